Source: an optimization exercise on an open RTL-to-GDS flow (aim: small area). Production flows keep margins and buffers that such runs may drop. At most, simulation tests tie the RTL to the original design; equivalence was not proved. Order is by start time. A run may have started before the one above it ended, and the first run may already hold edits. The series may have gaps, and a smaller design here may also do less where the tests do not look. The RTL of runs 3, 4, 10 and 13 was laid out without a check of its function. Power is estimated from default activity; no workload was simulated. The flow treats the clock pin as an ideal source, which a real chip does not have.

--- flow/design.v ---
package pePkg;
  localparam int DATA_WIDTH = 8;
  localparam logic [DATA_WIDTH-1:0] LAYER_MAX_POOL = DATA_WIDTH'(2);
  localparam logic [DATA_WIDTH-1:0] LAYER_RELU = DATA_WIDTH'(3);
endpackage
module featureBuffer #(
  parameter int BUFFER_DEPTH = 256
) (
  input logic clock,
  input logic writeEnable,
  input logic [$clog2(BUFFER_DEPTH)-1:0] writeAddress,
  input logic [pePkg::DATA_WIDTH-1:0] writeData,
  input logic [$clog2(BUFFER_DEPTH)-1:0] readAddress,
  output logic [pePkg::DATA_WIDTH-1:0] readData
);
  logic [pePkg::DATA_WIDTH-1:0] storage [BUFFER_DEPTH];
  always_ff @(posedge clock) begin
    if (writeEnable) begin
      storage[writeAddress] <= writeData;
    end
  end
  assign readData = storage[readAddress];
endmodule
module featureEngine (
  input logic first,
  input logic isRelu,
  input logic [pePkg::DATA_WIDTH-1:0] readData,
  input logic [pePkg::DATA_WIDTH-1:0] runningMax,
  output logic [pePkg::DATA_WIDTH-1:0] maxNext
);
  logic signed [pePkg::DATA_WIDTH-1:0] base;
  logic signed [pePkg::DATA_WIDTH-1:0] data;
  assign base = first ? {~isRelu, {(pePkg::DATA_WIDTH - 1){1'b0}}} : runningMax;
  assign data = readData;
  assign maxNext = (data > base) ? data : base;
endmodule
module dnnProcessingElement #(
  parameter int BUFFER_DEPTH = 256,
  parameter int GAP_CYCLES = 11
) (
  input logic clock,
  input logic reset,
  input logic [pePkg::DATA_WIDTH-1:0] dataIn,
  input logic isNewData,
  input logic isBusy,
  output logic [pePkg::DATA_WIDTH-1:0] dataOut,
  output logic doTransmit
);
  localparam int DW = pePkg::DATA_WIDTH;
  localparam int AW = $clog2(BUFFER_DEPTH);
  typedef enum logic [2:0] {
    stateIdle,
    stateHeader,
    stateLoad,
    stateEngine,
    stateDelay,
    stateSend
  } peState;
  peState state;
  logic isRelu;
  logic lastNewData;
  logic newByte;
  logic [DW-1:0] hC, hP, hQ, hR, hS, hX, hY;
  logic [DW-1:0] cs, cr, cq, cp, cc;
  logic [DW-1:0] sInc, rInc, qInc, pInc, cInc;
  logic sEnd, rEnd, qEnd, pEnd, cEnd;
  logic [AW-1:0] rowBase, winBase, pBase;
  logic [AW-1:0] rowLen, rowStep;
  logic [AW-1:0] writeIndex;
  logic [AW-1:0] writeNext;
  logic [AW-1:0] readAddress;
  logic [AW-1:0] opA, opB, sum;
  logic [DW-1:0] readData;
  logic [DW-1:0] runningMax;
  logic [DW-1:0] maxNext;
  logic [3:0] gap;
  logic loading, engine;
  logic writeEnable;
  logic [DW-1:0] writeData;
  logic sendNow;
  assign newByte = isNewData != lastNewData;
  assign loading = state == stateLoad;
  assign engine = state == stateEngine;
  assign sInc = cs + 1'b1;
  assign rInc = cr + 1'b1;
  assign qInc = cq + 1'b1;
  assign pInc = cp + 1'b1;
  assign cInc = cc + 1'b1;
  assign qEnd = qInc == hQ;
  assign pEnd = pInc == hP;
  assign cEnd = cInc == hC;
  assign sEnd = sInc == ((loading && !qEnd) ? hX : hS);
  assign rEnd = rInc == ((loading && !pEnd) ? hY : hR);
  assign readAddress = rowBase + cs;
  assign writeNext = writeIndex + 1'b1;
  always_comb begin
    opA = rowBase;
    opB = AW'(1);
    if (engine) begin
      if (!rEnd) begin
        opB = rowLen;
      end else if (!qEnd) begin
        opA = winBase;
        opB = hX;
      end else if (!pEnd) begin
        opA = pBase;
        opB = rowStep;
      end else begin
        opA = readAddress;
      end
    end
  end
  assign sum = opA + opB;
  featureEngine u_featureEngine (
    .first((cs == '0) && (cr == '0)),
    .isRelu(isRelu),
    .readData(readData),
    .runningMax(runningMax),
    .maxNext(maxNext)
  );
  assign writeEnable = (loading && newByte) || (engine && sEnd && rEnd);
  assign writeData = loading ? dataIn : maxNext;
  featureBuffer #(
    .BUFFER_DEPTH(BUFFER_DEPTH)
  ) u_featureBuffer (
    .clock(clock),
    .writeEnable(writeEnable),
    .writeAddress(writeIndex),
    .writeData(writeData),
    .readAddress(readAddress),
    .readData(readData)
  );
  assign sendNow = (state == stateSend) && !isBusy && (gap == 4'(GAP_CYCLES - 1));
  always_ff @(posedge clock) begin
    lastNewData <= isNewData;
    runningMax <= maxNext;
  end
  always_ff @(posedge clock) begin
    if (reset) begin
      dataOut <= '0;
      doTransmit <= 1'b0;
    end else begin
      doTransmit <= sendNow;
      if (sendNow) begin
        dataOut <= readData;
      end
    end
  end
  always_ff @(posedge clock) begin
    if (reset) begin
      state <= stateIdle;
    end else begin
      case (state)
        stateIdle: begin
          if (newByte) begin
            cs <= '0;
            if (dataIn == pePkg::LAYER_MAX_POOL) begin
              isRelu <= 1'b0;
              state <= stateHeader;
            end else if (dataIn == pePkg::LAYER_RELU) begin
              isRelu <= 1'b1;
              hR <= 8'd1;
              hS <= 8'd1;
              hX <= 8'd1;
              hY <= 8'd1;
              state <= stateHeader;
            end
          end
        end
        stateHeader: begin
          if (newByte) begin
            case (cs[2:0])
              3'd0: hC <= dataIn;
              3'd1: hP <= dataIn;
              3'd2: hQ <= dataIn;
              3'd3: hR <= dataIn;
              3'd4: hS <= dataIn;
              3'd5: hX <= dataIn;
              default: hY <= dataIn;
            endcase
            cs <= sInc;
            if (cs[2:0] == (isRelu ? 3'd2 : 3'd6)) begin
              state <= stateLoad;
              cs <= '0;
              cr <= '0;
              cq <= '0;
              cp <= '0;
              cc <= '0;
              writeIndex <= '0;
              rowLen <= '0;
              rowStep <= '0;
            end
          end
        end
        stateLoad: begin
          if (newByte) begin
            writeIndex <= writeNext;
            if (!sEnd) begin
              cs <= sInc;
            end else begin
              cs <= '0;
              if (!qEnd) begin
                cq <= qInc;
              end else begin
                cq <= '0;
                if (rowLen == '0) begin
                  rowLen <= writeNext;
                end
                if (!rEnd) begin
                  cr <= rInc;
                end else begin
                  cr <= '0;
                  if (!pEnd) begin
                    cp <= pInc;
                    if (rowStep == '0) begin
                      rowStep <= writeNext;
                    end
                  end else begin
                    cp <= '0;
                    if (!cEnd) begin
                      cc <= cInc;
                    end else begin
                      cc <= '0;
                      state <= stateEngine;
                      writeIndex <= '0;
                      rowBase <= '0;
                      winBase <= '0;
                      pBase <= '0;
                    end
                  end
                end
              end
            end
          end
        end
        stateEngine: begin
          if (sEnd && rEnd) begin
            writeIndex <= writeNext;
          end
          if (!sEnd) begin
            cs <= sInc;
          end else begin
            cs <= '0;
            if (!rEnd) begin
              cr <= rInc;
              rowBase <= sum;
            end else begin
              cr <= '0;
              if (!qEnd) begin
                cq <= qInc;
                rowBase <= sum;
                winBase <= sum;
              end else begin
                cq <= '0;
                if (!pEnd) begin
                  cp <= pInc;
                  rowBase <= sum;
                  winBase <= sum;
                  pBase <= sum;
                end else begin
                  cp <= '0;
                  if (!cEnd) begin
                    cc <= cInc;
                    rowBase <= sum;
                    winBase <= sum;
                    pBase <= sum;
                  end else begin
                    cc <= '0;
                    rowBase <= '0;
                    gap <= '0;
                    state <= stateDelay;
                  end
                end
              end
            end
          end
        end
        stateDelay: begin
          gap <= gap + 1'b1;
          if (gap == (isRelu ? 4'd3 : 4'd4)) begin
            gap <= '0;
            state <= stateSend;
          end
        end
        stateSend: begin
          if (!isBusy) begin
            gap <= gap + 1'b1;
          end
          if (sendNow) begin
            gap <= '0;
            rowBase <= sum;
            if (sum == writeIndex) begin
              state <= stateIdle;
            end
          end
        end
        default: begin
          state <= stateIdle;
        end
      endcase
    end
  end
endmodule
--- flow/run.sh ---
#!/bin/bash
# synth_recipe.tcl (not shown) runs the flow's synth.tcl, then flattens the netlist and writes it again
# the make line also repeats each setting of config.mk as NAME=value (left out here)
make -C /OpenROAD-flow-scripts/flow DESIGN_CONFIG=/design/flow/config.mk WORK_HOME=/design/flow/orfs CLKGATE_MAP_FILE= SYNTH_SCRIPT=/design/flow/synth_recipe.tcl finish
--- flow/config.mk ---
export PLATFORM = sky130hd
export DESIGN_NAME = dnnProcessingElement
export DESIGN_NICKNAME = dnnProcessingElement
export VERILOG_FILES = /design/flow/design.v
export SDC_FILE = /design/flow/constraint.sdc
export NUM_CORES = 4
export LEC_CHECK = 0
export CAP_MARGIN = 20
export CORE_MARGIN = 2
export CORE_UTILIZATION = 40
export SLEW_MARGIN = 20
--- flow/constraint.sdc ---
create_clock -name core_clock -period 14.0 [get_ports {clock}]
set_input_delay 2.8000 -clock core_clock [delete_from_list [all_inputs] [get_ports {clock}]]
set_output_delay 2.8000 -clock core_clock [all_outputs]
set_load 0.01 [all_outputs]
==> reports/metrics.cfg, run 1 <==
[outcome]
status = finished clean

[sta]
period_needed_ns = 9.37
worstMarginPinSlew_ns = 1.17
fmax_mhz = 107
tns_ns = 0
fin_crit_sh = 0.669
rsz0062_at_grt = no
finalWorstSetupSlack_ns = 4.63
finalMaxSlewViolations = 0
finalHoldViolCount = 0
skew_ns = 0.0458
relSlewSlack = 0.219
setup_viol = 0

[pwr]
pwr_density_cell_nw_per_um2 = 240
leakage_nw = 30.4
vdd_drop_max_uv = 696

[yosys]
netlist_top_cells_area = edfxtp_1 (74%), mux4_2 (17%), nor2_1 (1.5%)
ys_seq_elements = 2218
netlist_area_sq_um = 88600
synth.most_common_cell = edfxtp_1
synth_enable_flop_cells = 2197
synth_cell_types = 68
ys_async_sr_fraction = 0
synth_flop_cell = edfxtp_1
syn-num-nets = 4236
synthTopCellsByCount = edfxtp_1 (2,197), mux4_2 (672), nor2_1 (345)
seq_area_frac_synth = 0.749
yosysTopAreaCellShare = 0.744
netlist_instances = 4184
avgSynthCellArea_sq_um = 21.2
synth_top_area_cell = edfxtp_1
ys_warn_count = 2

[route]
top_layer_used = met5
drc = 0
antenna_left = 0
wl_met1_microns = 87700
via_per_inst = 5.62
first_iter_violations = 4121
wl_per_cell_microns = 28.5
wl_met3_microns = 14400
vias = 41700
dr_wl_met2_microns = 103000
drtPass1Iterations = 7
wl_microns = 212000

[finish]
largest_register_ffs = 2048
largest-register = u_featureBuffer.storage
drive_above_1_share = 0.262
final_cells = 7419
areaGrowthSynthToFinish_pct = 12.2
fillers = 18500
layout.nets = 4331

[hold_path]
min_path_cells = 2
hold_path.class = reg2reg
hold_path_startpoint = runningMax[2]

[worst_setup_path]
cp-end-kind = flop
rrSetupSlack_ns = 4.63
critPathLaunch = cs[0]
arrival_ns = 9.86
start_kind = flop
path_class = reg2reg
rr_worst_depth = 25
reg2reg_from = cs[0]
cp_max_fo = 97
required_ns = 14.49

[global_routing]
grt_overflow = 0
grt.total_usage = 0.188
grt_max_degree = 245
grt_pass1_vias = 42300
grt_pass1_wl_microns = 305000
antenna_found_initial = 17

[die]
die_w_microns = 475
ios = 21
core-area_sq_um = 220000
chipHeight_microns = 475
die_area_sq_um = 225000
rows = 172
floorplan.initialDensity = 0.403

[clock_tree]
cts.sinks = 2218
cts_resized = 0
clk_path_buf_depth = 3
hold_buffers = 0
numCtsBuffers = 214
cts_tree = done
cts_post_setup_buffers_inserted = 0
cts_max_level = 4
clk_pin_slew_ns = 0.07
cts-root-buf = clkbuf_16
clkLatencyLatePin_ns = 0.86

[job]
cap_violations = 0

[placement]
placedCellCount = 7014
portBuffers = 20
dpl_worst_slack_ns = 4.40
globalplace.congestion = 0.878
place.detailed.hpwl_microns = 130000

==> cell families (layout without fill, tap and decap cells) <==
| logic type | Yosys count | count (layout) | share of synthesized area |
|---|---|---|---|
| buffers and inverters | 244 | 518 | 0.0110 |
| muxes | 718 | 718 | 0.176 |
| xor gates and xnor gates | 104 | 104 | 0.0111 |
| adders and majority gates | 40 | 40 | 0.00582 |
| and+or+nand+nor | 724 | 724 | 0.0371 |
| other | 0 | 3 | 0 |
| AOI/OAI and AO/OA | 136 | 136 | 0.00992 |
| DFF | 2218 | 2218 | 0.749 |
==> layout make-up <==
class,instances,area [sq um],share of cell area
Timing Repair Buffer,99,1060,0.0107
Clock inverter,127,1090,0.0110
Inverter,24,90.1,0.000906
Sequential cell,2218,66400,0.668
Multi-Input combinational cell,1722,21500,0.216
Tap cell,2958,3700,0.0372
Antenna cell,3,7.51,0.0000755
Clock buffer,268,5590,0.0562
==> critical path: stages, from the launching register on <==
cell and delay [ns]:
edfxtp_1 0.53, ha_4 0.23, fa_4 1.09, buf_12 0.48
buf_4 0.55, mux4_2 0.42, mux4_2 0.46, mux4_2 0.45
mux2_2 0.32, nand2_1 0.08, o21ai_0 0.19, ha_1 0.37
nor2b_1 0.14, o21a_1 0.15, o21ai_0 0.14, nand2b_1 0.08
a21oi_1 0.16, nor2b_1 0.06, o21ai_0 0.16, a21oi_1 0.09
a21oi_1 0.76, nand3_1 0.16, nand2_1 0.11, nor2_1 0.07
nor2_4 0.65, buf_4 0.81
==> metrics by stage <==
step	instance area, sq um	hold WS [ns]	util	total power [W]
2_1_floorplan	88600	0.448	-	0.0145
3_3_place_gp	92500	0.470	0.421	0.0181
3_5_place_dp	92600	0.467	0.421	0.0185
4_1_cts	99300	0.477	0.451	0.0240
5_1_grt	99400	0.506	0.452	0.0248
6_report	99400	0.475	0.452	0.0239
==> where the power goes <==
group          total (W)  internal (W)  leakage (nW)  switching (W)
Sequential        0.0116        0.0116          20.1      0.0000573
Clock            0.00556       0.00309          3.27        0.00247
Combinational    0.00668       0.00148          7.07        0.00520
Total             0.0239        0.0161          30.4        0.00773
==> cells in the final DEF (no fill, tap or decap), types with 44 or more instances in the layout <==
cell type	count
xnor2_1	49
clkbuf_1	52
mux4_2	672
nor2_1	317
nor2_2	82
buf_4	56
edfxtp_1	2197
nand2_1	145
xor2_1	44
clkbuf_16	215
clkinv_1	53
==> metal layers <==
layer	GRT usage	up-vias
met2	0.303	1468
li1	-	17500
met3	0.0387	309
met4	0.0587	18
met1	0.257	22400
met5	0.0104	-
==> path summary, 6_finish.rpt <==
| check | end |
|---|---|
| worst max register to register | u_featureBuffer.storage[127][3] |
| worst min-delay path | runningMax[2] |
| worst max-delay path | u_featureBuffer.storage[127][3] |
| worst min register to register | runningMax[2] |
==> inputs of run 2 (changes only) <==
--- a/flow/design.v
+++ b/flow/design.v
@@ -9,10 +9,14 @@
   input logic clock,
   input logic writeEnable,
-  input logic [$clog2(BUFFER_DEPTH)-1:0] writeAddress,
+  input logic [7:0] writeAddress,
   input logic [pePkg::DATA_WIDTH-1:0] writeData,
-  input logic [$clog2(BUFFER_DEPTH)-1:0] readAddress,
+  input logic [7:0] readAddress,
   output logic [pePkg::DATA_WIDTH-1:0] readData
 );
-  logic [pePkg::DATA_WIDTH-1:0] storage [BUFFER_DEPTH];
+  localparam int DW = pePkg::DATA_WIDTH;
+  localparam int GROUPS = 85;
+  logic [DW-1:0] storage [256];
+  logic [15:0] rowSel, colSel;
+  logic [255:0] readSelect;
   always_ff @(posedge clock) begin
     if (writeEnable) begin
@@ -20,5 +24,62 @@
     end
   end
-  assign readData = storage[readAddress];
+  always_comb begin
+    rowSel = '0;
+    colSel = '0;
+    rowSel[readAddress[7:4]] = 1'b1;
+    colSel[readAddress[3:0]] = 1'b1;
+    for (int i = 0; i < 256; i++) begin
+      readSelect[i] = rowSel[i / 16] & colSel[i % 16];
+    end
+  end
+  for (genvar b = 0; b < DW; b++) begin : g_bit
+    logic [GROUPS:0] termN;
+    logic [21:0] level1;
+    logic [5:0] level2N;
+    logic [1:0] level3;
+    for (genvar g = 0; g < GROUPS; g++) begin : g_group
+      peAoi222 u_aoi (
+        .a0(readSelect[3 * g]), .b0(storage[3 * g][b]),
+        .a1(readSelect[3 * g + 1]), .b1(storage[3 * g + 1][b]),
+        .a2(readSelect[3 * g + 2]), .b2(storage[3 * g + 2][b]),
+        .y(termN[g])
+      );
+    end
+    peNand2 u_last (.a(readSelect[255]), .b(storage[255][b]), .y(termN[GROUPS]));
+    for (genvar g = 0; g < 21; g++) begin : g_l1
+      peNand4 u_n (.a(termN[4 * g]), .b(termN[4 * g + 1]), .c(termN[4 * g + 2]),
+                   .d(termN[4 * g + 3]), .y(level1[g]));
+    end
+    peNand2 u_l1 (.a(termN[84]), .b(termN[85]), .y(level1[21]));
+    for (genvar g = 0; g < 5; g++) begin : g_l2
+      peNor4 u_n (.a(level1[4 * g]), .b(level1[4 * g + 1]), .c(level1[4 * g + 2]),
+                  .d(level1[4 * g + 3]), .y(level2N[g]));
+    end
+    peNor2 u_l2 (.a(level1[20]), .b(level1[21]), .y(level2N[5]));
+    peNand3 u_l3a (.a(level2N[0]), .b(level2N[1]), .c(level2N[2]), .y(level3[0]));
+    peNand3 u_l3b (.a(level2N[3]), .b(level2N[4]), .c(level2N[5]), .y(level3[1]));
+    assign readData[b] = level3[0] | level3[1];
+  end
+endmodule
+module peAoi222 (
+  input logic a0, b0, a1, b1, a2, b2,
+  output logic y
+);
+  assign y = ~((a0 & b0) | (a1 & b1) | (a2 & b2));
+endmodule
+module peNand2 (input logic a, b, output logic y);
+  assign y = ~(a & b);
+endmodule
+module peNand3 (input logic a, b, c, output logic y);
+  assign y = ~(a & b & c);
+endmodule
+module peNand4 (input logic a, b, c, d, output logic y);
+  assign y = ~(a & b & c & d);
+endmodule
+module peNor2 (input logic a, b, output logic y);
+  assign y = ~(a | b);
+endmodule
+module peNor4 (input logic a, b, c, d, output logic y);
+  assign y = ~(a | b | c | d);
 endmodule
 module featureEngine (
--- a/flow/config.mk
+++ b/flow/config.mk
@@ -10,2 +10,4 @@
 export CORE_UTILIZATION = 40
 export SLEW_MARGIN = 20
+export SYNTH_HIERARCHICAL = 1
+export SYNTH_MINIMUM_KEEP_SIZE = 0
==> run 2 against run 1 <==
Area after synthesis decreased by 5.2%. Largest power group unchanged. Flip-flop and latch count unchanged. Combinational power decreased by 58%. Final cell count increased by 6.7%. Clock skew increased by 0.015 ns. Critical path depth decreased by 1. Still clean.
==> reports/metrics.cfg, run 2 <==
[worst_setup_path]
cp_slowest_cell = xnor2_1
r2r_end = u_featureBuffer.storage[159][5]
path_class = reg2reg
required_ns = 14.52  ; +0.03 ns
arrival_ns = 10.75  ; +0.89 ns
cp-end-kind = flop
crit_family = compound AO/OA/AOI/OAI gates
crit_buf_inv = 2  ; -1
rr_worst_depth = 24  ; -4.0%
cp_cell_sequence = ha_1 -> a21oi_1 -> o21bai_1 -> a21oi_1 -> xnor2_1 -> inv_1 -> ha_1 -> and3b_1 -> a32oi_4 -> a21oi_1 -> a222oi_1 -> nand4_1 -> nor4_2 -> nand3_1 -> or2_2 -> ha_1 -> nand2_1 -> o32ai_1 -> a31oi_1 -> a21oi_4 -> mux2i_1 -> nand2_1 -> nand2_4 -> buf_4
rrSetupSlack_ns = 3.77  ; -0.86 ns
cp_max_fo = 84  ; -13%
slowest_delay_ns = 0.82  ; -0.27 ns
reg2reg_from = cs[2]
start_kind = flop

[sta]
period_needed_ns = 10.23  ; +0.863 ns
worstMarginPinSlew_ns = 1.26  ; +0.0920 ns
relSlewSlack = 0.155  ; -0.0642
fin_crit_sh = 0.731  ; +0.0617
hold_slack_ns = 0.539  ; +0.0642 ns
setup_viol = 0  ; unchanged
fmax_mhz = 97.8  ; -8.4%
finalHoldViolCount = 0  ; unchanged
skew_ns = 0.0609  ; +0.0151 ns
tns_ns = 0  ; unchanged
finalMaxSlewViolations = 0  ; unchanged
rsz0062_at_grt = no

[die]
floorplan.initialDensity = 0.402  ; -0.00143
core-area_sq_um = 209000  ; -4.9%
chipHeight_microns = 462  ; -2.6%
die_area_sq_um = 214000  ; -5.2%
die_w_microns = 462  ; -2.6%
rows = 168  ; -2.3%
ios = 21  ; unchanged

[yosys]
ys_warn_count = 8  ; +6
yosys.area_share.xor_xnor = 0.0121  ; +0.00103
netlist_area_sq_um = 84000  ; -5.2%
synthAdderAreaFrac = 0.00700  ; +0.00119
yosysTopAreaCellShare = 0.786  ; +0.0412
netlist_instances = 4655  ; +11%
synth.most_common_cell = edfxtp_1
seq_area_frac_synth = 0.791  ; +0.0414
synth_top_area_cell = edfxtp_1
synthTopCellsByCount = edfxtp_1 (2,197), a222oi_1 (680), nor2_1 (398)
ys_async_sr_fraction = 0  ; unchanged
ys_seq_elements = 2218  ; unchanged
synthSimpleGateAreaFrac = 0.0671  ; +0.0301
syn-num-nets = 4712  ; +11%
synth_enable_flop_cells = 2197  ; unchanged
synth_flop_cell = edfxtp_1
netlist_top_cells_area = edfxtp_1 (79%), a222oi_1 (8.1%), nor2_1 (1.8%)
avgSynthCellArea_sq_um = 18.0  ; -15%
synth_comb_area_leader = compound AO/OA/AOI/OAI gates
synth_compound_area_frac = 0.110  ; +0.100
synthMuxAreaShare = 0.00353  ; -0.173
synth_cell_types = 95  ; +40%

[global_routing]
grt.total_usage = 0.230  ; +0.0416
grt_max_degree = 225  ; -8.2%
grt_pass1_wl_microns = 354000  ; +16%
antenna_found_initial = 14  ; -3
grt_overflow = 0  ; unchanged
grt_pass1_vias = 48400  ; +14%

[route]
vias = 51100  ; +22%
wl_met1_microns = 96900  ; +11%
wl_per_cell_microns = 31.7  ; +11%
top_layer_used = met5
first_iter_violations = 10000  ; +140%
drtPass1Iterations = 10  ; +3
wl_met3_microns = 29200  ; +100%
drc = 0  ; unchanged
antenna_left = 0  ; unchanged
dr_wl_met2_microns = 114000  ; +10%
wl_microns = 251000  ; +18%
via_per_inst = 6.45  ; +15%

[finish]
layout.nets = 4982  ; +15%
drive_above_1_share = 0.121  ; -0.141
areaGrowthSynthToFinish_pct = 14.1
layout_commonest_cell = edfxtp_1
largest-register = u_featureBuffer.storage
final_cell_mix = edfxtp_1 (2,197), a222oi_1 (680), nor2_1 (398)
largest_register_ffs = 2048  ; unchanged

[clock_tree]
cts_resized = 0  ; unchanged
numCtsBuffers = 215  ; +0.47%
cts.sinks = 2218  ; unchanged
cts_tree = done
cts_post_setup_buffers_inserted = 0  ; unchanged
cts-root-buf = clkbuf_16
clk_pin_slew_ns = 0.06  ; about the same
clkLatencyLatePin_ns = 0.89  ; +0.03 ns
clk_path_buf_depth = 3  ; unchanged
hold_buffers = 0  ; unchanged
cts_max_level = 4  ; unchanged

[hold_path]
hold_end = runningMax[3]
hold_path.class = reg2reg
min_path_cells = 2  ; unchanged
hold_path_startpoint = runningMax[3]

[job]
cap_violations = 0  ; unchanged

[placement]
place.detailed.hpwl_microns = 155000  ; +19%
globalplace.congestion = 0.894  ; +1.8%
portBuffers = 20  ; unchanged

[pwr]
vdd_drop_max_uv = 353  ; -49%
pwr_density_cell_nw_per_um2 = 189  ; -21%
leakage_nw = 29.3  ; -3.6%

[outcome]
status = finished clean

## run 2: worst max path at each step
stage / from / to / slack [ns] / cells after the start
after global routing: cs[2] / u_featureBuffer.storage[165][5] / 3.50 / 24
final: cs[2] / u_featureBuffer.storage[159][5] / 3.77 / 24
after global placement: cs[1] / u_featureBuffer.storage[3][5] / 3.85 / 25
after CTS: cs[1] / u_featureBuffer.storage[107][7] / 3.77 / 25
after detailed placement: cs[1] / u_featureBuffer.storage[98][7] / 3.78 / 25
after floorplan: cs[1] / u_featureBuffer.storage[0][5] / 4.38 / 26
## run 2: Yosys stat by module, one instance, submodules excluded, excerpt
| module | area [sq um] | copies in the design |
|---|---|---|
| dnnProcessingElement | 9290 | 1 |
| peAoi222 | 10.0 | 680 |
| featureEngine | 364 | 1 |
| peNand4 | 6.26 | 168 |
| peNor4 | 12.5 | 40 |
| peNand3 | 5.00 | 16 |
| peNor2 | 3.75 | 8 |
| peNand2 | 3.75 | 16 |
## run 2: layer usage
layer | vias up | global-route usage
li1 | 21000 | -
met1 | 26100 | 0.317
met2 | 3390 | 0.352
met3 | 577 | 0.0551
met4 | 8 | 0.0907
met5 | - | 0.00385
## run 2: worst register-to-register path: cells and delay by family, from the launching register on
family | cells | cell delay [ns]
mux | 1 | 0.29
buf+inv | 2 | 1.04
simple gates | 8 | 2.71
compound gates | 9 | 3.09
flops | 1 | 0.56
xor+xnor | 1 | 0.82
fa+ha+maj | 3 | 1.23
## run 2: stage by stage
stage	setup slack [ns]	power, W	instances	instance area (sq um)	utilization
after floorplan	4.38	0.0115	4655	84000	-
after global placement	3.85	0.0123	7506	88600	0.424
after detailed placement	3.78	0.0125	7507	88600	0.424
after CTS	3.77	0.0182	7907	95600	0.457
after global routing	3.50	0.0186	7914	95800	0.458
final	3.77	0.0181	7917	95800	0.458
## run 2: report_power, final
part / total (W) / internal, W / switching, W
Clock: 0.00578 / 0.00327 / 0.00251
Sequential: 0.00949 / 0.00948 / 0.00000556
Combinational: 0.00283 / 0.000263 / 0.00257
Total: 0.0181 / 0.0130 / 0.00508
## run 2: logic make-up (layout without fill, tap and decap cells)
group	after synthesis	in the layout
other	0	4
adder cells (fa/ha/maj)	46	46
AND/OR/NAND/NOR	1068	1068
multiplexers	29	29
AO/OA/AOI/OAI	1015	1015
buffers and inverters	176	629
flip-flops	2218	2218
XOR/XNOR	103	103
## run 2: cell type report
cell class              instances  area, sq um
multi-input cells            2261        17200
inverters                      39          146
clock buffers                 271         5680
well taps                    2805         3510
clock inverters               129         1350
repair buffers                190         1530
flip-flops and latches       2218        66400
diodes                          4         10.0
fillers                     17700       113000
==> inputs of run 3 (changes only) <==
--- a/flow/design.v
+++ b/flow/design.v
@@ -17,18 +17,21 @@
   localparam int GROUPS = 85;
   logic [DW-1:0] storage [256];
-  logic [15:0] rowSel, colSel;
-  logic [255:0] readSelect;
-  always_ff @(posedge clock) begin
-    if (writeEnable) begin
-      storage[writeAddress] <= writeData;
+  logic [15:0] readRowN, readColN, writeRowN, writeColN;
+  logic [255:0] readSelect, writeSelect;
+  always_comb begin
+    for (int j = 0; j < 16; j++) begin
+      readRowN[j] = readAddress[7:4] != 4'(j);
+      readColN[j] = readAddress[3:0] != 4'(j);
+      writeRowN[j] = !(writeEnable && (writeAddress[7:4] == 4'(j)));
+      writeColN[j] = writeAddress[3:0] != 4'(j);
     end
   end
-  always_comb begin
-    rowSel = '0;
-    colSel = '0;
-    rowSel[readAddress[7:4]] = 1'b1;
-    colSel[readAddress[3:0]] = 1'b1;
-    for (int i = 0; i < 256; i++) begin
-      readSelect[i] = rowSel[i / 16] & colSel[i % 16];
+  for (genvar i = 0; i < 256; i++) begin : g_word
+    peNor2 u_readSelect (.a(readRowN[i / 16]), .b(readColN[i % 16]), .y(readSelect[i]));
+    peNor2 u_writeSelect (.a(writeRowN[i / 16]), .b(writeColN[i % 16]), .y(writeSelect[i]));
+    always_ff @(posedge clock) begin
+      if (writeSelect[i]) begin
+        storage[i] <= writeData;
+      end
     end
   end
@@ -36,5 +39,5 @@
     logic [GROUPS:0] termN;
     logic [21:0] level1;
-    logic [5:0] level2N;
+    logic [7:0] level2N;
     logic [1:0] level3;
     for (genvar g = 0; g < GROUPS; g++) begin : g_group
@@ -52,11 +55,13 @@
     end
     peNand2 u_l1 (.a(termN[84]), .b(termN[85]), .y(level1[21]));
-    for (genvar g = 0; g < 5; g++) begin : g_l2
-      peNor4 u_n (.a(level1[4 * g]), .b(level1[4 * g + 1]), .c(level1[4 * g + 2]),
-                  .d(level1[4 * g + 3]), .y(level2N[g]));
+    for (genvar g = 0; g < 7; g++) begin : g_l2
+      peNor3 u_n (.a(level1[3 * g]), .b(level1[3 * g + 1]), .c(level1[3 * g + 2]),
+                  .y(level2N[g]));
     end
-    peNor2 u_l2 (.a(level1[20]), .b(level1[21]), .y(level2N[5]));
-    peNand3 u_l3a (.a(level2N[0]), .b(level2N[1]), .c(level2N[2]), .y(level3[0]));
-    peNand3 u_l3b (.a(level2N[3]), .b(level2N[4]), .c(level2N[5]), .y(level3[1]));
+    peInv u_l2 (.a(level1[21]), .y(level2N[7]));
+    peNand4 u_l3a (.a(level2N[0]), .b(level2N[1]), .c(level2N[2]), .d(level2N[3]),
+                   .y(level3[0]));
+    peNand4 u_l3b (.a(level2N[4]), .b(level2N[5]), .c(level2N[6]), .d(level2N[7]),
+                   .y(level3[1]));
     assign readData[b] = level3[0] | level3[1];
   end
@@ -80,6 +85,9 @@
   assign y = ~(a | b);
 endmodule
-module peNor4 (input logic a, b, c, d, output logic y);
-  assign y = ~(a | b | c | d);
+module peNor3 (input logic a, b, c, output logic y);
+  assign y = ~(a | b | c);
+endmodule
+module peInv (input logic a, output logic y);
+  assign y = ~a;
 endmodule
 module featureEngine (
--- a/flow/config.mk
+++ b/flow/config.mk
@@ -9,4 +9,6 @@
 export CORE_MARGIN = 2
 export CORE_UTILIZATION = 40
+export CTS_BUF_LIST = sky130_fd_sc_hd__clkbuf_4
+export CTS_CLUSTER_SIZE = 30
 export SLEW_MARGIN = 20
 export SYNTH_HIERARCHICAL = 1
==> run 3 against run 2 <==
Register-to-register slack better by 0.52 ns. Critical path depth stayed put. Sequential power is 4.6% higher. Flip-flop and latch count stayed put. Sequential share of layout area is 2.0 points higher. Combinational power is 19% higher. Die area is 2.1% lower. Synthesized cell count is 2.9% lower. Utilization is 0.24 points lower. Non-clock buffer count is 102 lower. Critical path type unchanged. Critical endpoint is now u_featureBuffer.storage[86][6]. Highest routed layer is now met4.
==> reports/metrics.cfg, run 3 <==
[yosys]
netlist_instances = 4519  ; -2.9%
synthSimpleGateAreaFrac = 0.0730  ; +0.00590
ys_seq_elements = 2218  ; unchanged
ys_warn_count = 10  ; +2
synth_top_area_cell = edfxtp_1
syn-num-nets = 4568  ; -3.1%
synth_compound_area_frac = 0.0934  ; -0.0170
netlist_top_cells_area = edfxtp_1 (80%), a222oi_1 (8.3%), nor2_1 (3.0%)
synth_flop_cell = edfxtp_1
synth_cell_types = 71  ; -25%
yosysTopAreaCellShare = 0.803  ; +0.0174
synth_comb_area_leader = compound AO/OA/AOI/OAI gates
synthMuxAreaShare = 0.00481  ; +0.00128
yosys.area_share.xor_xnor = 0.0112  ; -0.000844
seq_area_frac_synth = 0.808  ; +0.0175
synthTopCellsByCount = edfxtp_1 (2,197), a222oi_1 (680), nor2_1 (648)
avgSynthCellArea_sq_um = 18.2  ; +0.78%
synth.most_common_cell = edfxtp_1
synthAdderAreaFrac = 0.00582  ; -0.00119
netlist_area_sq_um = 82200  ; -2.2%
ys_async_sr_fraction = 0  ; unchanged
synth_enable_flop_cells = 2197  ; unchanged

[clock_tree]
clk_pin_slew_ns = 0.06  ; about the same
numCtsBuffers = 572  ; +170%
cts.sinks = 2218  ; unchanged
clkLatencyLatePin_ns = 1.41  ; +0.52 ns
hold_buffers = 0  ; unchanged
cts_resized = 0  ; unchanged
cts-root-buf = clkbuf_4
cts_max_level = 6  ; +2
cts_tree = done
cts_post_setup_buffers_inserted = 0  ; unchanged
clk_path_buf_depth = 4  ; +1

[placement]
portBuffers = 20  ; unchanged
placedCellCount = 7263  ; -3.3%
place.detailed.hpwl_microns = 144000  ; -7.1%
place_area_sq_um = 86400  ; -2.5%
dpl_worst_slack_ns = 4.48  ; +0.695 ns
globalplace.congestion = 0.907  ; +1.4%

[die]
chipHeight_microns = 457  ; -1.1%
core-area_sq_um = 204000  ; -2.3%
floorplan.initialDensity = 0.402  ; +0.000480
ios = 21  ; unchanged
rows = 166  ; -1.2%
die_w_microns = 457  ; -1.1%
die_area_sq_um = 209000  ; -2.1%

[worst_setup_path]
slowest_delay_ns = 0.92  ; +0.10 ns
crit_buf_inv = 1  ; -1
arrival_ns = 10.66  ; -0.09 ns
path_class = reg2reg
cp_slowest_cell = buf_4
start_kind = flop
cp-end-kind = flop
required_ns = 14.96  ; +0.44 ns
cp_cell_sequence = ha_1 -> a21o_1 -> a21oi_1 -> o21bai_1 -> a2111oi_0 -> o21bai_1 -> nand2_1 -> nor2_1 -> nand2_1 -> nor2_1 -> a222oi_1 -> nand4_1 -> nor3_2 -> nand4_1 -> or2_2 -> ha_1 -> nand4_1 -> o32ai_1 -> a31oi_1 -> a21oi_4 -> mux2i_1 -> nand2_1 -> nand2_4 -> buf_4
crit_family = simple AND/OR/NAND/NOR gates
cp_max_fo = 89  ; +6.0%

[finish]
seq_area_sq_um = 66400  ; unchanged
final_area_sq_um = 93100  ; -2.8%
final_cell_mix = edfxtp_1 (2,197), clkbuf_4 (798), a222oi_1 (680)
fillers = 17600  ; -0.42%
largest_register_ffs = 2048  ; unchanged
multi_input_area_sq_um = 15700  ; -8.6%
largest-register = u_featureBuffer.storage
layout.nets = 5198  ; +4.3%
areaGrowthSynthToFinish_pct = 13.3
drive_above_1_share = 0.186  ; +0.0652
final_cells = 8208  ; +3.7%
layout_commonest_cell = edfxtp_1

[pwr]
vdd_drop_max_uv = 441  ; +25%
switching_share = 0.301  ; +0.0206
p_switching_w = 0.00559  ; +10%
pwr_density_cell_nw_per_um2 = 199  ; +5.4%
leakage_nw = 29.0  ; -1.1%
pwr-share-seq = 0.535  ; +0.011
power_frac_comb = 0.181  ; +0.025
power.total_w = 0.0185  ; +2.5%
p_int_w = 0.0130  ; -0.43%
clockPowerShare = 0.283  ; -0.036

[route]
antenna_left = 0  ; unchanged
drc = 0  ; unchanged
wl_per_cell_microns = 28.9  ; -8.9%
first_iter_violations = 9544  ; -4.8%
vias = 50800  ; -0.46%
wl_microns = 237000  ; -5.6%
via_per_inst = 6.19  ; -4.0%
drtPass1Iterations = 13  ; +3

[sta]
finalHoldViolCount = 0  ; unchanged
fmax_mhz = 103  ; +5.4%
fin_crit_sh = 0.693  ; -0.0374
worstMarginPinSlew_ns = 1.20  ; -0.0567 ns
setup_viol = 0  ; unchanged
period_needed_ns = 9.71  ; -0.523 ns
tns_ns = 0  ; unchanged
finalMaxSlewViolations = 0  ; unchanged
rsz0062_at_grt = no
finalWorstSetupSlack_ns = 4.29  ; +0.523 ns
relSlewSlack = 0.197  ; +0.0422
skew_ns = 0.141  ; +0.0802 ns

[hold_path]
hold_path.class = reg2reg

[global_routing]
grt_max_degree = 188  ; -16%
grt_pass1_vias = 49500  ; +2.3%
grt_overflow = 0  ; unchanged
grt.total_usage = 0.221  ; -0.00869
antenna_found_initial = 5  ; -9
grt_pass1_wl_microns = 339000  ; -4.3%

[outcome]
status = finished clean

[job]
cap_violations = 0  ; unchanged

==> run 3: metal layers <==
| layer | track usage | part of all wire |
|---|---|---|
| met3 | 0.0616 | 0.11 |
| met4 | 0.108 | 0.046 |
| met5 | 0 | 0 |
| met2 | 0.340 | 0.46 |
| met1 | 0.290 | 0.38 |
==> run 3: per-stage QoR <==
| stage | utilization | hold slack, ns |
|---|---|---|
| global placement | 0.422 | 0.508 |
| global route | 0.456 | 0.563 |
| CTS | 0.455 | 0.532 |
| floorplan | - | 0.488 |
| finish | 0.456 | 0.532 |
| detailed placement | 0.423 | 0.521 |
==> run 3: per-module statistics from Yosys, one instance, submodules excluded, excerpt <==
module,times used,flops+latches,area [sq um]
peNand2,16,0,3.75
dnnProcessingElement,1,170,9250
peInv,8,0,3.75
featureEngine,1,0,364
peAoi222,680,0,10.0
peNor2,512,0,3.75
peNor3,56,0,10.0
peNand4,184,0,6.26
==> run 3: worst reg2reg max path: cells and delay by family (launching register included) <==
kind,cells,cell delay [ns]
buffers and inverters,1,0.94
multiplexers,1,0.27
flip-flops,1,0.51
AO/OA/AOI/OAI,9,2.78
adder cells (fa/ha/maj),2,0.66
AND/OR/NAND/NOR,11,4.08
==> run 3: cells by family after synthesis <==
family                     Yosys count
adders and majority gates           37
xor gates and xnor gates            94
DFF                               2218
AOI/OAI and AO/OA                  816
and+or+nand+nor                   1238
muxes                               39
buffers and inverters               77
==> run 3: power by group through the flow <==
| stage | Clock, W | Combinational [W] | Sequential [W] |
|---|---|---|---|
| after floorplan | 0 | 0.00149 | 0.0108 |
| after global placement | 0 | 0.00330 | 0.0101 |
| after detailed placement | 0 | 0.00342 | 0.0101 |
| after CTS | 0.00537 | 0.00341 | 0.00992 |
| after global routing | 0.00572 | 0.00364 | 0.00994 |
| final | 0.00525 | 0.00336 | 0.00993 |
==> run 3: worst paths after layout <==
check | start | to | slack [ns] | cells past startpoint
setup reg to reg | cs[1] | u_featureBuffer.storage[86][6] | 4.29 | 24
hold reg to reg | runningMax[3] | runningMax[3] | 0.53 | 2
hold / removal | runningMax[3] | runningMax[3] | 0.53 | 2
setup / recovery | cs[1] | u_featureBuffer.storage[86][6] | 4.29 | 24
==> run 3: area by class of cell <==
class                      instances  share of cell area
clock buffer                     798              0.0643
sequential                      2218               0.713
antenna                            8            0.000215
timing repair buffer              88             0.00817
multi-input combinational       2224               0.168
clock inverter                   139             0.00779
tap                             2688              0.0361
inverter                          45             0.00184
==> inputs of run 4 (changes only) <==
--- a/flow/config.mk
+++ b/flow/config.mk
@@ -8,7 +8,6 @@
 export CAP_MARGIN = 20
 export CORE_MARGIN = 2
-export CORE_UTILIZATION = 40
-export CTS_BUF_LIST = sky130_fd_sc_hd__clkbuf_4
-export CTS_CLUSTER_SIZE = 30
+export CORE_UTILIZATION = 60
+export CTS_BUF_LIST = sky130_fd_sc_hd__clkbuf_2 sky130_fd_sc_hd__clkbuf_4 sky130_fd_sc_hd__clkbuf_8
 export SLEW_MARGIN = 20
 export SYNTH_HIERARCHICAL = 1
==> run 4 against run 3 <==
Final cell count shrank 15%. Sequential power is essentially flat. First-iteration DRC count shrank 0.66%. Die area shrank 33%. Worst setup slack lost 0.19 ns. Via count shrank 2.3%. Still clean on timing, DRC and antenna. Fmax shrank 1.9%. Final area shrank 1.3%.
==> reports/metrics.cfg, run 4 <==
[yosys]
ys_seq_elements = 2218  ; unchanged
synth_flop_cell = edfxtp_1
synth_enable_flop_cells = 2197  ; unchanged
syn-num-nets = 4568  ; unchanged
synthMuxAreaShare = 0.00481  ; unchanged
synth.most_common_cell = edfxtp_1
ys_warn_count = 10  ; unchanged
netlist_top_cells_area = edfxtp_1 (80%), a222oi_1 (8.3%), nor2_1 (3.0%)
ys_async_sr_fraction = 0  ; unchanged
avgSynthCellArea_sq_um = 18.2  ; unchanged
synthSimpleGateAreaFrac = 0.0730  ; unchanged
synth_compound_area_frac = 0.0934  ; unchanged
synthTopCellsByCount = edfxtp_1 (2,197), a222oi_1 (680), nor2_1 (648)
synth_cell_types = 71  ; unchanged
netlist_area_sq_um = 82200  ; unchanged
netlist_instances = 4519  ; unchanged
synth_top_area_cell = edfxtp_1
synth_comb_area_leader = compound AO/OA/AOI/OAI gates
yosysTopAreaCellShare = 0.803  ; unchanged
yosys.area_share.xor_xnor = 0.0112  ; unchanged
seq_area_frac_synth = 0.808  ; unchanged
synthAdderAreaFrac = 0.00582  ; unchanged

[finish]
drive_above_1_share = 0.138  ; -0.0478
largest-register = u_featureBuffer.storage
layout_commonest_cell = edfxtp_1
fin_util = 0.678  ; +0.222
layout.nets = 4988  ; -4.0%
fillers = 9033  ; -49%
final_cell_mix = edfxtp_1 (2,197), a222oi_1 (680), nor2_1 (648)
largest_register_ffs = 2048  ; unchanged
areaGrowthSynthToFinish_pct = 11.9

[worst_setup_path]
critPathLaunch = cs[1]
crit_buf_inv = 2  ; +1
cp-end-kind = flop
crit_family = simple AND/OR/NAND/NOR gates
required_ns = 14.69  ; -0.27 ns
cp_slowest_cell = a222oi_1
rr_worst_depth = 25  ; +4.2%
arrival_ns = 10.59  ; -0.07 ns
rrSetupSlack_ns = 4.10  ; -0.19 ns
reg2reg_from = cs[1]
path_depth = 25  ; +4.2%
cp_max_fo = 71  ; -20%
start_kind = flop
path_class = reg2reg
slowest_delay_ns = 0.71  ; -0.21 ns
r2r_end = u_featureBuffer.storage[135][6]

[placement]
portBuffers = 20  ; unchanged
globalplace.congestion = 0.895  ; -1.3%
place.detailed.hpwl_microns = 141000  ; -2.2%

[route]
wl_microns = 237000  ; +0.11%
first_iter_violations = 9481  ; -0.66%
via_per_inst = 7.12  ; +15%
drc = 0  ; unchanged
antenna_left = 0  ; unchanged
drtPass1Iterations = 12  ; -1
vias = 49600  ; -2.3%
wl_per_cell_microns = 34.0  ; +18%

[die]
die_area_sq_um = 140000  ; -33%
rows = 135  ; -19%
floorplan.initialDensity = 0.606  ; +0.204
chipHeight_microns = 374  ; -18%
ios = 21  ; unchanged
die_w_microns = 374  ; -18%
core-area_sq_um = 136000  ; -34%

[clock_tree]
clkLatencyLatePin_ns = 1.03  ; -0.38 ns
numCtsBuffers = 356  ; -38%
cts_max_level = 5  ; -1
cts.sinks = 2218  ; unchanged
cts-root-buf = clkbuf_8
cts_post_setup_buffers_inserted = 0  ; unchanged
hold_buffers = 0  ; unchanged
cts_resized = 0  ; unchanged
clk_path_buf_depth = 4  ; unchanged
cts_tree = done
clk_pin_slew_ns = 0.06  ; about the same

[pwr]
clockPowerShare = 0.284  ; about the same
leakage_nw = 28.5  ; -1.7%
pwr-share-seq = 0.534  ; about the same
pwr_density_cell_nw_per_um2 = 203  ; +1.7%
p_switching_w = 0.00554  ; -0.87%
vdd_drop_max_uv = 423  ; -4.0%
switching_share = 0.298  ; -0.00388
p_int_w = 0.0131  ; +0.98%
power_frac_comb = 0.182  ; about the same

[hold_path]
min_path_cells = 2  ; unchanged
hold_path.class = reg2reg
hold_path_startpoint = runningMax[3]
hold_end = runningMax[3]

[sta]
worstMarginPinSlew_ns = 1.21  ; +0.00590 ns
setup_viol = 0  ; unchanged
hold_slack_ns = 0.541  ; +0.00909 ns
rsz0062_at_grt = no
tns_ns = 0  ; unchanged
relSlewSlack = 0.193  ; -0.00393
period_needed_ns = 9.90  ; +0.192 ns
finalHoldViolCount = 0  ; unchanged
finalMaxSlewViolations = 0  ; unchanged
fmax_mhz = 101  ; -1.9%
skew_ns = 0.0715  ; -0.0696 ns
fin_crit_sh = 0.707  ; +0.0137

[outcome]
status = finished clean

[global_routing]
antenna_found_initial = 13  ; +8
grt_pass1_vias = 47400  ; -4.4%
grt_max_degree = 181  ; -3.7%
grt_pass1_wl_microns = 335000  ; -1.2%
grt_overflow = 0  ; unchanged
grt.total_usage = 0.335  ; +0.114

[job]
cap_violations = 0  ; unchanged

[run 4: cell families (layout without fill, tap and decap cells)]
family / count (synthesis) / after routing
and+or+nand+nor: 1238 / 1238
xor gates and xnor gates: 94 / 94
buffers and inverters: 77 / 748
DFF: 2218 / 2218
muxes: 39 / 39
adders and majority gates: 37 / 37
AOI/OAI and AO/OA: 816 / 816
other: 0 / 7
[run 4: worst max path at each step]
stage | end | slack, ns
2_1_floorplan | u_featureBuffer.storage[0][6] | 5.08
3_3_place_gp | u_featureBuffer.storage[93][2] | 4.32
3_5_place_dp | u_featureBuffer.storage[24][3] | 4.26
4_1_cts | u_featureBuffer.storage[73][2] | 4.21
5_1_grt | u_featureBuffer.storage[135][6] | 3.53
6_report | u_featureBuffer.storage[135][6] | 4.10
[run 4: metal layers]
metal | routed length (microns) | up-vias | track usage | part of all wire
li1 | - | 20500 | - | -
met1 | 89200 | 25200 | 0.463 | 0.38
met2 | 111000 | 3347 | 0.519 | 0.47
met3 | 27300 | 528 | 0.0832 | 0.12
met4 | 9270 | 6 | 0.130 | 0.039
met5 | 44 | - | 0 | 0.00019
[run 4: final cells by class]
class	instances	area, sq um	share of cell area
clock inverter	132	810	0.00881
inverter	45	171	0.00186
tap	1781	2230	0.0242
sequential	2218	66400	0.722
antenna	7	17.5	0.000191
multi-input combinational	2224	15700	0.171
timing repair buffer	94	797	0.00867
clock buffer	477	5840	0.0635
[run 4: power by group through the flow]
| stage | Combinational (W) | Sequential [W] | Clock (W) |
|---|---|---|---|
| 4_1_cts | 0.00339 | 0.00994 | 0.00536 |
| 3_3_place_gp | 0.00329 | 0.0101 | 0 |
| 3_5_place_dp | 0.00339 | 0.0101 | 0 |
| 2_1_floorplan | 0.00149 | 0.0108 | 0 |
| 5_1_grt | 0.00363 | 0.00995 | 0.00564 |
| 6_report | 0.00339 | 0.00994 | 0.00529 |
[run 4: worst register-to-register path, stage by stage (launching register included)]
cell	delay (ns)
edfxtp_1	0.52
ha_1	0.35
a21o_1	0.16
a21oi_1	0.23
o21bai_1	0.12
a2111oi_0	0.48
o21bai_1	0.17
nand2_1	0.49
nor2b_1	0.29
nand2_1	0.67
nor2_1	0.35
a222oi_1	0.71
nand4_1	0.30
nor3_2	0.64
nand4_1	0.17
or2_2	0.34
ha_1	0.29
nand4_1	0.11
o32ai_1	0.28
a31oi_1	0.11
a21oi_4	0.34
mux2i_1	0.29
nand2_1	0.13
nand2_4	0.70
buf_4	0.68
buf_4	0.66
[run 4: modules after synthesis, one instance, submodules excluded, a selection]
module	flip-flops and latches	cells inside	copies in the design
peNor3	0	1	56
peNor2	0	1	512
peNand4	0	1	184
peNand2	0	1	16
peInv	0	1	8
dnnProcessingElement	170	865	1
featureEngine	0	48	1
peAoi222	0	1	680
[run 4: through the flow]
step	cell area (sq um)	total power, W	worst slack (ns)	instances
floorplan	82200	0.0123	5.08	4519
global placement	85200	0.0134	4.32	6361
detailed placement	85300	0.0135	4.26	6362
CTS	91900	0.0187	4.21	6971
global route	91900	0.0192	3.53	6973
finish	91900	0.0186	4.10	6978
==> inputs of run 5 (changes only) <==
--- a/flow/design.v
+++ b/flow/design.v
@@ -39,6 +39,6 @@
     logic [GROUPS:0] termN;
     logic [21:0] level1;
-    logic [7:0] level2N;
-    logic [1:0] level3;
+    logic [10:0] level2N;
+    logic [2:0] level3;
     for (genvar g = 0; g < GROUPS; g++) begin : g_group
       peAoi222 u_aoi (
@@ -55,14 +55,13 @@
     end
     peNand2 u_l1 (.a(termN[84]), .b(termN[85]), .y(level1[21]));
-    for (genvar g = 0; g < 7; g++) begin : g_l2
-      peNor3 u_n (.a(level1[3 * g]), .b(level1[3 * g + 1]), .c(level1[3 * g + 2]),
-                  .y(level2N[g]));
+    for (genvar g = 0; g < 11; g++) begin : g_l2
+      peNor2 u_n (.a(level1[2 * g]), .b(level1[2 * g + 1]), .y(level2N[g]));
     end
-    peInv u_l2 (.a(level1[21]), .y(level2N[7]));
     peNand4 u_l3a (.a(level2N[0]), .b(level2N[1]), .c(level2N[2]), .d(level2N[3]),
                    .y(level3[0]));
     peNand4 u_l3b (.a(level2N[4]), .b(level2N[5]), .c(level2N[6]), .d(level2N[7]),
                    .y(level3[1]));
-    assign readData[b] = level3[0] | level3[1];
+    peNand3 u_l3c (.a(level2N[8]), .b(level2N[9]), .c(level2N[10]), .y(level3[2]));
+    assign readData[b] = |level3;
   end
 endmodule
@@ -85,10 +84,4 @@
   assign y = ~(a | b);
 endmodule
-module peNor3 (input logic a, b, c, output logic y);
-  assign y = ~(a | b | c);
-endmodule
-module peInv (input logic a, output logic y);
-  assign y = ~a;
-endmodule
 module featureEngine (
   input logic first,
@@ -130,5 +123,5 @@
   logic lastNewData;
   logic newByte;
-  logic [DW-1:0] hC, hP, hQ, hR, hS, hX, hY;
+  logic [DW-1:0] hC, hP, hQ, hR, hS, hX;
   logic [DW-1:0] cs, cr, cq, cp, cc;
   logic [DW-1:0] sInc, rInc, qInc, pInc, cInc;
@@ -143,5 +136,4 @@
   logic [DW-1:0] runningMax;
   logic [DW-1:0] maxNext;
-  logic [3:0] gap;
   logic loading, engine;
   logic writeEnable;
@@ -160,5 +152,5 @@
   assign cEnd = cInc == hC;
   assign sEnd = sInc == ((loading && !qEnd) ? hX : hS);
-  assign rEnd = rInc == ((loading && !pEnd) ? hY : hR);
+  assign rEnd = rInc == ((loading && !pEnd) ? pBase : hR);
   assign readAddress = rowBase + cs;
   assign writeNext = writeIndex + 1'b1;
@@ -200,5 +192,5 @@
     .readData(readData)
   );
-  assign sendNow = (state == stateSend) && !isBusy && (gap == 4'(GAP_CYCLES - 1));
+  assign sendNow = (state == stateSend) && !isBusy && (cq[3:0] == 4'(GAP_CYCLES - 1));
   always_ff @(posedge clock) begin
     lastNewData <= isNewData;
@@ -232,5 +224,5 @@
               hS <= 8'd1;
               hX <= 8'd1;
-              hY <= 8'd1;
+              pBase <= 8'd1;
               state <= stateHeader;
             end
@@ -246,5 +238,5 @@
               3'd4: hS <= dataIn;
               3'd5: hX <= dataIn;
-              default: hY <= dataIn;
+              default: pBase <= dataIn;
             endcase
             cs <= sInc;
@@ -337,5 +329,4 @@
                     cc <= '0;
                     rowBase <= '0;
-                    gap <= '0;
                     state <= stateDelay;
                   end
@@ -346,7 +337,7 @@
         end
         stateDelay: begin
-          gap <= gap + 1'b1;
-          if (gap == (isRelu ? 4'd3 : 4'd4)) begin
-            gap <= '0;
+          cq <= qInc;
+          if (cq[3:0] == (isRelu ? 4'd3 : 4'd4)) begin
+            cq <= '0;
             state <= stateSend;
           end
@@ -354,8 +345,8 @@
         stateSend: begin
           if (!isBusy) begin
-            gap <= gap + 1'b1;
+            cq <= qInc;
           end
           if (sendNow) begin
-            gap <= '0;
+            cq <= '0;
             rowBase <= sum;
             if (sum == writeIndex) begin
--- a/flow/config.mk
+++ b/flow/config.mk
@@ -8,6 +8,8 @@
 export CAP_MARGIN = 20
 export CORE_MARGIN = 2
-export CORE_UTILIZATION = 60
-export CTS_BUF_LIST = sky130_fd_sc_hd__clkbuf_2 sky130_fd_sc_hd__clkbuf_4 sky130_fd_sc_hd__clkbuf_8
+export CORE_UTILIZATION = 40
+export CTS_BUF_LIST = sky130_fd_sc_hd__clkbuf_16
+export CTS_CLUSTER_DIAMETER = 80
+export CTS_CLUSTER_SIZE = 22
 export SLEW_MARGIN = 20
 export SYNTH_HIERARCHICAL = 1
==> run 5 against run 4 <==
Still clean on timing, DRC and antenna. First-iteration DRC count up 4.4%. Area after synthesis fell by 0.98%. Fmax up 1.9%. Count of clock-buffer cells in the layout down 359. Non-clock buffer count decreased by 10. Combinational power decreased by 43%. Worst setup slack better by 0.19 ns. Flip-flop and latch count is 12 lower. Sequential share of layout area increased by 1.9 points. Largest cell class unchanged. Largest power group unchanged. Highest routed layer is now met4.
==> reports/metrics.cfg, run 5 <==
[worst_setup_path]
cp_slowest_cell = nand2_1
slowest_delay_ns = 0.74  ; +0.03 ns
cp-end-kind = flop
rr_worst_depth = 25  ; unchanged
required_ns = 14.46  ; -0.23 ns
path_class = reg2reg
cp_max_fo = 73  ; +2.8%
cp_common_cell = nand4_1
arrival_ns = 10.17  ; -0.42 ns
start_kind = flop

[die]
die_area_sq_um = 207000  ; +48%
core-area_sq_um = 202000  ; +49%
die_w_microns = 455  ; +22%
chipHeight_microns = 455  ; +22%
rows = 165  ; +22%
ios = 21  ; unchanged
floorplan.initialDensity = 0.403  ; -0.203

[sta]
finalHoldViolCount = 0  ; unchanged
fin_crit_sh = 0.694  ; -0.0133
finalWorstSetupSlack_ns = 4.29  ; +0.186 ns
skew_ns = 0.0682  ; -0.00329 ns
worstMarginPinSlew_ns = 1.22  ; +0.00798 ns
fmax_mhz = 103  ; +1.9%
relSlewSlack = 0.185  ; -0.00832
rsz0062_at_grt = no
period_needed_ns = 9.71  ; -0.186 ns
tns_ns = 0  ; unchanged
setup_viol = 0  ; unchanged
finalMaxSlewViolations = 0  ; unchanged

[clock_tree]
clk_pin_slew_ns = 0.09  ; +0.03 ns
cts_max_level = 3  ; -2
clk_path_buf_depth = 3  ; -1
cts_tree = done
numCtsBuffers = 115  ; -68%
cts-root-buf = clkbuf_16
cts_post_setup_buffers_inserted = 0  ; unchanged
cts.sinks = 2206  ; -0.54%
cts_resized = 0  ; unchanged
hold_buffers = 0  ; unchanged
clkLatencyLatePin_ns = 0.82  ; -0.21 ns

[global_routing]
grt_max_degree = 173  ; -4.4%
grt_overflow = 0  ; unchanged
grt.total_usage = 0.217  ; -0.118
antenna_found_initial = 4  ; -9
grt_pass1_wl_microns = 325000  ; -2.8%
grt_pass1_vias = 44600  ; -5.9%

[yosys]
netlist_instances = 4489  ; -0.66%
synth_cell_types = 76  ; +7.0%
synth_flop_cell = edfxtp_1
ys_async_sr_fraction = 0  ; unchanged
seq_area_frac_synth = 0.812  ; +0.00354
ys_seq_elements = 2206  ; -0.54%
synth.most_common_cell = edfxtp_1
synth_enable_flop_cells = 2185  ; -0.55%
netlist_top_cells_area = edfxtp_1 (81%), a222oi_1 (8.4%), nor2_1 (3.4%)
synth_top_area_cell = edfxtp_1
synthTopCellsByCount = edfxtp_1 (2,185), nor2_1 (730), a222oi_1 (680)
yosysTopAreaCellShare = 0.806  ; +0.00349
netlist_area_sq_um = 81400  ; -0.98%
ys_warn_count = 10  ; unchanged
avgSynthCellArea_sq_um = 18.1  ; -0.31%
syn-num-nets = 4537  ; -0.68%

[route]
via_per_inst = 6.40  ; -10%
wl_microns = 230000  ; -2.8%
antenna_left = 0  ; unchanged
wl_per_cell_microns = 31.1  ; -8.5%
first_iter_violations = 9894  ; +4.4%
drtPass1Iterations = 10  ; -2
vias = 47500  ; -4.4%
drc = 0  ; unchanged

[finish]
layout_commonest_cell = edfxtp_1
largest_register_ffs = 2048  ; unchanged
largest-register = u_featureBuffer.storage
final_cell_mix = edfxtp_1 (2,185), nor2_1 (729), a222oi_1 (680)
fillers = 17300  ; +92%
layout.nets = 4710  ; -5.6%
fin_util = 0.441  ; -0.237
drive_above_1_share = 0.0591  ; -0.0791
areaGrowthSynthToFinish_pct = 9.46

[hold_path]
min_path_cells = 2  ; unchanged
hold_path.class = reg2reg

[pwr]
pwr_density_cell_nw_per_um2 = 161  ; -20%
vdd_drop_max_uv = 288  ; -32%
leakage_nw = 26.7  ; -6.2%

[placement]
place.detailed.hpwl_microns = 144000  ; +2.0%
globalplace.congestion = 0.890  ; -0.63%
dpl_worst_slack_ns = 4.63  ; +0.369 ns
portBuffers = 20  ; unchanged

[job]
cap_violations = 0  ; unchanged

[outcome]
status = finished clean

run 5: through the flow:
stage	hold WS (ns)	cell area, sq um	power [W]	std cells
6_report	0.556	89100	0.0144	7411
3_5_place_dp	0.533	85500	0.0109	7215
3_3_place_gp	0.518	85500	0.0108	7215
5_1_grt	0.588	89100	0.0148	7410
2_1_floorplan	0.488	81400	0.0102	4489
4_1_cts	0.548	89000	0.0144	7408
run 5: final timing paths:
| path | startpoint | end | slack (ns) |
|---|---|---|---|
| worst max-delay path | cs[0] | u_featureBuffer.storage[86][7] | 4.29 |
| worst min-delay path | runningMax[1] | runningMax[1] | 0.56 |
| worst max register to register | cs[0] | u_featureBuffer.storage[86][7] | 4.29 |
| worst min register to register | runningMax[1] | runningMax[1] | 0.56 |
run 5: logic make-up after synthesis:
family,count (synthesis),synth area share
AOI/OAI and AO/OA,810,0.0942
buffers and inverters,60,0.00289
xor gates and xnor gates,102,0.0121
and+or+nand+nor,1237,0.0687
DFF,2206,0.812
muxes,38,0.00477
adders and majority gates,36,0.00572
run 5: modules after synthesis (local to each module, per instance), excerpt:
module                cells  times used  cell area, sq um
peNand4                   1         184              6.26
peNor2                    1         600              3.75
featureEngine            48           1               364
peAoi222                  1         680              10.0
peNand3                   1           8              5.00
dnnProcessingElement    808           1              8690
peNand2                   1          16              3.75
run 5: per-layer routing:
layer | vias up | track usage | wire length, microns
li1 | 19700 | - | -
met1 | 24500 | 0.316 | 94000
met2 | 2921 | 0.332 | 105000
met3 | 355 | 0.0387 | 24000
met4 | 0 | 0.0651 | 7840
met5 | - | 0 | 0
run 5: final cells by class:
class,count,area [sq um],share of cell area
flip-flops and latches,2206,66000,0.741
multi-input cells,2223,15300,0.172
well taps,2672,3340,0.0375
clock buffers,118,2950,0.0332
repair buffers,84,766,0.00860
clock inverters,75,547,0.00614
inverters,32,120,0.00135
diodes,1,2.50,0.0000281
run 5: power by group:
part           switching (W)  internal (W)  leakage [nW]
Sequential        0.00000640       0.00876          20.0
Clock                0.00207       0.00162          1.88
Combinational        0.00175      0.000173          4.86
Total                0.00382        0.0106          26.7
run 5: worst max-delay path, delay by kind of cell, from the launching register on:
family	cells	cell delay, ns
fa+ha+maj	3	1.05
xor+xnor	1	0.31
buf+inv	2	1.43
flops	1	0.52
mux	1	0.28
compound gates	8	2.09
simple gates	10	3.52
==> inputs of run 6 (changes only) <==
--- a/flow/config.mk
+++ b/flow/config.mk
@@ -10,6 +10,6 @@
 export CORE_UTILIZATION = 40
 export CTS_BUF_LIST = sky130_fd_sc_hd__clkbuf_16
-export CTS_CLUSTER_DIAMETER = 80
-export CTS_CLUSTER_SIZE = 22
+export CTS_CLUSTER_DIAMETER = 100
+export CTS_CLUSTER_SIZE = 30
 export SLEW_MARGIN = 20
 export SYNTH_HIERARCHICAL = 1
==> run 6 against run 5 <==
Critical path depth did not move. Final area fell by 1.2%. Sequential power is essentially flat. Critical endpoint is now u_featureBuffer.storage[74][7]. Register-to-register slack is essentially flat.
==> reports/metrics.cfg, run 6 <==
[sta]
relSlewSlack = 0.187  ; +0.00266
finalWorstSetupSlack_ns = 4.28  ; -0.0117 ns
skew_ns = 0.0431  ; -0.0251 ns
tns_ns = 0  ; unchanged
rsz0062_at_grt = no
finalMaxSlewViolations = 0  ; unchanged
setup_viol = 0  ; unchanged
fmax_mhz = 103  ; -0.12%
fin_crit_sh = 0.695  ; +0.000838
finalHoldViolCount = 0  ; unchanged
worstMarginPinSlew_ns = 1.21  ; -0.00397 ns
period_needed_ns = 9.72  ; +0.0117 ns

[worst_setup_path]
required_ns = 14.45  ; about the same
cp-end-kind = flop
cp_max_fo = 73  ; unchanged
path_class = reg2reg
start_kind = flop
arrival_ns = 10.17  ; about the same

[clock_tree]
cts-root-buf = clkbuf_16
cts_post_setup_buffers_inserted = 0  ; unchanged
cts_max_level = 3  ; unchanged
clk_pin_slew_ns = 0.12  ; +0.03 ns
cts_tree = done
clk_path_buf_depth = 3  ; unchanged
cts.sinks = 2206  ; unchanged
hold_buffers = 0  ; unchanged
cts_resized = 0  ; unchanged
clkLatencyLatePin_ns = 0.79  ; -0.03 ns
numCtsBuffers = 84  ; -27%

[die]
core-area_sq_um = 202000  ; unchanged
die_area_sq_um = 207000  ; unchanged
rows = 165  ; unchanged
ios = 21  ; unchanged
die_w_microns = 455  ; unchanged
floorplan.initialDensity = 0.403  ; unchanged
chipHeight_microns = 455  ; unchanged

[placement]
dpl_worst_slack_ns = 4.63  ; unchanged
portBuffers = 20  ; unchanged
globalplace.congestion = 0.890  ; unchanged
place.detailed.hpwl_microns = 144000  ; unchanged
placedCellCount = 7215  ; unchanged

[yosys]
netlist_instances = 4489  ; unchanged
synth.most_common_cell = edfxtp_1
seq_area_frac_synth = 0.812  ; unchanged
ys_warn_count = 10  ; unchanged
avgSynthCellArea_sq_um = 18.1  ; unchanged
netlist_area_sq_um = 81400  ; unchanged
synth_top_area_cell = edfxtp_1
ys_async_sr_fraction = 0  ; unchanged
netlist_top_cells_area = edfxtp_1 (81%), a222oi_1 (8.4%), nor2_1 (3.4%)
yosysTopAreaCellShare = 0.806  ; unchanged
syn-num-nets = 4537  ; unchanged
synthTopCellsByCount = edfxtp_1 (2,185), nor2_1 (730), a222oi_1 (680)
ys_seq_elements = 2206  ; unchanged
synth_flop_cell = edfxtp_1
synth_cell_types = 76  ; unchanged
synth_enable_flop_cells = 2185  ; unchanged

[pwr]
leakage_nw = 26.2  ; -2.1%
switching_share = 0.268  ; +0.00229
p_switching_w = 0.00369  ; -3.3%
vdd_drop_max_uv = 299  ; +4.0%
pwr-share-seq = 0.637  ; +0.027
power_frac_comb = 0.139  ; +0.005
power.total_w = 0.0138  ; -4.1%
pwr_density_cell_nw_per_um2 = 157  ; -3.0%
clockPowerShare = 0.225  ; -0.031
p_int_w = 0.0101  ; -4.4%

[route]
drtPass1Iterations = 11  ; +1
antenna_left = 0  ; unchanged
first_iter_violations = 9819  ; -0.76%
vias = 47300  ; -0.41%
wl_microns = 230000  ; -0.40%
via_per_inst = 6.43  ; +0.37%
drc = 0  ; unchanged
wl_per_cell_microns = 31.2  ; +0.39%

[finish]
layout.nets = 4678  ; -0.68%
layout_commonest_cell = edfxtp_1
largest_register_ffs = 2048  ; unchanged
areaGrowthSynthToFinish_pct = 8.15
drive_above_1_share = 0.0509  ; -0.00823
largest-register = u_featureBuffer.storage
fin_util = 0.435  ; -0.00529
final_cell_mix = edfxtp_1 (2,185), nor2_1 (729), a222oi_1 (680)
final_cells = 7353  ; -0.78%

[global_routing]
grt.total_usage = 0.215  ; -0.00117
grt_overflow = 0  ; unchanged
grt_pass1_wl_microns = 324000  ; -0.50%
grt_pass1_vias = 44200  ; -0.92%
grt_max_degree = 173  ; unchanged
antenna_found_initial = 4  ; unchanged

[job]
cap_violations = 0  ; unchanged

[hold_path]
hold_path.class = reg2reg

[outcome]
status = finished clean

[run 6: worst paths after layout]
kind / slack (ns) / end / startpoint / cells past startpoint
setup / recovery: 4.28 / u_featureBuffer.storage[74][7] / cs[0] / 25
hold / removal: 0.56 / runningMax[1] / runningMax[1] / 2
setup reg to reg: 4.28 / u_featureBuffer.storage[74][7] / cs[0] / 25
hold reg to reg: 0.56 / runningMax[1] / runningMax[1] / 2
[run 6: critical path, cell delays in order (launching register included)]
cell,delay [ns]
edfxtp_1,0.54
ha_1,0.29
fa_1,0.41
a21o_1,0.17
a21oi_1,0.23
o21bai_1,0.10
a21oi_1,0.21
xnor2_1,0.31
and2b_2,0.31
nand2_1,0.73
nor2_1,0.36
a222oi_1,0.66
nand4_1,0.26
nor2_1,0.49
nand4_1,0.18
or3_1,0.46
ha_1,0.35
nand4_1,0.14
o32ai_1,0.28
a31oi_1,0.10
a21oi_4,0.32
mux2i_1,0.28
nand2_1,0.13
nand2_4,0.45
buf_4,0.72
buf_4,0.73
[run 6: cell type report]
cell class	count	area [sq um]
clock buffers	85	2130
clock inverters	50	320
inverters	32	120
multi-input cells	2223	15300
fillers	17400	114000
well taps	2672	3340
repair buffers	83	738
diodes	2	5.00
flip-flops and latches	2206	66000
[run 6: cells by family (layout without fill, tap and decap cells)]
logic type | Yosys count | after routing | share of synthesized area
adder cells (fa/ha/maj) | 36 | 36 | 0.00572
XOR/XNOR | 102 | 102 | 0.0121
other | 0 | 2 | 0
buffers and inverters | 60 | 250 | 0.00289
AND/OR/NAND/NOR | 1237 | 1237 | 0.0687
multiplexers | 38 | 38 | 0.00477
flip-flops | 2206 | 2206 | 0.812
AO/OA/AOI/OAI | 810 | 810 | 0.0942
[run 6: per-module statistics from Yosys, one instance, submodules excluded, excerpt]
module	cell area, sq um	copies in the design
peAoi222	10.0	680
peNor2	3.75	600
peNand2	3.75	16
peNand3	5.00	8
featureEngine	364	1
peNand4	6.26	184
dnnProcessingElement	8690	1
[run 6: per-layer routing]
metal  vias up  global-route usage  wire, microns  part of all wire
met5         -                   0             33           0.00014
li1      19600                   -              -                 -
met3       306              0.0374          24500              0.11
met2      2928               0.330         104000              0.45
met1     24400               0.316          93300              0.41
met4         4              0.0650           7710             0.034
[run 6: power by group through the flow]
stage,Combinational [W],Clock [W],Sequential (W)
global route,0.00207,0.00335,0.00877
global placement,0.00185,0,0.00892
CTS,0.00191,0.00315,0.00878
finish,0.00191,0.00310,0.00877
floorplan,0.000815,0,0.00935
detailed placement,0.00192,0,0.00893
[run 6: through the flow]
stage	instance area, sq um	hold slack, ns
finish	88000	0.560
global placement	85500	0.518
floorplan	81400	0.488
CTS	87900	0.551
detailed placement	85500	0.533
global route	88000	0.591
==> inputs of run 7 (changes only) <==
--- a/flow/config.mk
+++ b/flow/config.mk
@@ -6,5 +6,5 @@
 export NUM_CORES = 4
 export LEC_CHECK = 0
-export CAP_MARGIN = 20
+export CAP_MARGIN = 0
 export CORE_MARGIN = 2
 export CORE_UTILIZATION = 40
@@ -12,5 +12,5 @@
 export CTS_CLUSTER_DIAMETER = 100
 export CTS_CLUSTER_SIZE = 30
-export SLEW_MARGIN = 20
+export SLEW_MARGIN = 0
 export SYNTH_HIERARCHICAL = 1
 export SYNTH_MINIMUM_KEEP_SIZE = 0
==> run 7 against run 6 <==
Clock power down 1%. Flip-flop and latch count unchanged. Area after synthesis unchanged. Fmax up 0.75%. Clock skew down 0.0018 ns. Register-to-register slack better by 0.07 ns. Wire length down 0.11%. Sequential power about the same. Final area down 0.12%. Sequential share of layout area up 0.093 points. Critical path type unchanged. Largest cell class unchanged. Largest power group unchanged. Highest routed layer unchanged.
==> reports/metrics.cfg, run 7 <==
[hold_path]
min_path_cells = 2  ; unchanged
hold_end = runningMax[1]
hold_path_startpoint = runningMax[1]
hold_path.class = reg2reg

[die]
chipHeight_microns = 455  ; unchanged
rows = 165  ; unchanged
ios = 21  ; unchanged
die_w_microns = 455  ; unchanged
die_area_sq_um = 207000  ; unchanged
floorplan.initialDensity = 0.403  ; unchanged
core-area_sq_um = 202000  ; unchanged

[finish]
multi_input_area_sq_um = 15300  ; -0.24%
layout_commonest_cell = edfxtp_1
largest_register_ffs = 2048  ; unchanged
final_area_sq_um = 87900  ; -0.12%
drive_above_1_share = 0.0495  ; -0.00141
largest-register = u_featureBuffer.storage
seq_area_sq_um = 66000  ; unchanged
areaGrowthSynthToFinish_pct = 8.02
final_cell_mix = edfxtp_1 (2,185), nor2_1 (730), a222oi_1 (680)
layout.nets = 4677  ; -0.021%
fillers = 17500  ; +0.51%
fin_util = 0.435  ; -0.000538

[yosys]
netlist_instances = 4489  ; unchanged
synthSimpleGateAreaFrac = 0.0687  ; unchanged
netlist_area_sq_um = 81400  ; unchanged
seq_area_frac_synth = 0.812  ; unchanged
avgSynthCellArea_sq_um = 18.1  ; unchanged
syn-num-nets = 4537  ; unchanged
yosysTopAreaCellShare = 0.806  ; unchanged
synth_enable_flop_cells = 2185  ; unchanged
ys_warn_count = 10  ; unchanged
synth_top_area_cell = edfxtp_1
synth_comb_area_leader = compound AO/OA/AOI/OAI gates
synth_flop_cell = edfxtp_1
netlist_top_cells_area = edfxtp_1 (81%), a222oi_1 (8.4%), nor2_1 (3.4%)
synthAdderAreaFrac = 0.00572  ; unchanged
ys_seq_elements = 2206  ; unchanged
synthMuxAreaShare = 0.00477  ; unchanged
yosys.area_share.xor_xnor = 0.0121  ; unchanged
synthTopCellsByCount = edfxtp_1 (2,185), nor2_1 (730), a222oi_1 (680)
synth.most_common_cell = edfxtp_1
synth_compound_area_frac = 0.0942  ; unchanged
synth_cell_types = 76  ; unchanged
ys_async_sr_fraction = 0  ; unchanged

[worst_setup_path]
start_kind = flop
path_class = reg2reg
required_ns = 14.46  ; about the same
r2r_end = u_featureBuffer.storage[87][7]
cp_max_fo = 73  ; unchanged
rr_worst_depth = 25  ; unchanged
reg2reg_from = cs[0]
arrival_ns = 10.11  ; -0.06 ns
rrSetupSlack_ns = 4.35  ; +0.07 ns
cp-end-kind = flop

[sta]
finalHoldViolCount = 0  ; unchanged
rsz0062_at_grt = no
finalMaxSlewViolations = 0  ; unchanged
worstMarginPinSlew_ns = 1.32  ; +0.107 ns
fmax_mhz = 104  ; +0.75%
relSlewSlack = 0.116  ; -0.0716
tns_ns = 0  ; unchanged
fin_crit_sh = 0.689  ; -0.00515
period_needed_ns = 9.65  ; -0.0720 ns
skew_ns = 0.0413  ; -0.00179 ns
hold_slack_ns = 0.565  ; +0.00550 ns
setup_viol = 0  ; unchanged

[global_routing]
antenna_found_initial = 4  ; unchanged
grt.total_usage = 0.215  ; about the same
grt_overflow = 0  ; unchanged
grt_pass1_vias = 44400  ; +0.58%
grt_pass1_wl_microns = 324000  ; about the same
grt_max_degree = 173  ; unchanged

[placement]
globalplace.congestion = 0.890  ; unchanged
portBuffers = 20  ; unchanged
place.detailed.hpwl_microns = 144000  ; +0.13%
place_area_sq_um = 85500  ; about the same

[clock_tree]
cts.sinks = 2206  ; unchanged
cts-root-buf = clkbuf_16
cts_post_setup_buffers_inserted = 0  ; unchanged
clkLatencyLatePin_ns = 0.78  ; about the same
cts_max_level = 3  ; unchanged
clk_pin_slew_ns = 0.12  ; about the same
cts_tree = done
clk_path_buf_depth = 3  ; unchanged
hold_buffers = 0  ; unchanged
numCtsBuffers = 84  ; unchanged
cts_resized = 0  ; unchanged

[outcome]
status = finished clean

[route]
via_per_inst = 6.44  ; +0.17%
vias = 47300  ; +0.089%
wl_per_cell_microns = 31.2  ; about the same
drtPass1Iterations = 13  ; +2
wl_microns = 229000  ; -0.11%
drc = 0  ; unchanged
antenna_left = 0  ; unchanged
first_iter_violations = 9546  ; -2.8%

[pwr]
pwr_density_cell_nw_per_um2 = 156  ; -0.29%
vdd_drop_max_uv = 352  ; +17%
leakage_nw = 26.1  ; -0.28%

[job]
cap_violations = 0  ; unchanged

[run 7: changes by cell type in the layout (fill, tap and decap cells not counted), sizes merged]
cell / delta
inv: -10
clkinv: +3
diode: +2
buf: -1
bufinv: -1
clkinvlp: +1
[run 7: through the flow]
stage / setup slack [ns] / instances / power [W]
after floorplan: 5.00 / 4489 / 0.0102
after global placement: 4.70 / 7215 / 0.0108
after detailed placement: 4.65 / 7215 / 0.0108
after CTS: 4.60 / 7343 / 0.0138
after global routing: 3.91 / 7343 / 0.0141
final: 4.35 / 7347 / 0.0137
[run 7: logic make-up after synthesis]
| group | Yosys count |
|---|---|
| flops | 2206 |
| compound gates | 810 |
| simple gates | 1237 |
| buf+inv | 60 |
| xor+xnor | 102 |
| fa+ha+maj | 36 |
| mux | 38 |
[run 7: area by class of cell]
cell class | instances | area share
repair buffers | 82 | 0.00800
multi-input cells | 2223 | 0.174
clock buffers | 85 | 0.0242
diodes | 4 | 0.000114
flip-flops and latches | 2206 | 0.751
inverters | 32 | 0.00137
well taps | 2672 | 0.0380
clock inverters | 43 | 0.00316
[run 7: worst max path at each step]
| stage | startpoint | to | slack, ns | depth (start not counted) |
|---|---|---|---|---|
| CTS | cs[0] | u_featureBuffer.storage[74][7] | 4.60 | 25 |
| finish | cs[0] | u_featureBuffer.storage[87][7] | 4.35 | 25 |
| global route | cs[1] | u_featureBuffer.storage[87][7] | 3.91 | 26 |
| floorplan | cs[0] | u_featureBuffer.storage[0][5] | 5.00 | 23 |
| detailed placement | cs[0] | u_featureBuffer.storage[164][7] | 4.65 | 25 |
| global placement | cs[0] | u_featureBuffer.storage[162][7] | 4.70 | 25 |
[run 7: Yosys stat by module (local to each module, per instance), excerpt]
module / flip-flops and latches / copies in the design / area, sq um
featureEngine: 0 / 1 / 364
dnnProcessingElement: 158 / 1 / 8690
peAoi222: 0 / 680 / 10.0
peNand4: 0 / 184 / 6.26
peNand2: 0 / 16 / 3.75
peNor2: 0 / 600 / 3.75
peNand3: 0 / 8 / 5.00
[run 7: routing by layer]
layer,global-route usage,wire [microns],up-vias
met2,0.330,104000,2889
li1,-,-,19600
met3,0.0436,24400,321
met1,0.313,93300,24500
met5,0,14,-
met4,0.0610,7180,2
[run 7: where the power goes]
group / total, W / leakage, nW / internal (W) / switching (W)
Combinational: 0.00188 / 4.83 / 0.000144 / 0.00174
Sequential: 0.00878 / 20.0 / 0.00877 / 0.00000608
Clock: 0.00306 / 1.28 / 0.00113 / 0.00192
Total: 0.0137 / 26.1 / 0.0101 / 0.00367
[run 7: worst max-delay path, stage by stage (launching register included)]
cell and delay [ns]:
edfxtp_1 0.54, ha_1 0.30, fa_1 0.41, a21o_1 0.17
a21oi_1 0.23, o21bai_1 0.10, a21oi_1 0.19, xnor2_1 0.31
and2b_2 0.31, nand2_1 0.71, nor2_1 0.36, a222oi_1 0.63
nand4_1 0.24, nor2_1 0.49, nand4_1 0.17, or3_1 0.46
ha_1 0.35, nand4_1 0.14, o32ai_1 0.30, a31oi_1 0.11
a21oi_4 0.33, mux2i_1 0.29, nand2_1 0.13, nand2_4 0.47
buf_4 0.71, buf_4 0.73
==> inputs of run 8 (changes only) <==
--- a/flow/config.mk
+++ b/flow/config.mk
@@ -6,11 +6,11 @@
 export NUM_CORES = 4
 export LEC_CHECK = 0
-export CAP_MARGIN = 0
+export CAP_MARGIN = 20
 export CORE_MARGIN = 2
-export CORE_UTILIZATION = 40
+export CORE_UTILIZATION = 55
 export CTS_BUF_LIST = sky130_fd_sc_hd__clkbuf_16
 export CTS_CLUSTER_DIAMETER = 100
 export CTS_CLUSTER_SIZE = 30
-export SLEW_MARGIN = 0
+export SLEW_MARGIN = 20
 export SYNTH_HIERARCHICAL = 1
 export SYNTH_MINIMUM_KEEP_SIZE = 0
==> run 8 against run 7 <==
Fmax down 0.84%. Final area down 0.89%. First-iteration DRC count is 3.1% lower. Power hardly changed. Final cell count is 10% lower. Sequential power is essentially flat. Non-clock buffer count increased by 3. Flip-flop and latch count did not move. Combinational power about the same. Worst setup slack got worse by 0.081 ns. Critical path type unchanged.
==> reports/metrics.cfg, run 8 <==
[sta]
fin_crit_sh = 0.695  ; +0.00581
finalHoldViolCount = 0  ; unchanged
fmax_mhz = 103  ; -0.84%
rsz0062_at_grt = no
period_needed_ns = 9.73  ; +0.0814 ns
setup_viol = 0  ; unchanged
skew_ns = 0.0429  ; +0.00152 ns
relSlewSlack = 0.191  ; +0.0755
tns_ns = 0  ; unchanged
finalWorstSetupSlack_ns = 4.27  ; -0.0814 ns
finalMaxSlewViolations = 0  ; unchanged
worstMarginPinSlew_ns = 1.21  ; -0.113 ns

[die]
rows = 141  ; -15%
chipHeight_microns = 389  ; -15%
die_area_sq_um = 151000  ; -27%
core-area_sq_um = 147000  ; -27%
ios = 21  ; unchanged
die_w_microns = 389  ; -15%
floorplan.initialDensity = 0.552  ; +0.150

[yosys]
synth_enable_flop_cells = 2185  ; unchanged
seq_area_frac_synth = 0.812  ; unchanged
syn-num-nets = 4537  ; unchanged
synth.most_common_cell = edfxtp_1
ys_seq_elements = 2206  ; unchanged
synth_flop_cell = edfxtp_1
synthTopCellsByCount = edfxtp_1 (2,185), nor2_1 (730), a222oi_1 (680)
ys_async_sr_fraction = 0  ; unchanged
synth_top_area_cell = edfxtp_1
avgSynthCellArea_sq_um = 18.1  ; unchanged
ys_warn_count = 10  ; unchanged
yosysTopAreaCellShare = 0.806  ; unchanged
netlist_area_sq_um = 81400  ; unchanged
synth_cell_types = 76  ; unchanged
netlist_top_cells_area = edfxtp_1 (81%), a222oi_1 (8.4%), nor2_1 (3.4%)
netlist_instances = 4489  ; unchanged

[pwr]
vdd_drop_max_uv = 298  ; -15%
p_int_w = 0.0101  ; +0.34%
switching_share = 0.265  ; -0.00194
pwr-share-seq = 0.639  ; about the same
pwr_density_cell_nw_per_um2 = 158  ; +0.97%
clockPowerShare = 0.223  ; about the same
p_switching_w = 0.00364  ; -0.65%
leakage_nw = 26.2  ; +0.36%
power_frac_comb = 0.138  ; about the same

[route]
wl_per_cell_microns = 34.1  ; +9.4%
antenna_left = 0  ; unchanged
drc = 0  ; unchanged
via_per_inst = 7.12  ; +11%
drtPass1Iterations = 11  ; -2
vias = 47100  ; -0.51%
first_iter_violations = 9253  ; -3.1%
wl_microns = 226000  ; -1.5%

[finish]
fillers = 10800  ; -38%
seq_area_sq_um = 66000  ; unchanged
final_cell_mix = edfxtp_1 (2,185), nor2_1 (730), a222oi_1 (680)
drive_above_1_share = 0.0506  ; +0.00119
layout_commonest_cell = edfxtp_1
final_cells = 6612  ; -10%
largest_register_ffs = 2048  ; unchanged
multi_input_area_sq_um = 15300  ; +0.28%
areaGrowthSynthToFinish_pct = 7.06
layout.nets = 4680  ; +0.064%
fin_util = 0.591  ; +0.156
largest-register = u_featureBuffer.storage

[placement]
place.detailed.hpwl_microns = 140000  ; -2.8%
placedCellCount = 6474  ; -10%
globalplace.congestion = 0.888  ; -0.18%
dpl_worst_slack_ns = 4.49  ; -0.159 ns
portBuffers = 20  ; unchanged

[global_routing]
grt_pass1_vias = 44400  ; +0.0090%
grt.total_usage = 0.295  ; +0.0799
grt_overflow = 0  ; unchanged
antenna_found_initial = 11  ; +7
grt_max_degree = 185  ; +6.9%
grt_pass1_wl_microns = 320000  ; -1.2%

[clock_tree]
numCtsBuffers = 84  ; unchanged
cts_max_level = 3  ; unchanged
clkLatencyLatePin_ns = 0.76  ; -0.02 ns
clk_path_buf_depth = 3  ; unchanged
cts_resized = 0  ; unchanged
cts.sinks = 2206  ; unchanged
cts-root-buf = clkbuf_16
cts_tree = done
clk_pin_slew_ns = 0.11  ; about the same
cts_post_setup_buffers_inserted = 0  ; unchanged
hold_buffers = 0  ; unchanged

[worst_setup_path]
path_class = reg2reg
arrival_ns = 10.16  ; +0.05 ns
cp-end-kind = flop
required_ns = 14.43  ; -0.03 ns
cp_max_fo = 72  ; -1.4%
start_kind = flop
rr_worst_depth = 25  ; unchanged

[outcome]
status = finished clean

[job]
cap_violations = 0  ; unchanged

[hold_path]
min_path_cells = 2  ; unchanged
hold_path.class = reg2reg

[run 8: cell types whose count changed in the layout (fill, tap and decap cells not counted), moves of 2 or more]
cell       previous run  this run
inv_1                61        68
clkbuf_16            85        88
clkinv_8              3         0
nand2_4               8         5
nand2_8               0         3
buf_16                0         2
diode_2               4         2
nor3_1               11         9
nor3_2                1         3
[run 8: modules after synthesis, one instance, submodules excluded, a selection]
module	flip-flops and latches	cell area [sq um]
dnnProcessingElement	158	8690
featureEngine	0	364
peAoi222	0	10.0
peNand4	0	6.26
peNand3	0	5.00
peNand2	0	3.75
peNor2	0	3.75
[run 8: layout make-up]
cell class,instances,area share
inverters,32,0.00138
flip-flops and latches,2206,0.758
diodes,2,0.0000575
repair buffers,85,0.00893
multi-input cells,2223,0.176
well taps,1930,0.0277
clock buffers,88,0.0253
clock inverters,46,0.00276
[run 8: worst max-delay path, cell delays in order, from the launching register on]
cell	delay (ns)
edfxtp_1	0.52
ha_1	0.28
fa_1	0.41
a21o_1	0.17
a21oi_1	0.23
o21bai_1	0.09
a21oi_1	0.18
xnor2_1	0.31
and2b_2	0.32
nand2_1	0.82
nor2_1	0.40
a222oi_1	0.60
nand4_1	0.16
nor2_1	0.41
nand4_1	0.36
or3_1	0.52
ha_1	0.35
nand4_1	0.13
o32ai_1	0.30
a31oi_1	0.11
a21oi_4	0.33
mux2i_1	0.28
nand2_1	0.12
nand2_4	0.45
buf_4	0.69
buf_4	0.75
[run 8: layer usage]
layer,track usage,up-vias,share of wire
met1,0.439,24300,0.40
met2,0.451,2825,0.46
met3,0.0576,330,0.11
met4,0.0796,4,0.029
li1,-,19600,-
met5,0,-,0.000071
[run 8: cell families after synthesis]
family | share of synthesized area
flip-flops | 0.812
adder cells (fa/ha/maj) | 0.00572
XOR/XNOR | 0.0121
buffers and inverters | 0.00289
AND/OR/NAND/NOR | 0.0687
AO/OA/AOI/OAI | 0.0942
multiplexers | 0.00477
[run 8: through the flow]
stage | hold WS, ns | total power [W] | instance area [sq um]
5_1_grt | 0.588 | 0.0142 | 87100
3_3_place_gp | 0.540 | 0.0108 | 84500
2_1_floorplan | 0.488 | 0.0102 | 81400
6_report | 0.576 | 0.0137 | 87100
3_5_place_dp | 0.549 | 0.0108 | 84600
4_1_cts | 0.568 | 0.0138 | 87000
[run 8: worst paths after layout]
path	slack [ns]	end	from
worst min register to register	0.58	runningMax[4]	runningMax[4]
worst min-delay path	0.58	runningMax[4]	runningMax[4]
worst max-delay path	4.27	u_featureBuffer.storage[151][7]	cs[0]
worst max register to register	4.27	u_featureBuffer.storage[151][7]	cs[0]
[run 8: power groups by stage]
stage / Clock [W] / Combinational (W) / Sequential (W)
global route: 0.00333 / 0.00206 / 0.00877
global placement: 0 / 0.00185 / 0.00892
finish: 0.00306 / 0.00190 / 0.00877
CTS: 0.00311 / 0.00191 / 0.00877
floorplan: 0 / 0.000815 / 0.00935
detailed placement: 0 / 0.00192 / 0.00892
==> inputs of run 9 (changes only) <==
==> flow/flow/run.sh (new file) <==
#!/bin/bash
# Standard layout, with the clock tree built from larger sink clusters without
# dummy loads, and power recovery (downsizing off the critical paths) after
# global routing. Synthesis is the standard one, run unchanged.
set -euo pipefail
bash standard.sh synth > make_synth.log 2>&1
bash standard.sh \
  CTS_ARGS="-sink_clustering_enable -repair_clock_nets -sink_clustering_size 30 -sink_clustering_max_diameter 100 -buf_list sky130_fd_sc_hd__clkbuf_16 -dont_use_dummy_load" \
  RECOVER_POWER=100 \
  finish > make_finish.log 2>&1
==> flow/standard.sh (new file) <==
#!/bin/bash
# synth_recipe.tcl (not shown) runs the flow's synth.tcl, then flattens the netlist and writes it again
# the make line also repeats each setting of config.mk as NAME=value (left out here)
make -C /OpenROAD-flow-scripts/flow DESIGN_CONFIG=/design/flow/config.mk WORK_HOME=/design/flow/orfs CLKGATE_MAP_FILE= SYNTH_SCRIPT=/design/flow/synth_recipe.tcl "${@:-finish}"
--- a/flow/config.mk
+++ b/flow/config.mk
@@ -8,8 +8,5 @@
 export CAP_MARGIN = 20
 export CORE_MARGIN = 2
-export CORE_UTILIZATION = 55
-export CTS_BUF_LIST = sky130_fd_sc_hd__clkbuf_16
-export CTS_CLUSTER_DIAMETER = 100
-export CTS_CLUSTER_SIZE = 30
+export CORE_UTILIZATION = 40
 export SLEW_MARGIN = 20
 export SYNTH_HIERARCHICAL = 1
removed: flow/run.sh
==> run 9 against run 8 <==
The layout now fails its checks (capacitance limit, slew limit). Via count grew 0.22%. First-iteration DRC count increased by 4.5%. Wire length grew 1.5%. Worst setup slack lost 1.9 ns. Power fell by 0.47%. Area after synthesis unchanged. Sequential power up 0.9%. Clock skew is 0.043 ns higher. Flip-flop and latch count did not move. Non-clock buffer count is 2 lower. Final area grew 0.42%. Count of clock-buffer cells in the layout is 4 lower. Critical endpoint is now u_featureBuffer.storage[154][4]. Largest cell class unchanged.
==> reports/metrics.cfg, run 9 <==
[outcome]
status = finished with violations
check.faults = capacitance limit, slew limit

[yosys]
seq_area_frac_synth = 0.812  ; unchanged
netlist_top_cells_area = edfxtp_1 (81%), a222oi_1 (8.4%), nor2_1 (3.4%)
yosysTopAreaCellShare = 0.806  ; unchanged
synth_flop_cell = edfxtp_1
ys_async_sr_fraction = 0  ; unchanged
netlist_instances = 4489  ; unchanged
netlist_area_sq_um = 81400  ; unchanged
synth_top_area_cell = edfxtp_1
avgSynthCellArea_sq_um = 18.1  ; unchanged
synthTopCellsByCount = edfxtp_1 (2,185), nor2_1 (730), a222oi_1 (680)
ys_warn_count = 10  ; unchanged
ys_seq_elements = 2206  ; unchanged
syn-num-nets = 4537  ; unchanged
synth_cell_types = 76  ; unchanged
synth.most_common_cell = edfxtp_1
synth_enable_flop_cells = 2185  ; unchanged

[finish]
fillers = 17500  ; +62%
areaGrowthSynthToFinish_pct = 7.51
final_area_sq_um = 87500  ; +0.42%
largest-register = u_featureBuffer.storage
layout_commonest_cell = edfxtp_1
drive_above_1_share = 0.0424  ; -0.00829
largest_register_ffs = 2048  ; unchanged
antenna_cells = 0  ; -2
layout.nets = 4678  ; -0.043%
final_cell_mix = edfxtp_1 (2,185), nor2_1 (729), a222oi_1 (680)

[sta]
finalWorstSetupSlack_ns = 2.39  ; -1.88 ns
rsz0062_at_grt = no
finalHoldViolCount = 0  ; unchanged
period_needed_ns = 11.61  ; +1.88 ns
tns_ns = 0  ; unchanged
finalMaxSlewViolations = 670  ; +670
setup_viol = 0  ; unchanged
fmax_mhz = 86.1  ; -16%
worstMarginPinSlew_ns = 3.81  ; +2.61 ns
skew_ns = 0.0862  ; +0.0433 ns
relSlewSlack = -1.54  ; -1.73
fin_crit_sh = 0.829  ; +0.134

[die]
die_area_sq_um = 207000  ; +37%
chipHeight_microns = 455  ; +17%
floorplan.initialDensity = 0.403  ; -0.150
die_w_microns = 455  ; +17%
ios = 21  ; unchanged
rows = 165  ; +17%
core-area_sq_um = 202000  ; +37%

[global_routing]
grt_pass1_vias = 44100  ; -0.70%
met3_usage = 0.0360  ; -0.0216
grt_overflow = 0  ; unchanged
busiest_layer = met2
antenna_found_initial = 2  ; -9
use_met2 = 0.330  ; -0.121
gr-usage-met1 = 0.316  ; -0.123
grt_max_degree = 173  ; -6.5%
grt_pass1_wl_microns = 324000  ; +1.0%
grt.total_usage = 0.215  ; -0.0799

[clock_tree]
cts_max_level = 3  ; unchanged
clk_pin_slew_ns = 0.12  ; about the same
numCtsBuffers = 84  ; unchanged
cts_tree = done
clk_path_buf_depth = 3  ; unchanged
hold_buffers = 0  ; unchanged
cts_post_setup_buffers_inserted = 0  ; unchanged
clkLatencyLatePin_ns = 0.78  ; +0.02 ns
cts-root-buf = clkbuf_16
cts.sinks = 2206  ; unchanged
cts_resized = 0  ; unchanged

[placement]
globalplace.congestion = 0.890  ; +0.18%
dpl_worst_slack_ns = 4.63  ; +0.140 ns
place_area_sq_um = 85500  ; +1.1%
portBuffers = 20  ; unchanged
place.detailed.hpwl_microns = 144000  ; +2.8%

[route]
via_per_inst = 6.46  ; -9.2%
wl_microns = 229000  ; +1.5%
vias = 47200  ; +0.22%
drtPass1Iterations = 10  ; -1
antenna_left = 0  ; unchanged
drc = 0  ; unchanged
first_iter_violations = 9666  ; +4.5%
wl_per_cell_microns = 31.4  ; -8.1%

[worst_setup_path]
cp-end-kind = flop
crit_path_end = u_featureBuffer.storage[154][4]
arrival_ns = 12.00  ; +1.84 ns
path_class = reg2reg
cp_max_fo = 162  ; +130%
required_ns = 14.39  ; -0.04 ns
r2r_end = u_featureBuffer.storage[154][4]
rrSetupSlack_ns = 2.39  ; -1.88 ns
critPathLaunch = cs[0]
start_kind = flop
rr_worst_depth = 24  ; -4.0%
reg2reg_from = cs[0]

[pwr]
pwr_density_cell_nw_per_um2 = 156  ; -0.89%
power.total_w = 0.0137  ; -0.47%
vdd_drop_max_uv = 278  ; -6.6%
leakage_nw = 25.9  ; -1.3%

[job]
cap_violations = 9  ; +9

[hold_path]
hold_path.class = reg2reg

## run 9: per-stage QoR
step	instances	utilization	hold WS, ns
2_1_floorplan	4489	-	0.488
3_3_place_gp	7215	0.423	0.518
3_5_place_dp	7215	0.423	0.533
4_1_cts	7299	0.433	0.551
5_1_grt	7300	0.433	0.591
6_report	7300	0.433	0.564
## run 9: cells by family (layout without fill, tap and decap cells)
group | after synthesis | after routing | share of synthesized area
fa+ha+maj | 36 | 36 | 0.00572
simple gates | 1237 | 1237 | 0.0687
xor+xnor | 102 | 102 | 0.0121
flops | 2206 | 2206 | 0.812
buf+inv | 60 | 199 | 0.00289
compound gates | 810 | 810 | 0.0942
mux | 38 | 38 | 0.00477
## run 9: worst min-delay path by stage
stage | from | to | cells after the start
CTS | runningMax[1] | runningMax[1] | 2
global placement | runningMax[1] | runningMax[1] | 2
finish | runningMax[1] | runningMax[1] | 2
floorplan | runningMax[1] | runningMax[1] | 2
detailed placement | runningMax[1] | runningMax[1] | 2
global route | runningMax[6] | runningMax[6] | 2
## run 9: Yosys stat by module, one instance, submodules excluded, a selection
| module | copies in the design | cell area (sq um) |
|---|---|---|
| dnnProcessingElement | 1 | 8690 |
| featureEngine | 1 | 364 |
| peAoi222 | 680 | 10.0 |
| peNand2 | 16 | 3.75 |
| peNand3 | 8 | 5.00 |
| peNand4 | 184 | 6.26 |
| peNor2 | 600 | 3.75 |
## run 9: where the power goes
part | leakage (nW) | internal, W | switching, W
Sequential | 20.0 | 0.00884 | 0.00000634
Clock | 1.04 | 0.00109 | 0.00185
Combinational | 4.82 | 0.000146 | 0.00173
Total | 25.9 | 0.0101 | 0.00359
## run 9: routing by layer
metal / part of all wire / wire (microns)
met1: 0.41 / 93800
met2: 0.45 / 104000
met3: 0.10 / 23600
met4: 0.033 / 7670
met5: 0.000083 / 19
## run 9: area by class of cell
cell class	instances	area [sq um]	area share
Sequential cell	2206	66000	0.755
Tap cell	2672	3340	0.0382
Inverter	32	120	0.00137
Clock buffer	84	2100	0.0240
Multi-Input combinational cell	2223	15200	0.173
Timing Repair Buffer	83	707	0.00808
## run 9: critical path, stage by stage, from the launching register on
cell and delay [ns]:
edfxtp_1 0.54, ha_1 0.29, fa_1 0.41, a21o_1 0.17
a21oi_1 0.23, o21bai_1 0.10, a21oi_1 0.21, xnor2_1 0.31
and2b_1 0.28, nand2_1 0.73, nor2_1 0.35, a222oi_1 0.67
nand4_1 0.25, nor2_1 0.50, nand4_1 0.18, or3_1 0.47
ha_1 0.35, nand4_1 0.14, o32ai_1 0.29, a31oi_1 0.07
a21oi_1 0.73, mux2i_1 0.37, nand2_1 0.09, nand2_1 2.70
buf_12 0.50
==> inputs of run 10 (changes only) <==
--- a/flow/design.v
+++ b/flow/design.v
@@ -126,4 +126,5 @@
   logic [DW-1:0] cs, cr, cq, cp, cc;
   logic [DW-1:0] sInc, rInc, qInc, pInc, cInc;
+  logic [DW-1:0] sLimit;
   logic sEnd, rEnd, qEnd, pEnd, cEnd;
   logic [AW-1:0] rowBase, winBase, pBase;
@@ -151,5 +152,13 @@
   assign pEnd = pInc == hP;
   assign cEnd = cInc == hC;
-  assign sEnd = sInc == ((loading && !qEnd) ? hX : hS);
+  always_comb begin
+    sLimit = hS;
+    if (state == stateSend) begin
+      sLimit = writeIndex;
+    end else if (loading && !qEnd) begin
+      sLimit = hX;
+    end
+  end
+  assign sEnd = sInc == sLimit;
   assign rEnd = rInc == ((loading && !pEnd) ? pBase : hR);
   assign readAddress = rowBase + cs;
@@ -157,9 +166,7 @@
   always_comb begin
     opA = rowBase;
-    opB = AW'(1);
-    if (engine) begin
-      if (!rEnd) begin
-        opB = rowLen;
-      end else if (!qEnd) begin
+    opB = rowLen;
+    if (rEnd) begin
+      if (!qEnd) begin
         opA = winBase;
         opB = hX;
@@ -168,5 +175,5 @@
         opB = rowStep;
       end else begin
-        opA = readAddress;
+        opB = hS;
       end
     end
@@ -349,6 +356,6 @@
           if (sendNow) begin
             cq <= '0;
-            rowBase <= sum;
-            if (sum == writeIndex) begin
+            cs <= sInc;
+            if (sEnd) begin
               state <= stateIdle;
             end
==> flow/run.sh (new file) <==
#!/bin/bash
# synth_recipe.tcl (not shown) runs the flow's synth.tcl, then flattens the netlist and writes it again
# the make line also repeats each setting of config.mk as NAME=value (left out here)
make -C /OpenROAD-flow-scripts/flow DESIGN_CONFIG=/design/flow/config.mk WORK_HOME=/design/flow/orfs CLKGATE_MAP_FILE= SYNTH_SCRIPT=/design/flow/synth_recipe.tcl finish
--- a/flow/config.mk
+++ b/flow/config.mk
@@ -9,4 +9,7 @@
 export CORE_MARGIN = 2
 export CORE_UTILIZATION = 40
+export CTS_BUF_LIST = sky130_fd_sc_hd__clkbuf_16
+export CTS_CLUSTER_DIAMETER = 100
+export CTS_CLUSTER_SIZE = 30
 export SLEW_MARGIN = 20
 export SYNTH_HIERARCHICAL = 1
removed: flow/flow/run.sh
removed: flow/standard.sh
==> run 10 against run 9 <==
Now clean on timing, DRC and antenna. Sequential share of layout area fell by 0.59 points. Final area rose by 0.79%. Critical path depth rose by 2. Via count rose by 1.8%. Global-route usage rose by 0.19 points. Largest cell class unchanged.
==> reports/metrics.cfg, run 10 <==
[route]
wl_microns = 233000  ; +1.8%
antenna_left = 0  ; unchanged
vias = 48000  ; +1.8%
drc = 0  ; unchanged
via_per_inst = 6.51  ; +0.71%
drtPass1Iterations = 10  ; unchanged
wl_per_cell_microns = 31.6  ; +0.79%
first_iter_violations = 9915  ; +2.6%

[global_routing]
grt_pass1_vias = 45100  ; +2.3%
antenna_found_initial = 6  ; +4
grt.total_usage = 0.217  ; +0.00194
grt_pass1_wl_microns = 330000  ; +2.1%
grt_overflow = 0  ; unchanged
grt_max_degree = 205  ; +18%

[yosys]
synth_flop_cell = edfxtp_1
netlist_instances = 4529  ; +0.89%
ys_async_sr_fraction = 0  ; unchanged
seq_area_frac_synth = 0.809  ; -0.00234
avgSynthCellArea_sq_um = 18.0  ; -0.60%
synth_enable_flop_cells = 2185  ; unchanged
synthTopCellsByCount = edfxtp_1 (2,185), nor2_1 (706), a222oi_1 (680)
synthSimpleGateAreaFrac = 0.0712  ; +0.00245
synthAdderAreaFrac = 0.00570  ; -0.0000165
netlist_area_sq_um = 81600  ; +0.29%
synth_comb_area_leader = compound AO/OA/AOI/OAI gates
syn-num-nets = 4577  ; +0.88%
synth_top_area_cell = edfxtp_1
ys_warn_count = 10  ; unchanged
synth.most_common_cell = edfxtp_1
synth_cell_types = 80  ; +5.3%
yosysTopAreaCellShare = 0.804  ; -0.00232
netlist_top_cells_area = edfxtp_1 (80%), a222oi_1 (8.3%), nor2_1 (3.2%)
yosys.area_share.xor_xnor = 0.00894  ; -0.00318
synth_compound_area_frac = 0.0958  ; +0.00158
ys_seq_elements = 2206  ; unchanged
synthMuxAreaShare = 0.00583  ; +0.00106

[sta]
skew_ns = 0.0754  ; -0.0108 ns
finalHoldViolCount = 0  ; unchanged
fmax_mhz = 103  ; +20%
period_needed_ns = 9.71  ; -1.90 ns
rsz0062_at_grt = no
setup_viol = 0  ; unchanged
finalMaxSlewViolations = 0  ; -100%
tns_ns = 0  ; unchanged
relSlewSlack = 0.230  ; +1.77
worstMarginPinSlew_ns = 1.15  ; -2.66 ns
fin_crit_sh = 0.694  ; -0.136

[clock_tree]
hold_buffers = 0  ; unchanged
cts-root-buf = clkbuf_16
cts_resized = 0  ; unchanged
cts_post_setup_buffers_inserted = 0  ; unchanged
clkLatencyLatePin_ns = 0.79  ; about the same
cts_max_level = 3  ; unchanged
cts_tree = done
clk_pin_slew_ns = 0.12  ; about the same
cts.sinks = 2206  ; unchanged
numCtsBuffers = 85  ; +1.2%
clk_path_buf_depth = 3  ; unchanged

[finish]
areaGrowthSynthToFinish_pct = 8.05
final_cells = 7377  ; +1.1%
drive_above_1_share = 0.0525  ; +0.0102
layout.nets = 4715  ; +0.79%
largest-register = u_featureBuffer.storage
fillers = 17500  ; +0.097%
fin_util = 0.435  ; +0.00252
final_cell_mix = edfxtp_1 (2,185), nor2_1 (706), a222oi_1 (680)
layout_commonest_cell = edfxtp_1
largest_register_ffs = 2048  ; unchanged

[die]
die_area_sq_um = 208000  ; +0.29%
rows = 165  ; unchanged
die_w_microns = 456  ; +0.14%
core-area_sq_um = 203000  ; +0.20%
floorplan.initialDensity = 0.403  ; about the same
ios = 21  ; unchanged
chipHeight_microns = 456  ; +0.14%

[outcome]
status = finished clean

[pwr]
vdd_drop_max_uv = 305  ; +9.8%
pwr_density_cell_nw_per_um2 = 184  ; +18%
leakage_nw = 26.3  ; +1.6%

[worst_setup_path]
cp-end-kind = flop
cp_max_fo = 76  ; -53%
required_ns = 14.45  ; +0.06 ns
rr_worst_depth = 26  ; +8.3%
start_kind = flop
arrival_ns = 10.16  ; -1.84 ns
path_class = reg2reg

[hold_path]
hold_path.class = reg2reg
min_path_cells = 2  ; unchanged

[placement]
globalplace.congestion = 0.924  ; +3.9%
place.detailed.hpwl_microns = 144000  ; +0.22%
placedCellCount = 7252  ; +0.51%
portBuffers = 20  ; unchanged

[job]
cap_violations = 0  ; -9

-- run 10: per-layer routing --
| metal | global-route usage | routed length [microns] |
|---|---|---|
| met2 | 0.331 | 106000 |
| met4 | 0.0583 | 6990 |
| met5 | 0 | 84 |
| met1 | 0.314 | 93900 |
| met3 | 0.0492 | 26600 |
-- run 10: worst paths after layout --
path	from	to	slack [ns]
setup / recovery	cs[0]	u_featureBuffer.storage[72][7]	4.29
hold reg to reg	runningMax[6]	runningMax[6]	0.59
hold / removal	runningMax[6]	runningMax[6]	0.59
setup reg to reg	cs[0]	u_featureBuffer.storage[72][7]	4.29
-- run 10: cell type report --
class,count,area (sq um),area share
clock inverters,37,292,0.00331
well taps,2672,3340,0.0379
diodes,3,7.51,0.0000851
multi-input cells,2255,15500,0.176
repair buffers,84,731,0.00829
inverters,35,131,0.00149
flip-flops and latches,2206,66000,0.749
clock buffers,85,2130,0.0241
-- run 10: where the power goes --
group | internal [W] | switching [W] | total [W]
Combinational | 0.000291 | 0.00303 | 0.00332
Sequential | 0.00980 | 0.0000130 | 0.00982
Clock | 0.00116 | 0.00194 | 0.00309
Total | 0.0113 | 0.00498 | 0.0162
-- run 10: through the flow --
stage                     hold WS, ns  setup WS (ns)  power [W]  cell area (sq um)
final                           0.593           4.29     0.0162              88200
after global routing            0.614           3.79     0.0168              88200
after floorplan                 0.488           5.10     0.0121              81600
after detailed placement        0.574           4.55     0.0134              85700
after CTS                       0.591           4.51     0.0163              88100
after global placement          0.563           4.60     0.0133              85700
-- run 10: logic make-up (layout without fill, tap and decap cells) --
kind of cell               Yosys count  in the layout
other                                0              3
AOI/OAI and AO/OA                  831            831
adders and majority gates           36             36
and+or+nand+nor                   1262           1262
muxes                               46             46
buffers and inverters               68            241
DFF                               2206           2206
xor gates and xnor gates            80             80
-- run 10: worst max-delay path: stages (launching register included) --
cell and delay [ns]:
edfxtp_1 0.54, ha_1 0.28, a21o_1 0.19, a21oi_1 0.25, o21bai_1 0.09, a21oi_1 0.28, o21bai_1 0.11, a21oi_1 0.18
xnor2_1 0.31, nor2b_2 0.13, nand2_1 0.76, nor2_1 0.34, a222oi_1 0.56, nand4_1 0.27, nor2_1 0.38, nand4_1 0.42
or3_1 0.53, ha_1 0.31, nand4_1 0.14, o32ai_1 0.29, a31oi_1 0.10, a21oi_4 0.34, mux2i_1 0.27, nand2_1 0.12
nand2_4 0.76, buf_4 0.68, buf_4 0.59
-- run 10: Yosys stat by module (local to each module, per instance), excerpt --
module                cells  area (sq um)  flip-flops and latches
dnnProcessingElement    848          8920                     158
featureEngine            48           364                       0
peAoi222                  1          10.0                       0
peNand4                   1          6.26                       0
peNand3                   1          5.00                       0
peNand2                   1          3.75                       0
peNor2                    1          3.75                       0
==> inputs of run 11 (changes only) <==
--- a/flow/design.v
+++ b/flow/design.v
@@ -17,16 +17,20 @@
   localparam int GROUPS = 85;
   logic [DW-1:0] storage [256];
-  logic [15:0] readRowN, readColN, writeRowN, writeColN;
-  logic [255:0] readSelect, writeSelect;
+  logic [3:0] readRowN;
+  logic [15:0] readColN;
+  logic [15:0] writeRowN, writeColN;
+  logic [63:0] readSelect;
+  logic [255:0] writeSelect;
   always_comb begin
     for (int j = 0; j < 16; j++) begin
-      readRowN[j] = readAddress[7:4] != 4'(j);
       readColN[j] = readAddress[3:0] != 4'(j);
       writeRowN[j] = !(writeEnable && (writeAddress[7:4] == 4'(j)));
       writeColN[j] = writeAddress[3:0] != 4'(j);
     end
+    for (int j = 0; j < 4; j++) begin
+      readRowN[j] = readAddress[5:4] != 2'(j);
+    end
   end
   for (genvar i = 0; i < 256; i++) begin : g_word
-    peNor2 u_readSelect (.a(readRowN[i / 16]), .b(readColN[i % 16]), .y(readSelect[i]));
     peNor2 u_writeSelect (.a(writeRowN[i / 16]), .b(writeColN[i % 16]), .y(writeSelect[i]));
     always_ff @(posedge clock) begin
@@ -36,32 +40,33 @@
     end
   end
+  for (genvar i = 0; i < 64; i++) begin : g_select
+    peNor2 u_readSelect (.a(readRowN[i / 16]), .b(readColN[i % 16]), .y(readSelect[i]));
+  end
   for (genvar b = 0; b < DW; b++) begin : g_bit
-    logic [GROUPS:0] termN;
-    logic [21:0] level1;
-    logic [10:0] level2N;
-    logic [2:0] level3;
-    for (genvar g = 0; g < GROUPS; g++) begin : g_group
-      peAoi222 u_aoi (
-        .a0(readSelect[3 * g]), .b0(storage[3 * g][b]),
-        .a1(readSelect[3 * g + 1]), .b1(storage[3 * g + 1][b]),
-        .a2(readSelect[3 * g + 2]), .b2(storage[3 * g + 2][b]),
-        .y(termN[g])
-      );
-    end
-    peNand2 u_last (.a(readSelect[255]), .b(storage[255][b]), .y(termN[GROUPS]));
-    for (genvar g = 0; g < 21; g++) begin : g_l1
-      peNand4 u_n (.a(termN[4 * g]), .b(termN[4 * g + 1]), .c(termN[4 * g + 2]),
-                   .d(termN[4 * g + 3]), .y(level1[g]));
-    end
-    peNand2 u_l1 (.a(termN[84]), .b(termN[85]), .y(level1[21]));
-    for (genvar g = 0; g < 11; g++) begin : g_l2
-      peNor2 u_n (.a(level1[2 * g]), .b(level1[2 * g + 1]), .y(level2N[g]));
+    logic [3:0] quarter;
+    for (genvar h = 0; h < 4; h++) begin : g_quarter
+      logic [21:0] termN;
+      logic [5:0] level1;
+      logic [2:0] level2N;
+      for (genvar g = 0; g < 21; g++) begin : g_group
+        peAoi222 u_aoi (
+          .a0(readSelect[3 * g]), .b0(storage[64 * h + 3 * g][b]),
+          .a1(readSelect[3 * g + 1]), .b1(storage[64 * h + 3 * g + 1][b]),
+          .a2(readSelect[3 * g + 2]), .b2(storage[64 * h + 3 * g + 2][b]),
+          .y(termN[g])
+        );
+      end
+      peNand2 u_last (.a(readSelect[63]), .b(storage[64 * h + 63][b]), .y(termN[21]));
+      for (genvar g = 0; g < 5; g++) begin : g_l1
+        peNand4 u_n (.a(termN[4 * g]), .b(termN[4 * g + 1]), .c(termN[4 * g + 2]),
+                     .d(termN[4 * g + 3]), .y(level1[g]));
+      end
+      peNand2 u_l1 (.a(termN[20]), .b(termN[21]), .y(level1[5]));
+      for (genvar g = 0; g < 3; g++) begin : g_l2
+        peNor2 u_n (.a(level1[2 * g]), .b(level1[2 * g + 1]), .y(level2N[g]));
+      end
+      peNand3 u_l3 (.a(level2N[0]), .b(level2N[1]), .c(level2N[2]), .y(quarter[h]));
     end
-    peNand4 u_l3a (.a(level2N[0]), .b(level2N[1]), .c(level2N[2]), .d(level2N[3]),
-                   .y(level3[0]));
-    peNand4 u_l3b (.a(level2N[4]), .b(level2N[5]), .c(level2N[6]), .d(level2N[7]),
-                   .y(level3[1]));
-    peNand3 u_l3c (.a(level2N[8]), .b(level2N[9]), .c(level2N[10]), .y(level3[2]));
-    assign readData[b] = |level3;
+    assign readData[b] = quarter[readAddress[7:6]];
   end
 endmodule
==> run 11 against run 10 <==
Still clean on timing, DRC and antenna. Largest power group unchanged. Non-clock buffer count up 44. Sequential share of layout area up 0.32 points. Wire length down 1.5%. Area after synthesis down 0.92%. Die area down 0.92%.
==> reports/metrics.cfg, run 11 <==
[hold_path]
hold_path_startpoint = runningMax[1]
hold_end = runningMax[1]
hold_path.class = reg2reg
min_path_cells = 2  ; unchanged

[clock_tree]
cts_tree = done
cts_max_level = 3  ; unchanged
cts-root-buf = clkbuf_16
cts_post_setup_buffers_inserted = 0  ; unchanged
cts_resized = 0  ; unchanged
clk_path_buf_depth = 3  ; unchanged
clk_pin_slew_ns = 0.12  ; about the same
cts.sinks = 2206  ; unchanged
clkLatencyLatePin_ns = 0.77  ; -0.02 ns
hold_buffers = 0  ; unchanged
numCtsBuffers = 85  ; unchanged

[yosys]
synth.most_common_cell = edfxtp_1
seq_area_frac_synth = 0.817  ; +0.00754
netlist_area_sq_um = 80800  ; -0.92%
ys_seq_elements = 2206  ; unchanged
synth_enable_flop_cells = 2185  ; unchanged
synth_flop_cell = edfxtp_1
synth_cell_types = 74  ; -7.5%
netlist_instances = 4342  ; -4.1%
syn-num-nets = 4390  ; -4.1%
yosysTopAreaCellShare = 0.812  ; +0.00749
synthTopCellsByCount = edfxtp_1 (2,185), a222oi_1 (672), nor2_1 (517)
ys_warn_count = 10  ; unchanged
avgSynthCellArea_sq_um = 18.6  ; +3.3%
netlist_top_cells_area = edfxtp_1 (81%), a222oi_1 (8.3%), nor2_1 (2.4%)
synth_top_area_cell = edfxtp_1
ys_async_sr_fraction = 0  ; unchanged

[route]
drc = 0  ; unchanged
drtPass1Iterations = 8  ; -2
via_per_inst = 6.45  ; -0.91%
first_iter_violations = 9471  ; -4.5%
wl_per_cell_microns = 31.9  ; +0.80%
wl_microns = 230000  ; -1.5%
vias = 46500  ; -3.1%
antenna_left = 0  ; unchanged

[die]
chipHeight_microns = 454  ; -0.46%
die_w_microns = 454  ; -0.46%
rows = 165  ; unchanged
core-area_sq_um = 201000  ; -0.51%
die_area_sq_um = 206000  ; -0.92%
floorplan.initialDensity = 0.401  ; -0.00167
ios = 21  ; unchanged

[sta]
finalWorstSetupSlack_ns = 4.75  ; +0.457 ns
fin_crit_sh = 0.661  ; -0.0327
skew_ns = 0.0461  ; -0.0293 ns
fmax_mhz = 108  ; +4.9%
finalHoldViolCount = 0  ; unchanged
finalMaxSlewViolations = 0  ; unchanged
setup_viol = 0  ; unchanged
worstMarginPinSlew_ns = 1.18  ; +0.0330 ns
relSlewSlack = 0.208  ; -0.0221
period_needed_ns = 9.25  ; -0.457 ns
tns_ns = 0  ; unchanged
rsz0062_at_grt = no

[finish]
drive_above_1_share = 0.0710  ; +0.0184
layout_commonest_cell = edfxtp_1
largest_register_ffs = 2048  ; unchanged
final_cell_mix = edfxtp_1 (2,185), a222oi_1 (672), nor2_1 (452)
fillers = 17500  ; +0.023%
areaGrowthSynthToFinish_pct = 8.59
layout.nets = 4568  ; -3.1%
largest-register = u_featureBuffer.storage

[pwr]
leakage_nw = 26.5  ; +0.70%
pwr_density_cell_nw_per_um2 = 156  ; -15%
vdd_drop_max_uv = 203  ; -33%

[placement]
globalplace.congestion = 0.942  ; +1.9%
place.detailed.hpwl_microns = 141000  ; -2.1%
portBuffers = 20  ; unchanged
dpl_worst_slack_ns = 5.08  ; +0.522 ns

[worst_setup_path]
cp_max_fo = 99  ; +30%
path_class = reg2reg
slowest_delay_ns = 0.89  ; +0.13 ns
reg2reg_from = cs[0]
required_ns = 14.41  ; -0.04 ns
cp-end-kind = flop
rr_worst_depth = 22  ; -15%
cp_slowest_cell = buf_4
arrival_ns = 9.66  ; -0.50 ns
crit_family = simple AND/OR/NAND/NOR gates
r2r_end = u_featureBuffer.storage[113][4]
start_kind = flop
rrSetupSlack_ns = 4.75  ; +0.46 ns
crit_buf_inv = 3  ; +1
cp_cell_sequence = ha_1 -> inv_1 -> fa_1 -> xnor2_1 -> nor2_1 -> nand3_1 -> nor2_2 -> buf_4 -> a222oi_1 -> nand4_1 -> nor2_1 -> nand3_1 -> mux4_2 -> ha_1 -> nand2_1 -> o32ai_1 -> a31oi_1 -> a21oi_4 -> mux2i_1 -> nand2_1 -> nand2_4 -> buf_4

[global_routing]
grt_pass1_wl_microns = 325000  ; -1.7%
busiest_layer = met2
grt_pass1_vias = 43900  ; -2.8%
grt_overflow = 0  ; unchanged
grt_max_degree = 206  ; +0.49%
met3_usage = 0.0469  ; -0.00225
antenna_found_initial = 4  ; -2
gr-usage-met1 = 0.310  ; -0.00363
grt.total_usage = 0.217  ; about the same
use_met2 = 0.328  ; -0.00325

[outcome]
status = finished clean

[job]
cap_violations = 0  ; unchanged

-- run 11: cell types whose count changed in the layout (fill, tap and decap cells not counted), sizes merged, moves of 9 or more --
cell and delta:
xnor2 +11, a22o -14, nand3 +16, nand2 +24, nand4 -28, buf +44, or3 -9, nor2 -189
-- run 11: layer usage --
| metal | wire length (microns) | share of wire |
|---|---|---|
| met5 | 10 | 0.000043 |
| met4 | 9390 | 0.041 |
| met3 | 25700 | 0.11 |
| met2 | 103000 | 0.45 |
| met1 | 91500 | 0.40 |
-- run 11: cells by family after synthesis --
| kind of cell | Yosys count | synth area share |
|---|---|---|
| xor gates and xnor gates | 91 | 0.0100 |
| DFF | 2206 | 0.817 |
| muxes | 45 | 0.00689 |
| and+or+nand+nor | 1066 | 0.0612 |
| AOI/OAI and AO/OA | 815 | 0.0951 |
| buffers and inverters | 83 | 0.00421 |
| adders and majority gates | 36 | 0.00576 |
-- run 11: worst max path at each step --
stage	start	to	slack, ns	cells past startpoint
floorplan	cs[1]	u_featureBuffer.storage[0][4]	5.25	22
global placement	cs[0]	u_featureBuffer.storage[39][1]	5.03	22
detailed placement	cs[0]	u_featureBuffer.storage[41][1]	5.08	22
CTS	cs[0]	u_featureBuffer.storage[247][4]	5.01	22
global route	cs[0]	u_featureBuffer.storage[113][4]	4.57	22
finish	cs[0]	u_featureBuffer.storage[113][4]	4.75	22
-- run 11: final cells by class --
type                       instances  area [sq um]  share of cell area
multi-input combinational       2053         14800               0.168
timing repair buffer             128          1100              0.0125
sequential                      2206         66000               0.752
tap                             2672          3340              0.0381
clock buffer                      87          2180              0.0248
clock inverter                    18           178             0.00202
antenna                            1          2.50           0.0000285
inverter                          46           175             0.00200
-- run 11: metrics by stage --
step | std cells | hold WS, ns | util | total power [W] | cell area [sq um]
global route | 7211 | 0.575 | 0.436 | 0.0141 | 87800
detailed placement | 7104 | 0.543 | 0.424 | 0.0107 | 85400
global placement | 7102 | 0.526 | 0.424 | 0.0107 | 85300
finish | 7211 | 0.569 | 0.436 | 0.0137 | 87800
floorplan | 4342 | 0.488 | - | 0.0101 | 80800
CTS | 7209 | 0.562 | 0.435 | 0.0137 | 87700
-- run 11: power breakdown --
group	leakage, nW	switching, W	internal, W
Clock	1.18	0.00192	0.00117
Sequential	20.1	0.00000550	0.00873
Combinational	5.21	0.00168	0.000181
Total	26.5	0.00360	0.0101
-- run 11: tightest hold or removal path, cell delays in order (launching register included) --
cell      delay (ns)
dfxtp_1         0.32
nand2b_1        0.11
mux2i_1         0.10
-- run 11: modules after synthesis (local to each module, per instance), a selection --
| module | times used | cells | area (sq um) |
|---|---|---|---|
| dnnProcessingElement | 1 | 816 | 8700 |
| featureEngine | 1 | 48 | 364 |
| peAoi222 | 672 | 1 | 10.0 |
| peNand4 | 160 | 1 | 6.26 |
| peNand3 | 32 | 1 | 5.00 |
| peNand2 | 64 | 1 | 3.75 |
| peNor2 | 416 | 1 | 3.75 |
==> inputs of run 12 (changes only) <==
--- a/flow/config.mk
+++ b/flow/config.mk
@@ -12,4 +12,6 @@
 export CTS_CLUSTER_DIAMETER = 100
 export CTS_CLUSTER_SIZE = 30
+export GPL_ROUTABILITY_DRIVEN = 0
+export GPL_TIMING_DRIVEN = 0
 export SLEW_MARGIN = 20
 export SYNTH_HIERARCHICAL = 1
==> run 12 against run 11 <==
Still clean on timing, DRC and antenna. First-iteration DRC count decreased by 7.8%. Final cell count increased by 0.64%. Critical path depth increased by 6. Non-clock buffer count increased by 51. Die area unchanged. Flip-flop and latch count unchanged. Global-route usage decreased by 0.76 points. Critical path type unchanged. Critical endpoint is now u_featureBuffer.storage[130][7].
==> reports/metrics.cfg, run 12 <==
[worst_setup_path]
critPathLaunch = cs[0]
arrival_ns = 9.97  ; +0.31 ns
crit_family = simple AND/OR/NAND/NOR gates
reg2reg_from = cs[0]
required_ns = 14.53  ; +0.12 ns
cp_slowest_cell = or2_2
crit_buf_inv = 8  ; +5
cp_max_fo = 58  ; -41%
path_class = reg2reg
cp-end-kind = flop
start_kind = flop
slowest_delay_ns = 0.84  ; -0.05 ns
cp_common_cell = buf_12

[sta]
relSlewSlack = 0.249  ; +0.0418
skew_ns = 0.0512  ; +0.00514 ns
fin_crit_sh = 0.675  ; +0.0137
tns_ns = 0  ; unchanged
setup_viol = 0  ; unchanged
finalWorstSetupSlack_ns = 4.56  ; -0.192 ns
finalMaxSlewViolations = 0  ; unchanged
finalHoldViolCount = 0  ; unchanged
period_needed_ns = 9.44  ; +0.192 ns
fmax_mhz = 106  ; -2.0%
rsz0062_at_grt = no
worstMarginPinSlew_ns = 1.12  ; -0.0616 ns

[placement]
dpl_worst_slack_ns = 4.75  ; -0.326 ns
placedCellCount = 7154  ; +0.70%
place_area_sq_um = 87800  ; +2.9%
place.detailed.hpwl_microns = 146000  ; +3.8%
portBuffers = 19  ; -5.0%

[yosys]
synth_top_area_cell = edfxtp_1
avgSynthCellArea_sq_um = 18.6  ; unchanged
seq_area_frac_synth = 0.817  ; unchanged
netlist_instances = 4342  ; unchanged
ys_async_sr_fraction = 0  ; unchanged
synth_enable_flop_cells = 2185  ; unchanged
yosysTopAreaCellShare = 0.812  ; unchanged
synth.most_common_cell = edfxtp_1
ys_seq_elements = 2206  ; unchanged
syn-num-nets = 4390  ; unchanged
netlist_area_sq_um = 80800  ; unchanged
synth_flop_cell = edfxtp_1
synth_cell_types = 74  ; unchanged
synthTopCellsByCount = edfxtp_1 (2,185), a222oi_1 (672), nor2_1 (517)
ys_warn_count = 10  ; unchanged
netlist_top_cells_area = edfxtp_1 (81%), a222oi_1 (8.3%), nor2_1 (2.4%)

[clock_tree]
cts-root-buf = clkbuf_16
cts.sinks = 2206  ; unchanged
numCtsBuffers = 85  ; unchanged
clkLatencyLatePin_ns = 0.75  ; -0.02 ns
clk_path_buf_depth = 3  ; unchanged
cts_post_setup_buffers_inserted = 0  ; unchanged
cts_max_level = 3  ; unchanged
hold_buffers = 0  ; unchanged
clk_pin_slew_ns = 0.12  ; about the same
cts_resized = 0  ; unchanged
cts_tree = done

[pwr]
vdd_drop_max_uv = 197  ; -2.9%
leakage_nw = 27.2  ; +2.9%
pwr_density_cell_nw_per_um2 = 156  ; about the same

[finish]
largest-register = u_featureBuffer.storage
final_cells = 7257  ; +0.64%
drive_above_1_share = 0.0781  ; +0.00712
fin_util = 0.448  ; +0.0121
areaGrowthSynthToFinish_pct = 11.6
antenna_cells = 0  ; -1
layout_commonest_cell = edfxtp_1
layout.nets = 4619  ; +1.1%
final_area_sq_um = 90200  ; +2.8%
final_cell_mix = edfxtp_1 (2,185), a222oi_1 (672), nor2_1 (453)
largest_register_ffs = 2048  ; unchanged

[route]
via_per_inst = 6.37  ; -1.2%
antenna_left = 0  ; unchanged
first_iter_violations = 8728  ; -7.8%
vias = 46200  ; -0.53%
drtPass1Iterations = 10  ; +2
wl_per_cell_microns = 30.6  ; -4.2%
wl_microns = 222000  ; -3.6%
drc = 0  ; unchanged

[die]
die_w_microns = 454  ; unchanged
die_area_sq_um = 206000  ; unchanged
ios = 21  ; unchanged
core-area_sq_um = 201000  ; unchanged
chipHeight_microns = 454  ; unchanged
floorplan.initialDensity = 0.401  ; unchanged
rows = 165  ; unchanged

[global_routing]
antenna_found_initial = 2  ; -2
grt_overflow = 0  ; unchanged
grt.total_usage = 0.209  ; -0.00760
grt_max_degree = 72  ; -65%
grt_pass1_wl_microns = 314000  ; -3.2%
grt_pass1_vias = 43500  ; -0.83%

[outcome]
status = finished clean

[job]
cap_violations = 0  ; unchanged

[hold_path]
hold_path.class = reg2reg
hold_path_startpoint = dataOut[3]

[run 12: cell families (layout without fill, tap and decap cells)]
| family | count (synthesis) | in the layout | synth area share |
|---|---|---|---|
| XOR/XNOR | 91 | 91 | 0.0100 |
| multiplexers | 45 | 45 | 0.00689 |
| flip-flops | 2206 | 2206 | 0.817 |
| buffers and inverters | 83 | 326 | 0.00421 |
| AO/OA/AOI/OAI | 815 | 815 | 0.0951 |
| adder cells (fa/ha/maj) | 36 | 36 | 0.00576 |
| AND/OR/NAND/NOR | 1066 | 1066 | 0.0612 |
[run 12: path summary, 6_finish.rpt]
kind	cells past startpoint	to	slack, ns
worst max register to register	28	u_featureBuffer.storage[130][7]	4.56
worst min-delay path	2	dataOut[3]	0.51
worst min register to register	2	dataOut[3]	0.51
worst max-delay path	28	u_featureBuffer.storage[130][7]	4.56
[run 12: metal layers]
metal	wire length (microns)	global-route usage	vias to the layer above
li1	-	-	19300
met1	88700	0.303	24100
met2	103000	0.328	2641
met3	23500	0.0356	247
met5	0	0	-
met4	6610	0.0572	0
[run 12: worst register-to-register path: cells and delay by family, from the launching register on]
kind            cells  cell delay [ns]
buf+inv             8             1.81
xor+xnor            1             0.37
mux                 2             0.99
fa+ha+maj           3             1.03
flops               1             0.54
compound gates      6             1.49
simple gates        8             2.96
[run 12: area by class of cell]
| type | instances | area [sq um] |
|---|---|---|
| inverter | 46 | 175 |
| multi-input combinational | 2053 | 15100 |
| clock inverter | 15 | 208 |
| sequential | 2206 | 66000 |
| tap | 2672 | 3340 |
| fill | 17200 | 111000 |
| timing repair buffer | 142 | 3010 |
| clock buffer | 86 | 2150 |
| buffer | 37 | 165 |
[run 12: through the flow]
step                      total power, W  hold slack [ns]
after floorplan                   0.0101            0.488
after global placement            0.0117            0.474
after detailed placement          0.0112            0.491
after CTS                         0.0141            0.521
after global routing              0.0145            0.537
final                             0.0141            0.512
[run 12: power breakdown]
part	total (W)	switching [W]	internal, W
Combinational	0.00229	0.00182	0.000473
Sequential	0.00868	0.00000525	0.00868
Clock	0.00309	0.00191	0.00117
[run 12: modules after synthesis, one instance, submodules excluded, a selection]
module | cells inside | copies in the design
peNand3 | 1 | 32
peAoi222 | 1 | 672
peNand2 | 1 | 64
dnnProcessingElement | 816 | 1
peNand4 | 1 | 160
peNor2 | 1 | 416
featureEngine | 48 | 1
==> inputs of run 13 (changes only) <==
--- a/flow/design.v
+++ b/flow/design.v
@@ -20,5 +20,5 @@
   logic [15:0] readColN;
   logic [15:0] writeRowN, writeColN;
-  logic [63:0] readSelect;
+  logic [63:0] readSelect [2];
   logic [255:0] writeSelect;
   always_comb begin
@@ -40,6 +40,9 @@
     end
   end
-  for (genvar i = 0; i < 64; i++) begin : g_select
-    peNor2 u_readSelect (.a(readRowN[i / 16]), .b(readColN[i % 16]), .y(readSelect[i]));
+  for (genvar c = 0; c < 2; c++) begin : g_copy
+    for (genvar i = 0; i < 64; i++) begin : g_select
+      peNor2 u_readSelect (.a(readRowN[i / 16]), .b(readColN[i % 16]),
+                           .y(readSelect[c][i]));
+    end
   end
   for (genvar b = 0; b < DW; b++) begin : g_bit
@@ -51,11 +54,11 @@
       for (genvar g = 0; g < 21; g++) begin : g_group
         peAoi222 u_aoi (
-          .a0(readSelect[3 * g]), .b0(storage[64 * h + 3 * g][b]),
-          .a1(readSelect[3 * g + 1]), .b1(storage[64 * h + 3 * g + 1][b]),
-          .a2(readSelect[3 * g + 2]), .b2(storage[64 * h + 3 * g + 2][b]),
+          .a0(readSelect[h / 2][3 * g]), .b0(storage[64 * h + 3 * g][b]),
+          .a1(readSelect[h / 2][3 * g + 1]), .b1(storage[64 * h + 3 * g + 1][b]),
+          .a2(readSelect[h / 2][3 * g + 2]), .b2(storage[64 * h + 3 * g + 2][b]),
           .y(termN[g])
         );
       end
-      peNand2 u_last (.a(readSelect[63]), .b(storage[64 * h + 63][b]), .y(termN[21]));
+      peNand2 u_last (.a(readSelect[h / 2][63]), .b(storage[64 * h + 63][b]), .y(termN[21]));
       for (genvar g = 0; g < 5; g++) begin : g_l1
         peNand4 u_n (.a(termN[4 * g]), .b(termN[4 * g + 1]), .c(termN[4 * g + 2]),
--- a/flow/config.mk
+++ b/flow/config.mk
@@ -12,6 +12,4 @@
 export CTS_CLUSTER_DIAMETER = 100
 export CTS_CLUSTER_SIZE = 30
-export GPL_ROUTABILITY_DRIVEN = 0
-export GPL_TIMING_DRIVEN = 0
 export SLEW_MARGIN = 20
 export SYNTH_HIERARCHICAL = 1
==> run 13 against run 12 <==
Die area grew 0.30%. Sequential power rose by 0.5%. Sequential share of layout area rose by 1.6 points. Hold slack improved by 0.055 ns. Fmax about the same. Largest power group unchanged. Critical path type unchanged. Area after synthesis is 0.30% higher. Count of clock-buffer cells in the layout did not move. Global-route usage up 0.66 points. Clock skew fell by 0.012 ns. Combinational power is 16% lower. Still clean.
==> reports/metrics.cfg, run 13 <==
[outcome]
status = finished clean

[worst_setup_path]
cp_slowest_cell = nand2_1
cp-end-kind = flop
required_ns = 14.46  ; -0.07 ns
cp_cell_sequence = ha_1 -> inv_1 -> fa_1 -> xnor2_1 -> nor2_1 -> nand2_1 -> nor2_2 -> a222oi_1 -> nand4_1 -> nor2_1 -> nand3_1 -> mux4_2 -> ha_1 -> nand4_1 -> o32ai_1 -> a31oi_1 -> a21oi_4 -> mux2i_1 -> nand2_1 -> nand2_4 -> buf_4 -> buf_4
path_class = reg2reg
arrival_ns = 9.90  ; -0.07 ns
slowest_delay_ns = 0.96  ; +0.12 ns
start_kind = flop
cp_max_fo = 74  ; +28%

[die]
core-area_sq_um = 202000  ; +0.20%
die_w_microns = 454  ; +0.15%
floorplan.initialDensity = 0.402  ; about the same
ios = 21  ; unchanged
die_area_sq_um = 206000  ; +0.30%
chipHeight_microns = 454  ; +0.15%
rows = 165  ; unchanged

[global_routing]
grt_pass1_vias = 44100  ; +1.5%
grt.total_usage = 0.216  ; +0.00658
antenna_found_initial = 4  ; +2
grt_pass1_wl_microns = 324000  ; +3.0%
grt_overflow = 0  ; unchanged
grt_max_degree = 257  ; +260%

[finish]
drive_above_1_share = 0.0746  ; -0.00347
layout_commonest_cell = edfxtp_1
areaGrowthSynthToFinish_pct = 8.94
fillers = 17500  ; +1.6%
largest_register_ffs = 2048  ; unchanged
fin_util = 0.438  ; -0.0102
final_cell_mix = edfxtp_1 (2,185), a222oi_1 (672), nor2_1 (536)
layout.nets = 4684  ; +1.4%
largest-register = u_featureBuffer.storage

[clock_tree]
clkLatencyLatePin_ns = 0.77  ; +0.02 ns
cts_max_level = 3  ; unchanged
numCtsBuffers = 84  ; -1.2%
clk_pin_slew_ns = 0.12  ; about the same
cts-root-buf = clkbuf_16
cts_tree = done
cts.sinks = 2206  ; unchanged
cts_post_setup_buffers_inserted = 0  ; unchanged
clk_path_buf_depth = 3  ; unchanged
hold_buffers = 0  ; unchanged
cts_resized = 0  ; unchanged

[route]
first_iter_violations = 9644  ; +10%
wl_microns = 229000  ; +3.4%
drtPass1Iterations = 10  ; unchanged
antenna_left = 0  ; unchanged
via_per_inst = 6.38  ; +0.19%
vias = 46800  ; +1.3%
drc = 0  ; unchanged
wl_per_cell_microns = 31.2  ; +2.3%

[yosys]
avgSynthCellArea_sq_um = 18.4  ; -1.2%
syn-num-nets = 4454  ; +1.5%
synthTopCellsByCount = edfxtp_1 (2,185), a222oi_1 (672), nor2_1 (581)
synth_flop_cell = edfxtp_1
netlist_area_sq_um = 81100  ; +0.30%
ys_async_sr_fraction = 0  ; unchanged
seq_area_frac_synth = 0.814  ; -0.00242
ys_warn_count = 11  ; +1
synth_enable_flop_cells = 2185  ; unchanged
ys_seq_elements = 2206  ; unchanged
netlist_top_cells_area = edfxtp_1 (81%), a222oi_1 (8.3%), nor2_1 (2.7%)
synth_cell_types = 74  ; unchanged
netlist_instances = 4406  ; +1.5%
synth_top_area_cell = edfxtp_1
synth.most_common_cell = edfxtp_1
yosysTopAreaCellShare = 0.809  ; -0.00240

[sta]
period_needed_ns = 9.44  ; -0.00271 ns
fin_crit_sh = 0.674  ; about the same
fmax_mhz = 106  ; about the same
rsz0062_at_grt = no
finalMaxSlewViolations = 0  ; unchanged
skew_ns = 0.0390  ; -0.0122 ns
hold_slack_ns = 0.567  ; +0.0551 ns
relSlewSlack = 0.151  ; -0.0980
worstMarginPinSlew_ns = 1.27  ; +0.147 ns
tns_ns = 0  ; unchanged
setup_viol = 0  ; unchanged
finalHoldViolCount = 0  ; unchanged

[placement]
globalplace.congestion = 0.913
place.detailed.hpwl_microns = 144000  ; -1.9%
portBuffers = 20  ; +1

[pwr]
pwr_density_cell_nw_per_um2 = 155  ; -0.62%
power.total_w = 0.0137  ; -2.7%
leakage_nw = 26.8  ; -1.4%
vdd_drop_max_uv = 211  ; +7.0%

[hold_path]
hold_path.class = reg2reg

[job]
cap_violations = 0  ; unchanged

==> run 13: changes by cell type after synthesis <==
| cell | change |
|---|---|
| nor2_1 | +64 |
==> run 13: through the flow <==
step	cells	area, sq um	setup WS, ns
after floorplan	4406	81100	5.04
after global placement	7215	85800	4.70
after detailed placement	7217	85900	4.89
after CTS	7331	88200	4.82
after global routing	7337	88300	4.25
final	7338	88300	4.56
==> run 13: layout make-up <==
cell class	count	area [sq um]	area share
multi-input combinational	2117	14900	0.169
antenna	2	5.00	0.0000567
tap	2672	3340	0.0378
timing repair buffer	181	1540	0.0174
sequential	2206	66000	0.748
clock inverter	28	150	0.00170
inverter	46	175	0.00198
clock buffer	86	2150	0.0244
==> run 13: path summary, 6_finish.rpt <==
kind                 startpoint                              end  slack [ns]  cells after the start
hold reg to reg   runningMax[3]                    runningMax[3]        0.57                      2
setup reg to reg          cs[0]  u_featureBuffer.storage[254][7]        4.56                     22
hold / removal    runningMax[3]                    runningMax[3]        0.57                      2
setup / recovery          cs[0]  u_featureBuffer.storage[254][7]        4.56                     22
==> run 13: power breakdown <==
| group | internal [W] | switching, W |
|---|---|---|
| Sequential | 0.00872 | 0.00000576 |
| Combinational | 0.000214 | 0.00171 |
| Clock | 0.00113 | 0.00191 |
==> run 13: layer usage <==
| metal | GRT usage | wire (microns) | vias up |
|---|---|---|---|
| met1 | 0.302 | 90000 | 24300 |
| met4 | 0.0877 | 10100 | 2 |
| met2 | 0.337 | 106000 | 2698 |
| met3 | 0.0360 | 23300 | 378 |
| li1 | - | - | 19400 |
| met5 | 0 | 8 | - |
==> run 13: critical path, delay by kind of cell (launching register included) <==
kind / cells / cell delay [ns]
simple gates: 9 / 3.30
compound gates: 4 / 1.48
buf+inv: 3 / 1.45
fa+ha+maj: 3 / 0.96
mux: 2 / 0.84
flops: 1 / 0.51
xor+xnor: 1 / 0.47
==> run 13: per-module statistics from Yosys (local to each module, per instance), a selection <==
| module | times used | cells | flip-flops and latches |
|---|---|---|---|
| peNor2 | 480 | 1 | 0 |
| peNand2 | 64 | 1 | 0 |
| featureEngine | 1 | 48 | 0 |
| peAoi222 | 672 | 1 | 0 |
| peNand3 | 32 | 1 | 0 |
| peNand4 | 160 | 1 | 0 |
| dnnProcessingElement | 1 | 816 | 158 |
==> run 13: cells by family after synthesis <==
family | count (synthesis) | synth area share
DFF | 2206 | 0.814
adders and majority gates | 36 | 0.00574
buffers and inverters | 83 | 0.00420
and+or+nand+nor | 1130 | 0.0640
xor gates and xnor gates | 91 | 0.0100
AOI/OAI and AO/OA | 815 | 0.0948
muxes | 45 | 0.00687

## static timing again, ports no longer ideal
No port has a modelled driver above. Below, the same layouts with a new extraction and two added sets of constraints. Step 1, drivers: a clkbuf_16 drives clock and a buf_2 each remaining input, both assumed. Step 2 also shifts input and output timing later by t, the mid clock arrival at the registers, as if the neighbouring blocks saw the same clock. Three values: ideal, step 1, step 2; two values: the first two.
| run | t, ns | setup slack, ns | hold slack, ns | clock arrival spread, ns | worst slew at a driven data input, ns |
|---|---|---|---|---|---|
| run 1 | 0.924 | 4.634 / 4.634 / 4.634 | 0.475 / 0.475 / 0.475 | 0.045 / 0.046 | 0.06 |
| run 2 | 0.949 | 3.771 / 3.771 / 3.771 | 0.539 / 0.539 / 0.539 | 0.061 / 0.061 | 0.04 |
| run 3 | 1.423 | 4.294 / 4.294 / 4.294 | 0.532 / 0.532 / 0.532 | 0.141 / 0.141 | 0.08 |
| run 4 | 1.084 | 4.102 / 4.102 / 4.102 | 0.541 / 0.541 / 0.541 | 0.072 / 0.072 | 0.06 |
| run 5 | 0.873 | 4.288 / 4.288 / 4.288 | 0.556 / 0.556 / 0.556 | 0.068 / 0.068 | 0.05 |
| run 6 | 0.853 | 4.277 / 4.277 / 4.277 | 0.560 / 0.560 / 0.560 | 0.043 / 0.043 | 0.06 |
| run 7 | 0.851 | 4.349 / 4.349 / 4.349 | 0.565 / 0.565 / 0.565 | 0.041 / 0.042 | 0.05 |
| run 8 | 0.811 | 4.267 / 4.267 / 4.267 | 0.576 / 0.576 / 0.576 | 0.042 / 0.043 | 0.04 |
| run 9 | 0.829 | 2.391 / 2.391 / 2.391 | 0.564 / 0.564 / 0.564 | 0.086 / 0.086 | 0.06 |
| run 10 | 0.840 | 4.291 / 4.291 / 4.291 | 0.593 / 0.593 / 0.593 | 0.075 / 0.075 | 0.05 |
| run 11 | 0.835 | 4.748 / 4.748 / 4.748 | 0.569 / 0.569 / 0.569 | 0.046 / 0.046 | 0.04 |
| run 12 | 0.812 | 4.556 / 4.556 / 4.556 | 0.512 / 0.512 / 0.512 | 0.051 / 0.051 | 0.05 |
| run 13 | 0.829 | 4.559 / 4.559 / 4.559 | 0.567 / 0.567 / 0.567 | 0.039 / 0.039 | 0.04 |
